Source: an optimization exercise on an open RTL-to-GDS flow (aim: small area). Production flows keep margins and buffers that such runs may drop. Only simulation tests tie the RTL to the original design; equivalence was not proved. Order is by start time. A run may have started before the one above it ended, and the first run may already hold edits. Not every run is shown, and edits may drop behaviour that the tests do not exercise. Power is estimated from default activity; no workload was simulated.

**flow/config.mk**
```make
export PLATFORM = sky130hd
export DESIGN_NAME = datapath_unit
export DESIGN_NICKNAME = datapath_unit
export VERILOG_FILES = /design/flow/design.v
export SDC_FILE = /design/flow/constraint.sdc
export NUM_CORES = 4
export LEC_CHECK = 0
export CAP_MARGIN = 20
export CORE_MARGIN = 2
export CORE_UTILIZATION = 50
export SLEW_MARGIN = 20
```
**flow/constraint.sdc**
```tcl
create_clock -name core_clock -period 8.0 [get_ports {i_clk}]
set_input_delay 1.6000 -clock core_clock [delete_from_list [all_inputs] [get_ports {i_clk}]]
set_output_delay 1.6000 -clock core_clock [all_outputs]
set_load 0.01 [all_outputs]
```
**flow/design.v**
```verilog
module datapath_unit (
  input  logic       i_clk,
  input  logic       i_rst,
  input  logic       i_load_ar,
  input  logic       i_load_pc,
  input  logic       i_load_dr,
  input  logic       i_load_ac,
  input  logic       i_load_ir,
  input  logic       i_load_tr,
  input  logic       i_clear_ar,
  input  logic       i_clear_pc,
  input  logic       i_clear_dr,
  input  logic       i_clear_ac,
  input  logic       i_clear_tr,
  input  logic       i_inc_ar,
  input  logic       i_inc_pc,
  input  logic       i_inc_dr,
  input  logic       i_inc_ac,
  input  logic       i_inc_tr,
  input  logic       i_seq_counter_reset,
  input  logic       i_memory_read,
  input  logic       i_memory_write,
  input  logic [2:0] i_bus_selectors,
  input  logic       i_alu_enable,
  input  logic [2:0] i_alu_mode,
  input  logic       i_prog_we,
  input  logic [7:0] i_prog_addr,
  input  logic [7:0] i_prog_data,
  output logic [7:0] o_t,
  output logic [7:0] o_ir,
  output logic [7:0] o_ac,
  output logic [7:0] o_pc,
  output logic [7:0] o_ar,
  output logic [7:0] o_dr,
  output logic       o_e,
  output logic [7:0] o_bus
);
  localparam logic [2:0] SelZero = 3'd0;
  localparam logic [2:0] SelAr   = 3'd1;
  localparam logic [2:0] SelPc   = 3'd2;
  localparam logic [2:0] SelDr   = 3'd3;
  localparam logic [2:0] SelAc   = 3'd4;
  localparam logic [2:0] SelIr   = 3'd5;
  localparam logic [2:0] SelTr   = 3'd6;
  localparam logic [2:0] SelMem  = 3'd7;
  localparam logic [2:0] AluAdd  = 3'b000;
  localparam logic [2:0] AluSub  = 3'b001;
  localparam logic [2:0] AluAnd  = 3'b010;
  localparam logic [2:0] AluOr   = 3'b011;
  localparam logic [2:0] AluXor  = 3'b100;
  localparam logic [2:0] AluHold = 3'b101;
  localparam logic [2:0] AluNot  = 3'b110;
  localparam logic [2:0] AluXfer = 3'b111;
  logic [7:0] r_ar;
  logic [7:0] r_pc;
  logic [7:0] r_dr;
  logic [7:0] r_ac;
  logic [7:0] r_ir;
  logic [7:0] r_tr;
  logic       r_e;
  logic [7:0] r_t;
  logic [7:0] r_mem [256];
  logic [7:0] w_mem_rdata;
  logic [7:0] w_bus;
  logic [8:0] w_sum;
  logic [8:0] w_diff;
  logic [7:0] w_alu_ac;
  logic       w_alu_e;
  logic [7:0] w_ar_nxt;
  logic [7:0] w_pc_nxt;
  logic [7:0] w_dr_nxt;
  logic [7:0] w_ac_nxt;
  logic [7:0] w_ir_nxt;
  logic [7:0] w_tr_nxt;
  logic       w_e_nxt;
  logic [7:0] w_t_nxt;
  logic       w_t_onehot;
  assign w_mem_rdata = r_mem[r_ar];
  always_comb begin
    w_bus = 8'h00;
    unique case (i_bus_selectors)
      SelZero: w_bus = 8'h00;
      SelAr:   w_bus = r_ar;
      SelPc:   w_bus = r_pc;
      SelDr:   w_bus = r_dr;
      SelAc:   w_bus = r_ac;
      SelIr:   w_bus = r_ir;
      SelTr:   w_bus = r_tr;
      SelMem:  w_bus = i_memory_read ? w_mem_rdata : 8'h00;
      default: w_bus = 8'h00;
    endcase
  end
  assign w_sum  = {1'b0, r_ac} + {1'b0, r_dr};
  assign w_diff = {1'b0, r_ac} + {1'b0, ~r_dr} + 9'd1;
  always_comb begin
    w_alu_ac = r_ac;
    w_alu_e  = r_e;
    unique case (i_alu_mode)
      AluAdd: begin
        w_alu_ac = w_sum[7:0];
        w_alu_e  = w_sum[8];
      end
      AluSub: begin
        w_alu_ac = w_diff[7:0];
        w_alu_e  = w_diff[8];
      end
      AluAnd:  w_alu_ac = r_ac & r_dr;
      AluOr:   w_alu_ac = r_ac | r_dr;
      AluXor:  w_alu_ac = r_ac ^ r_dr;
      AluHold: w_alu_ac = r_ac;
      AluNot:  w_alu_ac = ~r_ac;
      AluXfer: w_alu_ac = r_dr;
      default: w_alu_ac = r_ac;
    endcase
  end
  always_comb begin
    w_ar_nxt = r_ar;
    if (i_clear_ar)     w_ar_nxt = 8'h00;
    else if (i_load_ar) w_ar_nxt = w_bus;
    else if (i_inc_ar)  w_ar_nxt = r_ar + 8'd1;
    w_pc_nxt = r_pc;
    if (i_clear_pc)     w_pc_nxt = 8'h00;
    else if (i_load_pc) w_pc_nxt = w_bus;
    else if (i_inc_pc)  w_pc_nxt = r_pc + 8'd1;
    w_dr_nxt = r_dr;
    if (i_clear_dr)     w_dr_nxt = 8'h00;
    else if (i_load_dr) w_dr_nxt = w_bus;
    else if (i_inc_dr)  w_dr_nxt = r_dr + 8'd1;
    w_tr_nxt = r_tr;
    if (i_clear_tr)     w_tr_nxt = 8'h00;
    else if (i_load_tr) w_tr_nxt = w_bus;
    else if (i_inc_tr)  w_tr_nxt = r_tr + 8'd1;
    w_ir_nxt = i_load_ir ? w_bus : r_ir;
  end
  always_comb begin
    w_ac_nxt = r_ac;
    w_e_nxt  = r_e;
    if (i_clear_ac) begin
      w_ac_nxt = 8'h00;
    end else if (i_load_ac) begin
      w_ac_nxt = w_bus;
    end else if (i_alu_enable) begin
      w_ac_nxt = w_alu_ac;
      w_e_nxt  = w_alu_e;
    end else if (i_inc_ac) begin
      w_ac_nxt = r_ac + 8'd1;
    end
  end
  assign w_t_onehot = (r_t != 8'h00) && ((r_t & (r_t - 8'd1)) == 8'h00);
  always_comb begin
    w_t_nxt = {r_t[6:0], r_t[7]};
    if (i_seq_counter_reset || !w_t_onehot) w_t_nxt = 8'h01;
  end
  always_ff @(posedge i_clk) begin
    if (i_rst) begin
      r_ar <= 8'h00;
      r_pc <= 8'h00;
      r_dr <= 8'h00;
      r_ac <= 8'h00;
      r_ir <= 8'h00;
      r_tr <= 8'h00;
      r_e  <= 1'b0;
      r_t  <= 8'h01;
    end else begin
      r_ar <= w_ar_nxt;
      r_pc <= w_pc_nxt;
      r_dr <= w_dr_nxt;
      r_ac <= w_ac_nxt;
      r_ir <= w_ir_nxt;
      r_tr <= w_tr_nxt;
      r_e  <= w_e_nxt;
      r_t  <= w_t_nxt;
    end
  end
  always_ff @(posedge i_clk) begin
    if (i_rst) begin
      if (i_prog_we) r_mem[i_prog_addr] <= i_prog_data;
    end else if (i_memory_write) begin
      r_mem[r_ar] <= w_bus;
    end
  end
  assign o_t   = r_t;
  assign o_ir  = r_ir;
  assign o_ac  = r_ac;
  assign o_pc  = r_pc;
  assign o_ar  = r_ar;
  assign o_dr  = r_dr;
  assign o_e   = r_e;
  assign o_bus = w_bus;
endmodule
```
**flow/run.sh**
```bash
#!/bin/bash
# synth_recipe.tcl (not shown) runs the flow's synth.tcl, then flattens the netlist and writes it again
# the make line also repeats each setting of config.mk as NAME=value (left out here)
make -C /OpenROAD-flow-scripts/flow DESIGN_CONFIG=/design/flow/config.mk WORK_HOME=/design/flow/orfs CLKGATE_MAP_FILE= SYNTH_SCRIPT=/design/flow/synth_recipe.tcl finish
```
==> results.sh, run 1 <==
export IMPL_cts_tree="done"
export IMPL_initial_core_util_pct=50.2
export IMPL_drive_gt1_share_pct=21.3
export IMPL_area_growth_syn_to_layout_pct=12.2
export IMPL_postCtsSetupRepairBufs=0
export IMPL_drv_slew=0
export IMPL_synth_distinct_cells=95
export IMPL_synth_edff_count=2048
export IMPL_gr_usage_met3_pct=5.36
export IMPL_cts_sinks=2113
export IMPL_cts_hold_buffers=0
export IMPL_numCtsBuffers=209
export IMPL_ant_nets=0
export IMPL_placed_cells_incl_taps=6531
export IMPL_fin_area_um2=95100
export IMPL_critPathTopFamily="compound AO/OA/AOI/OAI gates"
export IMPL_crit_buf_inv=3
export IMPL_core_area_um2=169000
export IMPL_cts_path_max_buffers=3
export IMPL_start_kind="flip-flop"
export IMPL_power_switching_w=0.00518
export IMPL_insertion_delay_ps=860
export IMPL_cts_root_buf="clkbuf_16"
export IMPL_holdWs_ps=511
export IMPL_dominantRegCellSynth="edfxtp_1"
export IMPL_numPortBuffers=101
export IMPL_cp_depth=8
export IMPL_setup_violations_final=0
export IMPL_ys_warn_count=1
export IMPL_clock_skew_ps=50.1
export IMPL_p_leak_nw=28.7
export IMPL_synth_seq_cells=2113
export IMPL_drtIter0Drc=6012
export IMPL_drc=0
export IMPL_hp_start="r_t[7]$_SDFF_PP0_"
export IMPL_grt_total_usage_pct=26.8
export IMPL_grt_pass1_wl_um=328000
export IMPL_max_stage_delay_ps=930
export IMPL_ys_seq_area_share_pct=74.1
export IMPL_rows=151
export IMPL_rsz0062_at_grt="false"
export IMPL_yosys_area_top_type="edfxtp_1"
export IMPL_synth_top_area_share_pct=72.6
export IMPL_gr_total_overflow=0
export IMPL_power_density_nw_per_um2=244
export IMPL_fin_util_pct=56.3
export IMPL_gp_congestion=0.879
export IMPL_avgViaCountPerCell=6.40
export IMPL_fin_tns_setup_ps=0
export IMPL_grt_start_max_net_pins=225
export IMPL_worst_path_max_delay_cell="dfxtp_4"
export IMPL_path_max_fanout=76
export IMPL_p_int_w=0.0180
export IMPL_hold_path_depth=2
export IMPL_netlist_area_um2=84700
export IMPL_finalCritPeriodShare_pct=92.0
export IMPL_endpoint_kind="primary output"
export IMPL_cp_data_required_time_ps=6400
export IMPL_num_io_pins=102
export IMPL_routed_via_count=44334
export IMPL_hold_end="r_t[0]$_SDFF_PP1_"
export IMPL_synthArstFlopShare_pct=0
export IMPL_avgSynthCellArea_um2=19.5
export IMPL_worstMarginPinSlew_ps=1290
export IMPL_hold_viol_final=0
export IMPL_clockPowerShare_pct=40.8
export IMPL_period_needed_ps=7360
export IMPL_peakVddDrop_uv=215
export IMPL_hold_class="flip-flop to flip-flop"
export IMPL_fin_nets=4601
export IMPL_chipHeight_um=416
export IMPL_cp_arrival_ps=5760
export IMPL_cap_viol_max_count=0
export IMPL_reg2reg_slack_ps=2250
export IMPL_clk_pin_slew_ps=70
export IMPL_drtPass1Iterations=6
export IMPL_crit_type="flip-flop to primary output"
export IMPL_routed_wl_um=231000
export IMPL_combPwrFrac_pct=6.0
export IMPL_place_area_um2=88500
export IMPL_dieArea_um2=173000
export IMPL_slew_headroom_pct=13.0
export IMPL_antenna_found_initial=5
export IMPL_htreeDepth=4
export IMPL_seq_power_share_pct=53.2
export IMPL_wl_per_cell_um=33.4
export IMPL_r2r_cells=12
export IMPL_dp_hpwl_um=143000
export IMPL_p_sw_share_pct=22.4
export IMPL_die_w_um=416
export IMPL_post_cts_resized=0
export IMPL_synth_cells=4337
export IMPL_netlist_top_cells_area="edfxtp_1 (73%), mux4_2 (13%), nor2_1 (1.6%)"
export IMPL_busiest_layer="met2"
export IMPL_status="complete, no violations"
export IMPL_grt_use_met1_pct=38.7
export IMPL_path_cells="buf_12, mux4_2, mux4_2, a211oi_1, a211oi_1, o21ai_2, inv_1, clkdlybuf4s50_1"
export IMPL_grt_pass1_vias=43142
export IMPL_r2r_end="r_mem[154][6]$_DFFE_PP_"
export IMPL_final_cells=6925
export IMPL_fmax_ghz=0.136
export IMPL_grtUsageMet2_pct=41.6
[cells in the final DEF, fill, tap and decap left out, types with 17 or more instances in the layout]
| cell type | count |
|---|---|
| dfxtp_1 | 60 |
| o22ai_1 | 43 |
| clkinv_1 | 44 |
| nor2_1 | 352 |
| clkbuf_16 | 211 |
| mux4_2 | 492 |
| nand2_1 | 125 |
| buf_12 | 29 |
| nor2b_1 | 32 |
| clkinv_2 | 37 |
| mux2i_1 | 116 |
| inv_1 | 41 |
| clkdlybuf4s50_1 | 101 |
| clkbuf_1 | 62 |
| buf_4 | 101 |
| a221oi_1 | 17 |
| nor3_1 | 30 |
| mux2_2 | 28 |
| nand2b_1 | 34 |
| a22oi_1 | 73 |
| a21oi_1 | 77 |
| o21ai_0 | 49 |
| a211oi_1 | 74 |
| xnor2_1 | 25 |
| nand3_1 | 58 |
| ha_1 | 29 |
| edfxtp_1 | 2048 |
[flip-flops by register name (all words and copies together), names as in the netlist, named ones only]
name and flops:
r_ac 8, r_ar 8, r_dr 8, r_e 1, r_ir 8, r_mem 2048
r_pc 8, r_t 8, r_tr 8
[final cells by class]
cell class                      count  area (µm²)
Clock inverter                    115        1010
Fill cell                       12786       73800
Antenna cell                        3        7.51
Sequential cell                  2113       62800
Clock buffer                      275        5540
Inverter                           42         158
Tap cell                         2218        2780
Timing Repair Buffer              233        2400
Multi-Input combinational cell   1926       20400
[cell families after synthesis]
| group | after synthesis | share of synthesized area, % |
|---|---|---|
| multiplexers | 644 | 15.1 |
| flip-flops | 2113 | 74.1 |
| AND/OR/NAND/NOR | 731 | 3.93 |
| AO/OA/AOI/OAI | 486 | 4.00 |
| buffers and inverters | 298 | 2.04 |
| adder cells (fa/ha/maj) | 32 | 0.487 |
| XOR/XNOR | 33 | 0.341 |
[metal layers]
| layer | share of wire [%] | vias to the layer above |
|---|---|---|
| met3 | 8.6 | 383 |
| met5 | 0.021 | - |
| li1 | - | 18244 |
| met4 | 3.1 | 8 |
| met2 | 47 | 2178 |
| met1 | 41 | 23521 |
[metrics by stage]
stage	power [W]	setup slack [ps]
global placement	0.0139	440
finish	0.0232	638
detailed placement	0.0140	1040
global route	0.0238	502
floorplan	0.0134	-2490
CTS	0.0233	606
[worst reg2reg max path, cell delays in order, from the launching register on]
cell	delay, ps
dfxtp_4	930
buf_4	510
mux4_2	330
nor2b_1	200
a2111oi_0	110
buf_4	210
nor4_1	470
nand4_1	300
and3_1	420
a2bb2oi_2	270
buf_4	220
o21ai_4	490
buf_4	790
[how the worst max path moves through the flow]
stage	end	slack, ps
4_1_cts	o_bus[1]	610
5_1_grt	o_bus[1]	500
2_1_floorplan	r_mem[0][5]$_DFFE_PP_	-2490
3_5_place_dp	o_bus[3]	1040
3_3_place_gp	o_bus[0]	440
6_report	o_bus[1]	640
[synthesized netlist by cell type, drive strengths merged (17+ instances only)]
master	count
clkbuf	102
inv	42
o22ai	43
nand2	125
nor3	31
nor2	358
nor2b	36
mux2	28
a221oi	17
dfxtp	65
ha	29
a211oi	74
nand2b	35
mux2i	116
buf	154
edfxtp	2048
xnor2	25
mux4	500
o21ai	68
nand3	59
a22oi	73
a21oi	78
[power by group through the flow]
stage          sequential (W)  combinational [W]  clock [W]
2_1_floorplan          0.0126           0.000813          0
3_3_place_gp           0.0126            0.00137          0
3_5_place_dp           0.0126            0.00139          0
4_1_cts                0.0123            0.00139    0.00957
5_1_grt                0.0123            0.00147     0.0100
6_report               0.0123            0.00139    0.00945
==> run 2, diff against run 1 <==
==> flow/design.v (replaced) <==
module datapath_unit (
  input  logic       i_clk,
  input  logic       i_rst,
  input  logic       i_load_ar,
  input  logic       i_load_pc,
  input  logic       i_load_dr,
  input  logic       i_load_ac,
  input  logic       i_load_ir,
  input  logic       i_load_tr,
  input  logic       i_clear_ar,
  input  logic       i_clear_pc,
  input  logic       i_clear_dr,
  input  logic       i_clear_ac,
  input  logic       i_clear_tr,
  input  logic       i_inc_ar,
  input  logic       i_inc_pc,
  input  logic       i_inc_dr,
  input  logic       i_inc_ac,
  input  logic       i_inc_tr,
  input  logic       i_seq_counter_reset,
  input  logic       i_memory_read,
  input  logic       i_memory_write,
  input  logic [2:0] i_bus_selectors,
  input  logic       i_alu_enable,
  input  logic [2:0] i_alu_mode,
  input  logic       i_prog_we,
  input  logic [7:0] i_prog_addr,
  input  logic [7:0] i_prog_data,
  output logic [7:0] o_t,
  output logic [7:0] o_ir,
  output logic [7:0] o_ac,
  output logic [7:0] o_pc,
  output logic [7:0] o_ar,
  output logic [7:0] o_dr,
  output logic       o_e,
  output logic [7:0] o_bus
);
  logic [7:0]    r_ar;
  logic [7:0]    r_pc;
  logic [7:0]    r_dr;
  logic [7:0]    r_ac;
  logic [7:0]    r_ir;
  logic [7:0]    r_tr;
  logic          r_e;
  logic [7:0]    r_t;
  logic          r_ph;
  logic [2047:0] r_mem;    
  logic [15:0] w_rlo_n, w_rhi_n;
  logic [7:0]  w_mem_raw;
  logic [7:0]  w_mem_rdata;
  always_comb begin
    for (int k = 0; k < 16; k++) begin
      w_rlo_n[k] = (r_ar[3:0] != 4'(k));
      w_rhi_n[k] = (r_ar[7:4] != 4'(k));
    end
  end
  for (genvar b = 0; b < 8; b++) begin : g_rbit
    logic [15:0] w_zero;    
    for (genvar i = 0; i < 16; i++) begin : g_grp
      logic [7:0] w_u;
      for (genvar k = 0; k < 8; k++) begin : g_pair
        dpu_o22ai u_l1 (
          .i_a1(w_rlo_n[2*k]),   .i_a2(r_mem[8*(16*i+2*k)+b]),
          .i_b1(w_rlo_n[2*k+1]), .i_b2(r_mem[8*(16*i+2*k+1)+b]),
          .o_y (w_u[k])
        );
      end
      dpu_rd_group u_l23 (.i_u(w_u), .i_hi_n(w_rhi_n[i]), .o_zero(w_zero[i]));
    end
    assign w_mem_raw[b] = ~|w_zero;
  end
  assign w_mem_rdata = w_mem_raw ^ {8{r_ph}};
  logic [7:0] w_bus;
  always_comb begin
    case (i_bus_selectors)
      3'd1:    w_bus = r_ar;
      3'd2:    w_bus = r_pc;
      3'd3:    w_bus = r_dr;
      3'd4:    w_bus = r_ac;
      3'd5:    w_bus = r_ir;
      3'd6:    w_bus = r_tr;
      3'd7:    w_bus = i_memory_read ? w_mem_rdata : 8'h00;
      default: w_bus = 8'h00;
    endcase
  end
  logic [8:0] w_sum;
  logic [7:0] w_alu_ac;
  logic       w_alu_e;
  logic       w_sub;
  assign w_sub = (i_alu_mode == 3'b001);
  assign w_sum = {1'b0, r_ac} + {1'b0, r_dr ^ {8{w_sub}}} + {8'd0, w_sub};
  always_comb begin
    w_alu_ac = r_ac;
    w_alu_e  = r_e;
    case (i_alu_mode)
      3'b000, 3'b001: begin
        w_alu_ac = w_sum[7:0];
        w_alu_e  = w_sum[8];
      end
      3'b010:  w_alu_ac = r_ac & r_dr;
      3'b011:  w_alu_ac = r_ac | r_dr;
      3'b100:  w_alu_ac = r_ac ^ r_dr;
      3'b110:  w_alu_ac = ~r_ac;
      3'b111:  w_alu_ac = r_dr;
      default: w_alu_ac = r_ac;
    endcase
  end
  always_ff @(posedge i_clk) begin
    if (i_rst) begin
      r_ar <= 8'h00;
      r_pc <= 8'h00;
      r_dr <= 8'h00;
      r_ac <= 8'h00;
      r_ir <= 8'h00;
      r_tr <= 8'h00;
      r_e  <= 1'b0;
      r_t  <= 8'h01;
    end else begin
      if (i_clear_ar)     r_ar <= 8'h00;
      else if (i_load_ar) r_ar <= w_bus;
      else if (i_inc_ar)  r_ar <= r_ar + 8'd1;
      if (i_clear_pc)     r_pc <= 8'h00;
      else if (i_load_pc) r_pc <= w_bus;
      else if (i_inc_pc)  r_pc <= r_pc + 8'd1;
      if (i_clear_dr)     r_dr <= 8'h00;
      else if (i_load_dr) r_dr <= w_bus;
      else if (i_inc_dr)  r_dr <= r_dr + 8'd1;
      if (i_clear_tr)     r_tr <= 8'h00;
      else if (i_load_tr) r_tr <= w_bus;
      else if (i_inc_tr)  r_tr <= r_tr + 8'd1;
      if (i_load_ir) r_ir <= w_bus;
      if (i_clear_ac) begin
        r_ac <= 8'h00;
      end else if (i_load_ac) begin
        r_ac <= w_bus;
      end else if (i_alu_enable) begin
        r_ac <= w_alu_ac;
        r_e  <= w_alu_e;
      end else if (i_inc_ac) begin
        r_ac <= r_ac + 8'd1;
      end
      r_t <= i_seq_counter_reset ? 8'h01 : {r_t[6:0], r_t[7]};
    end
  end
  logic [7:0]   w_waddr;
  logic [7:0]   w_wdata;
  logic         w_we;
  logic [15:0]  w_whi, w_wlo;
  logic [255:0] w_wsel;
  logic [7:0]   w_wz;
  assign w_waddr = i_rst ? i_prog_addr : r_ar;
  assign w_wdata = i_rst ? i_prog_data : w_bus;
  assign w_we    = i_rst ? i_prog_we   : i_memory_write;
  always_comb begin
    for (int k = 0; k < 16; k++) begin
      w_whi[k] = w_we && (w_waddr[7:4] == 4'(k));
      w_wlo[k] = (w_waddr[3:0] == 4'(k));
    end
  end
  logic [255:0] w_wsel_n;
  for (genvar w = 0; w < 256; w++) begin : g_wsel
    dpu_nor2  u_sel  (.i_a(~w_whi[w / 16]), .i_b(~w_wlo[w % 16]), .o_y(w_wsel[w]));
    dpu_nand2 u_nsel (.i_a(w_whi[w / 16]),  .i_b(w_wlo[w % 16]),  .o_y(w_wsel_n[w]));
  end
  assign w_wz = w_wdata ^ {8{r_ph}};
  logic [2047:0] w_mem_nxt;
  for (genvar w = 0; w < 256; w++) begin : g_word
    for (genvar b = 0; b < 8; b++) begin : g_bit
      dpu_o22ai u_nxt (
        .i_a1(r_mem[8*w+b]), .i_a2(w_wsel[w]),
        .i_b1(w_wsel_n[w]),  .i_b2(w_wz[b]),
        .o_y (w_mem_nxt[8*w+b])
      );
    end
  end
  always_ff @(posedge i_clk) begin
    r_ph <= ~r_ph;
    for (int w = 0; w < 256; w++)
      r_mem[8*w +: 8] <= w_mem_nxt[8*w +: 8];
  end
  assign o_t   = r_t;
  assign o_ir  = r_ir;
  assign o_ac  = r_ac;
  assign o_pc  = r_pc;
  assign o_ar  = r_ar;
  assign o_dr  = r_dr;
  assign o_e   = r_e;
  assign o_bus = w_bus;
endmodule
module dpu_o22ai (
  input  logic i_a1,
  input  logic i_a2,
  input  logic i_b1,
  input  logic i_b2,
  output logic o_y
);
  assign o_y = ~((i_a1 | i_a2) & (i_b1 | i_b2));
endmodule
module dpu_rd_group (
  input  logic [7:0] i_u,
  input  logic       i_hi_n,
  output logic       o_zero
);
  logic w_v0, w_v1;
  assign w_v0   = ~|i_u[3:0];
  assign w_v1   = ~|i_u[7:4];
  assign o_zero = ~((w_v0 & w_v1) | i_hi_n);
endmodule
module dpu_nor2 (
  input  logic i_a,
  input  logic i_b,
  output logic o_y
);
  assign o_y = ~(i_a | i_b);
endmodule
module dpu_nand2 (
  input  logic i_a,
  input  logic i_b,
  output logic o_y
);
  assign o_y = ~(i_a & i_b);
endmodule
--- a/flow/config.mk
+++ b/flow/config.mk
@@ -7,2 +7,3 @@
 export LEC_CHECK = 0
+export ABC_CLOCK_PERIOD_IN_PS = 8000
 export CAP_MARGIN = 20
@@ -11 +12,2 @@
 export SLEW_MARGIN = 20
+export SYNTH_HIERARCHICAL = 1
==> results.sh, run 2 <==
export IMPL_cp_arrival_ps=6410
export IMPL_yosysMostFrequentCell="o22ai_1"
export IMPL_power_density_nw_per_um2=292
export IMPL_cp_data_required_time_ps=6400
export IMPL_rows=137
export IMPL_cts_sinks=2106
export IMPL_cts_tree="done"
export IMPL_synth_distinct_cells=75
export IMPL_antenna_found_initial=20
export IMPL_multiInputGateArea_um2=28000
export IMPL_hold_path_depth=1
export IMPL_worst_path_max_delay_cell="nor4_1"
export IMPL_core_area_um2=139000
export IMPL_largest_register="r_mem"
export IMPL_ys_warn_count=7
export IMPL_gp_congestion=0.933
export IMPL_numCtsBuffers=205
export IMPL_endpoint_kind="primary output"
export IMPL_placed_cells_incl_taps=8886
export IMPL_largest_register_ffs=2048
export IMPL_avgSynthCellArea_um2=10.3
export IMPL_avgViaCountPerCell=7.21
export IMPL_p_leak_nw=29.7
export IMPL_initial_core_util_pct=50.4
export IMPL_drv_slew=0
export IMPL_ant_nets=0
export IMPL_synth_commonest_cells="o22ai_1 (3075), dfxtp_1 (2106), nand2_1 (347), nor2_1 (327), nor4_1 (288)"
export IMPL_num_io_pins=102
export IMPL_period_needed_ps=8010
export IMPL_finalWorstSetupSlack_ps=-13.6
export IMPL_worstMarginPinSlew_ps=1190
export IMPL_synth_seq_cells=2106
export IMPL_path_max_fanout=68
export IMPL_synthArstFlopShare_pct=0
export IMPL_ys_seq_area_share_pct=60.1
export IMPL_peakVddDrop_uv=207
export IMPL_area_growth_syn_to_layout_pct=17.5
export IMPL_hold_class="flip-flop to flip-flop"
export IMPL_failed_checks="negative setup slack"
export IMPL_hold_viol_final=0
export IMPL_drive_gt1_share_pct=7.77
export IMPL_path_cells="inv_1, ha_1, nand2_8, buf_4, o22ai_1, nor4_1, a21oi_1, nor4_1, buf_4, nand4_1, xnor2_1, a21oi_2, inv_1, clkdlybuf4s50_1"
export IMPL_die_w_um=379
export IMPL_drtPass1Iterations=6
export IMPL_htreeDepth=4
export IMPL_grt_start_max_net_pins=111
export IMPL_dp_hpwl_um=175000
export IMPL_final_cell_mix="o22ai_1 (3075), dfxtp_1 (2106), nor2_1 (327)"
export IMPL_max_stage_delay_ps=720
export IMPL_dieArea_um2=143000
export IMPL_mostFrequentLayoutCell="o22ai_1"
export IMPL_yosys_area_top_type="dfxtp_1"
export IMPL_slew_headroom_pct=20.2
export IMPL_cts_hold_buffers=0
export IMPL_postCtsSetupRepairBufs=0
export IMPL_power_w=0.0241
export IMPL_start_kind="flip-flop"
export IMPL_synth_edff_count=0
export IMPL_rsz0062_at_grt="false"
export IMPL_fillers=12140
export IMPL_r2r_cells=17
export IMPL_grt_pass1_wl_um=410000
export IMPL_wl_per_cell_um=30.8
export IMPL_cts_path_max_buffers=3
export IMPL_dominantRegCellSynth="dfxtp_1"
export IMPL_grt_pass1_vias=61185
export IMPL_final_cells=9279
export IMPL_synth_top_area_share_pct=60.1
export IMPL_grt_total_usage_pct=38.1
export IMPL_fin_tns_setup_ps=-13.6
export IMPL_insertion_delay_ps=840
export IMPL_drtIter0Drc=8812
export IMPL_synth_cells=6799
export IMPL_finalCritPeriodShare_pct=100
export IMPL_clock_skew_ps=34.8
export IMPL_crit_type="flip-flop to primary output"
export IMPL_status="complete, but fails checks"
export IMPL_critPathTopFamily="simple AND/OR/NAND/NOR gates"
export IMPL_crit_buf_inv=5
export IMPL_routed_wl_um=286000
export IMPL_routed_via_count=66939
export IMPL_numPortBuffers=101
export IMPL_chipHeight_um=379
export IMPL_netlist_area_um2=70200
export IMPL_cp_depth=14
export IMPL_seq_area_um2=42200
export IMPL_cap_viol_max_count=0
export IMPL_fmax_ghz=0.125
export IMPL_cts_root_buf="clkbuf_16"
export IMPL_gr_total_overflow=0
export IMPL_setup_violations_final=1
export IMPL_clk_pin_slew_ps=60
export IMPL_drc=0
export IMPL_fin_nets=7300
export IMPL_netlist_top_cells_area="dfxtp_1 (60%), o22ai_1 (27%), nor4_1 (2.6%)"
[run 2: what timing repair did]
action,CTS,global route
gates resized for setup,1,1
gates cloned,0,4
setup endpoints to repair,1,1
pin swaps,0,3
[run 2: logic make-up (layout without fill, tap and decap cells)]
group,Yosys count,after routing,synth area share [%]
AOI/OAI and AO/OA,3360,3360,30.1
DFF,2106,2106,60.1
and+or+nand+nor,1080,1084,7.24
buffers and inverters,132,718,0.781
xor gates and xnor gates,60,60,0.760
adders and majority gates,34,34,0.617
muxes,27,27,0.458
other,0,14,0
[run 2: modules after synthesis, one instance, submodules excluded]
module | area [µm²] | flops+latches | cells
datapath_unit | 46800 | 2106 | 2831
dpu_rd_group | 17.5 | 0 | 3
dpu_o22ai | 6.26 | 0 | 1
dpu_nand2 | 3.75 | 0 | 1
dpu_nor2 | 3.75 | 0 | 1
[run 2: path summary, 6_finish.rpt]
kind / slack, ps / from / endpoint
hold reg to reg: 440 / r_mem[1496]$_DFF_P_ / r_mem[1496]$_DFF_P_
hold / removal: 440 / r_mem[1496]$_DFF_P_ / r_mem[1496]$_DFF_P_
setup / recovery: -10 / r_ar[1]$_SDFFE_PP0P_ / o_bus[3]
setup reg to reg: 770 / r_ar[1]$_SDFFE_PP0P_ / r_mem[1355]$_DFF_P_
[run 2: per-stage QoR]
step / instance area [µm²] / utilization (%) / hold slack [ps] / setup WS, ps
floorplan: 70400 / - / 422 / 464
global placement: 75400 / 54.1 / 430 / 930
detailed placement: 75400 / 54.1 / 437 / 891
CTS: 82400 / 59.1 / 445 / 203
global route: 82400 / 59.2 / 450 / 7.55
finish: 82500 / 59.2 / 442 / -13.6
[run 2: cell type report]
| class | instances | share of cell area, % |
|---|---|---|
| sequential | 2106 | 51.1 |
| multi-input combinational | 4565 | 33.9 |
| clock buffer | 315 | 7.54 |
| timing repair buffer | 265 | 3.24 |
| tap | 1876 | 2.85 |
| clock inverter | 60 | 0.932 |
| inverter | 78 | 0.355 |
| antenna | 14 | 0.0425 |
[run 2: per-layer routing]
metal | share of wire [%] | up-vias | global-route usage (%)
met5 | 0.040 | - | 0
met4 | 5.5 | 16 | 18.3
met3 | 12 | 762 | 9.72
met2 | 41 | 4266 | 53.7
met1 | 41 | 32762 | 54.0
li1 | - | 29133 | -
[run 2: power breakdown]
group          leakage [nW]  internal, W  switching (W)  total, W
Sequential             19.0       0.0113       0.000482    0.0118
Clock                  3.46      0.00584        0.00415   0.00999
Combinational          7.25     0.000872        0.00143   0.00230
[run 2: worst reg2reg max path: stages (launching register included)]
cell and delay (ps):
dfxtp_1 530, inv_1 150, ha_1 460, nand2_8 550, buf_4 490, o22ai_1 140
nor4_1 610, a21oi_1 290, nor4_1 720, buf_4 280, nand4_1 290, xnor2_1 270
a21oi_2 240, buf_4 220, mux2i_1 160, xnor2_4 810, buf_12 430, o22ai_1 420
==> run 3, diff against run 2 <==
--- a/flow/design.v
+++ b/flow/design.v
@@ -48,10 +48,5 @@
   logic [15:0] w_rlo_n, w_rhi_n;
-  logic [7:0]  w_mem_raw;
   logic [7:0]  w_mem_rdata;
-  always_comb begin
-    for (int k = 0; k < 16; k++) begin
-      w_rlo_n[k] = (r_ar[3:0] != 4'(k));
-      w_rhi_n[k] = (r_ar[7:4] != 4'(k));
-    end
-  end
+  dpu_dec4_n u_rlo (.i_a(r_ar[3:0]), .i_en(1'b1), .o_y_n(w_rlo_n));
+  dpu_dec4_n u_rhi (.i_a(r_ar[7:4]), .i_en(1'b1), .o_y_n(w_rhi_n));
   for (genvar b = 0; b < 8; b++) begin : g_rbit
@@ -69,5 +64,4 @@
     end
-    assign w_mem_raw[b] = ~|w_zero;
-  end
-  assign w_mem_rdata = w_mem_raw ^ {8{r_ph}};
+    dpu_rd_final u_l4 (.i_zero(w_zero), .i_ph(r_ph), .o_data(w_mem_rdata[b]));
+  end
   logic [7:0] w_bus;
@@ -153,12 +147,11 @@
   assign w_we    = i_rst ? i_prog_we   : i_memory_write;
-  always_comb begin
-    for (int k = 0; k < 16; k++) begin
-      w_whi[k] = w_we && (w_waddr[7:4] == 4'(k));
-      w_wlo[k] = (w_waddr[3:0] == 4'(k));
-    end
-  end
+  logic [15:0] w_whi_n, w_wlo_n;
+  dpu_dec4_n u_wlo (.i_a(w_waddr[3:0]), .i_en(1'b1), .o_y_n(w_wlo_n));
+  dpu_dec4_n u_whi (.i_a(w_waddr[7:4]), .i_en(w_we), .o_y_n(w_whi_n));
+  assign w_whi = ~w_whi_n;
+  assign w_wlo = ~w_wlo_n;
   logic [255:0] w_wsel_n;
   for (genvar w = 0; w < 256; w++) begin : g_wsel
-    dpu_nor2  u_sel  (.i_a(~w_whi[w / 16]), .i_b(~w_wlo[w % 16]), .o_y(w_wsel[w]));
-    dpu_nand2 u_nsel (.i_a(w_whi[w / 16]),  .i_b(w_wlo[w % 16]),  .o_y(w_wsel_n[w]));
+    dpu_nor2  u_sel  (.i_a(w_whi_n[w / 16]), .i_b(w_wlo_n[w % 16]), .o_y(w_wsel[w]));
+    dpu_nand2 u_nsel (.i_a(w_whi[w / 16]),   .i_b(w_wlo[w % 16]),   .o_y(w_wsel_n[w]));
   end
@@ -176,3 +169,4 @@
   always_ff @(posedge i_clk) begin
-    r_ph <= ~r_ph;
+    if (r_ph) r_ph <= 1'b0;
+    else      r_ph <= 1'b1;
     for (int w = 0; w < 256; w++)
@@ -208,2 +202,18 @@
 endmodule
+module dpu_rd_final (
+  input  logic [15:0] i_zero,
+  input  logic        i_ph,
+  output logic        o_data
+);
+  assign o_data = ~|i_zero ^ i_ph;
+endmodule
+module dpu_dec4_n (
+  input  logic [3:0]  i_a,
+  input  logic        i_en,
+  output logic [15:0] o_y_n
+);
+  always_comb begin
+    for (int k = 0; k < 16; k++) o_y_n[k] = ~(i_en && (i_a == 4'(k)));
+  end
+endmodule
 module dpu_nor2 (
--- a/flow/config.mk
+++ b/flow/config.mk
@@ -11,2 +11,4 @@
 export CORE_UTILIZATION = 50
+export CTS_BUF_LIST = sky130_fd_sc_hd__clkbuf_8
+export SETUP_SLACK_MARGIN = 0.2
 export SLEW_MARGIN = 20
==> results.sh, run 3 <==
export IMPL_dieArea_um2=143000
export IMPL_cts_path_max_buffers=4
export IMPL_worstMarginPinSlew_ps=1300
export IMPL_mostFrequentLayoutCell="o22ai_1"
export IMPL_path_cells="and2b_2, nand2_4, buf_12, o22ai_1, nor4_1, a21oi_1, nor4_4, buf_4, nand4_1, xnor2_1, and2_1, mux4_2, o21ai_4, inv_1, clkdlybuf4s50_1"
export IMPL_avgViaCountPerCell=7.06
export IMPL_final_cell_mix="o22ai_1 (3073), dfxtp_1 (2102), clkbuf_8 (440)"
export IMPL_start_kind="flip-flop"
export IMPL_yosys_area_top_type="dfxtp_1"
export IMPL_numPortBuffers=101
export IMPL_hold_class="flip-flop to flip-flop"
export IMPL_endpoint_kind="primary output"
export IMPL_finalCritPeriodShare_pct=98.2
export IMPL_rows=137
export IMPL_cts_tree="done"
export IMPL_core_area_um2=139000
export IMPL_largest_register_ffs=2048
export IMPL_chipHeight_um=379
export IMPL_routed_via_count=67271
export IMPL_synth_seq_cells=2106
export IMPL_cp_data_required_time_ps=6400
export IMPL_setup_violations_final=0
export IMPL_synth_top_area_share_pct=60.1
export IMPL_cts_root_buf="clkbuf_8"
export IMPL_startpoint="r_ar[3]$_SDFFE_PP0P_"
export IMPL_ys_seq_area_share_pct=60.1
export IMPL_gr_total_overflow=0
export IMPL_drtPass1Iterations=6
export IMPL_fillers=12074
export IMPL_avgSynthCellArea_um2=10.4
export IMPL_cp_arrival_ps=6250
export IMPL_worst_path_max_delay_cell="dfxtp_4"
export IMPL_power_w=0.0223
export IMPL_ant_nets=0
export IMPL_die_w_um=379
export IMPL_p_leak_nw=30.7
export IMPL_gp_congestion=0.933
export IMPL_status="complete, no violations"
export IMPL_power_density_nw_per_um2=269
export IMPL_largest_register="r_mem"
export IMPL_clk_pin_slew_ps=60
export IMPL_crit_type="flip-flop to primary output"
export IMPL_dp_hpwl_um=176000
export IMPL_synth_commonest_cells="o22ai_1 (3073), dfxtp_1 (2106), nand2_1 (332), nor2_1 (318), nor4_1 (282)"
export IMPL_dominantRegCellSynth="dfxtp_1"
export IMPL_grt_start_max_net_pins=125
export IMPL_fin_tns_setup_ps=0
export IMPL_cap_viol_max_count=0
export IMPL_synth_cells=6774
export IMPL_finalWorstSetupSlack_ps=146
export IMPL_htreeDepth=5
export IMPL_rsz0062_at_grt="true"
export IMPL_fin_nets=7477
export IMPL_r2r_start="r_ar[3]$_SDFFE_PP0P_"
export IMPL_antenna_found_initial=6
export IMPL_initial_core_util_pct=50.4
export IMPL_fmax_ghz=0.127
export IMPL_num_io_pins=102
export IMPL_synth_edff_count=0
export IMPL_hold_viol_final=0
export IMPL_path_max_fanout=37
export IMPL_yosysMostFrequentCell="o22ai_1"
export IMPL_hp_start="r_mem[670]$_DFF_P_"
export IMPL_peakVddDrop_uv=158
export IMPL_area_growth_syn_to_layout_pct=18.1
export IMPL_clock_skew_ps=66.9
export IMPL_drive_gt1_share_pct=10.8
export IMPL_ys_warn_count=8
export IMPL_drv_slew=0
export IMPL_drc=0
export IMPL_crit_buf_inv=4
export IMPL_cts_sinks=2106
export IMPL_grt_total_usage_pct=38.3
export IMPL_insertion_delay_ps=1050
export IMPL_routed_wl_um=286000
export IMPL_grt_pass1_vias=62318
export IMPL_numCtsBuffers=345
export IMPL_synthArstFlopShare_pct=0
export IMPL_netlist_top_cells_area="dfxtp_1 (60%), o22ai_1 (27%), nor4_1 (2.5%)"
export IMPL_netlist_area_um2=70200
export IMPL_max_stage_delay_ps=660
export IMPL_critPathTopFamily="simple AND/OR/NAND/NOR gates"
export IMPL_place_ws_ps=320
export IMPL_wl_per_cell_um=30.1
export IMPL_period_needed_ps=7850
export IMPL_synth_distinct_cells=72
export IMPL_slew_headroom_pct=13.3
export IMPL_drtIter0Drc=7597
export IMPL_grt_pass1_wl_um=414000
-- run 3: timing repair --
action	in CTS	in global routing
hold buffers	0	0
gates cloned	5	1
endpoints found under the setup margin	8	8
gates resized for setup	39	15
setup buffers	6	0
pin swaps	6	1
-- run 3: cells by family after synthesis --
logic type	synth area share [%]
xor+xnor	0.711
flops	60.1
other cells	0.00534
compound gates	29.8
simple gates	7.56
mux	0.556
buf+inv	0.697
fa+ha+maj	0.563
-- run 3: through the flow --
stage / hold WS, ps / area, µm² / utilization (%) / std cells
2_1_floorplan: 422 / 70500 / - / 6785
3_3_place_gp: 429 / 75700 / 54.3 / 8918
3_5_place_dp: 437 / 75700 / 54.3 / 8918
4_1_cts: 445 / 82800 / 59.4 / 9518
5_1_grt: 451 / 82900 / 59.5 / 9520
6_report: 443 / 82900 / 59.5 / 9524
-- run 3: final timing paths --
| path | endpoint | slack (ps) | cells past startpoint |
|---|---|---|---|
| hold reg to reg | r_mem[670]$_DFF_P_ | 440 | 1 |
| setup reg to reg | r_mem[582]$_DFF_P_ | 1550 | 18 |
| setup / recovery | o_bus[6] | 150 | 15 |
| hold / removal | r_mem[670]$_DFF_P_ | 440 | 1 |
-- run 3: power by group --
part / switching, W / internal, W
clock: 0.00424 / 0.00503
combinational: 0.00112 / 0.000641
sequential: 0.000297 / 0.0110
-- run 3: per-module statistics from Yosys (local to each module, per instance) --
module         cells inside  flip-flops and latches  times used  cell area, µm²
datapath_unit          2666                    2106           1           45900
dpu_dec4_n               23                       0           4             123
dpu_rd_final              6                       0           8            46.3
dpu_rd_group              3                       0         128            17.5
dpu_o22ai                 1                       0        3072            6.26
dpu_nand2                 1                       0         256            3.75
dpu_nor2                  1                       0         256            3.75
-- run 3: routing by layer --
| metal | GRT usage, % | share of wire [%] | vias to the layer above |
|---|---|---|---|
| met5 | 0 | 0.014 | - |
| met4 | 21.0 | 5.9 | 6 |
| met3 | 9.83 | 11 | 837 |
| met2 | 55.4 | 42 | 4036 |
| met1 | 52.1 | 41 | 32842 |
| li1 | - | - | 29550 |
-- run 3: cell type report --
class / instances / area, µm² / share of cell area (%)
antenna: 5 / 12.5 / 0.0151
clock buffer: 440 / 6060 / 7.30
clock inverter: 149 / 724 / 0.874
inverter: 72 / 270 / 0.326
multi-input combinational: 4576 / 28300 / 34.1
sequential: 2106 / 42200 / 50.9
tap: 1876 / 2350 / 2.83
timing repair buffer: 300 / 3060 / 3.70
==> run 4, diff against run 3 <==
--- a/flow/config.mk
+++ b/flow/config.mk
@@ -11,3 +11,3 @@
 export CORE_UTILIZATION = 50
-export CTS_BUF_LIST = sky130_fd_sc_hd__clkbuf_8
+export CTS_BUF_LIST = sky130_fd_sc_hd__clkbuf_4
 export SETUP_SLACK_MARGIN = 0.2
==> results.sh, run 4 <==
export IMPL_cp_endpoint="o_bus[3]"
export IMPL_synth_commonest_cells="o22ai_1 (3073), dfxtp_1 (2106), nand2_1 (332), nor2_1 (318), nor4_1 (282)"
export IMPL_fin_nets=7697
export IMPL_drive_gt1_share_pct=14.9
export IMPL_netlist_top_cells_area="dfxtp_1 (60%), o22ai_1 (27%), nor4_1 (2.5%)"
export IMPL_combPwrFrac_pct=8.1
export IMPL_period_needed_ps=7840
export IMPL_fillers=12274
export IMPL_status="complete, no violations"
export IMPL_path_max_fanout=24
export IMPL_avgSynthCellArea_um2=10.4
export IMPL_crit_type="flip-flop to primary output"
export IMPL_grt_total_usage_pct=38.9
export IMPL_cts_sinks=2106
export IMPL_power_density_nw_per_um2=266
export IMPL_synth_top_area_share_pct=60.1
export IMPL_endpoint_kind="primary output"
export IMPL_core_area_um2=139000
export IMPL_fin_tns_setup_ps=0
export IMPL_p_int_w=0.0163
export IMPL_holdWs_ps=440
export IMPL_dominantRegCellSynth="dfxtp_1"
export IMPL_clk_pin_slew_ps=60
export IMPL_synthArstFlopShare_pct=0
export IMPL_max_stage_delay_ps=650
export IMPL_p_sw_share_pct=25.9
export IMPL_cts_root_buf="clkbuf_4"
export IMPL_reg2reg_slack_ps=1760
export IMPL_netlist_area_um2=70200
export IMPL_finalCritPeriodShare_pct=98.0
export IMPL_wl_per_cell_um=29.6
export IMPL_r2r_cells=17
export IMPL_fin_area_um2=82900
export IMPL_routed_via_count=68888
export IMPL_gp_congestion=0.933
export IMPL_cts_path_max_buffers=4
export IMPL_worst_path_max_delay_cell="nor4_1"
export IMPL_routed_wl_um=291000
export IMPL_num_io_pins=102
export IMPL_seq_power_share_pct=51.2
export IMPL_chipHeight_um=379
export IMPL_grt_pass1_vias=64592
export IMPL_drtIter0Drc=8006
export IMPL_drv_slew=0
export IMPL_multiInputGateArea_um2=28500
export IMPL_final_cells=9827
export IMPL_clock_skew_ps=106
export IMPL_fmax_ghz=0.128
export IMPL_yosys_area_top_type="dfxtp_1"
export IMPL_numPortBuffers=101
export IMPL_r2r_end="r_mem[599]$_DFF_P_"
export IMPL_yosysMostFrequentCell="o22ai_1"
export IMPL_worstMarginPinSlew_ps=1310
export IMPL_fin_util_pct=59.5
export IMPL_ys_seq_area_share_pct=60.1
export IMPL_cp_arrival_ps=6240
export IMPL_hold_class="flip-flop to flip-flop"
export IMPL_place_area_um2=75700
export IMPL_clockPowerShare_pct=40.6
export IMPL_grt_start_max_net_pins=125
export IMPL_insertion_delay_ps=1340
export IMPL_placed_cells_incl_taps=8918
export IMPL_ant_nets=0
export IMPL_dieArea_um2=143000
export IMPL_synth_edff_count=0
export IMPL_htreeDepth=6
export IMPL_cts_tree="done"
export IMPL_grt_pass1_wl_um=419000
export IMPL_peakVddDrop_uv=152
export IMPL_largest_register_ffs=2048
export IMPL_hold_viol_final=0
export IMPL_cp_data_required_time_ps=6400
export IMPL_avgViaCountPerCell=7.01
export IMPL_numCtsBuffers=555
export IMPL_initial_core_util_pct=50.4
export IMPL_p_leak_nw=30.8
export IMPL_synth_cells=6774
export IMPL_cap_viol_max_count=0
export IMPL_synth_distinct_cells=72
export IMPL_largest_register="r_mem"
export IMPL_rsz0062_at_grt="true"
export IMPL_seq_area_um2=42200
export IMPL_rows=137
export IMPL_dp_hpwl_um=176000
export IMPL_path_cells="and2b_2, nand2_8, buf_4, o22ai_1, nor4_1, a21oi_1, nor4_2, nand4_1, xnor2_1, nand3_1, a221o_2, inv_2, clkdlybuf4s50_1"
export IMPL_synth_seq_cells=2106
export IMPL_slew_headroom_pct=12.1
export IMPL_power_switching_w=0.00571
export IMPL_mostFrequentLayoutCell="o22ai_1"
export IMPL_gr_total_overflow=0
export IMPL_startpoint="r_ar[1]$_SDFFE_PP0P_"
export IMPL_final_cell_mix="o22ai_1 (3073), dfxtp_1 (2102), clkbuf_4 (782)"
export IMPL_r2r_start="r_ar[1]$_SDFFE_PP0P_"
export IMPL_antenna_found_initial=7
export IMPL_setup_violations_final=0
export IMPL_area_growth_syn_to_layout_pct=18.0
export IMPL_ys_warn_count=8
export IMPL_die_w_um=379
export IMPL_start_kind="flip-flop"
export IMPL_drc=0
export IMPL_drtPass1Iterations=6
## run 4: final cells by class
| cell class | instances | share of cell area, % |
|---|---|---|
| well taps | 1876 | 2.83 |
| diodes | 10 | 0.0302 |
| clock buffers | 782 | 7.09 |
| flip-flops and latches | 2106 | 50.9 |
| repair buffers | 303 | 3.78 |
| clock inverters | 95 | 0.678 |
| inverters | 72 | 0.326 |
| multi-input cells | 4583 | 34.4 |
## run 4: routing by layer
metal  track usage (%)  up-vias  share of wire [%]
li1                  -    30248                  -
met1              52.2    33432                 40
met2              56.4     4345                 43
met3              10.2      861                 11
met4              22.3        2                5.7
met5                 0        -             0.0045
## run 4: stage by stage
stage	worst slack (ps)	total power, W
after floorplan	372	0.0124
after global placement	383	0.0132
after detailed placement	320	0.0132
after CTS	152	0.0220
after global routing	139	0.0228
final	163	0.0220
## run 4: worst min path at each step
stage,slack (ps),cells after the start,startpoint,endpoint
finish,440,1,r_mem[975]$_DFF_P_,r_mem[975]$_DFF_P_
floorplan,420,1,r_mem[0]$_DFF_P_,r_mem[0]$_DFF_P_
global route,450,1,r_mem[428]$_DFF_P_,r_mem[428]$_DFF_P_
CTS,450,1,r_mem[1575]$_DFF_P_,r_mem[1575]$_DFF_P_
global placement,430,1,r_mem[66]$_DFF_P_,r_mem[66]$_DFF_P_
detailed placement,440,1,r_mem[117]$_DFF_P_,r_mem[117]$_DFF_P_
## run 4: power by group through the flow
| stage | Combinational, W | Sequential [W] | Clock, W |
|---|---|---|---|
| global placement | 0.00166 | 0.0115 | 0 |
| detailed placement | 0.00169 | 0.0115 | 0 |
| global route | 0.00183 | 0.0113 | 0.00962 |
| floorplan | 0.000989 | 0.0114 | 0 |
| finish | 0.00179 | 0.0113 | 0.00895 |
| CTS | 0.00172 | 0.0113 | 0.00905 |
## run 4: cells by family (layout without fill, tap and decap cells)
group / after synthesis / after routing / share of synthesized area (%)
AOI/OAI and AO/OA: 3346 / 3346 / 29.8
DFF: 2106 / 2106 / 60.1
xor gates and xnor gates: 57 / 57 / 0.711
and+or+nand+nor: 1089 / 1102 / 7.56
adders and majority gates: 31 / 31 / 0.563
muxes: 35 / 35 / 0.556
buffers and inverters: 109 / 1252 / 0.697
other: 1 / 22 / 0.00534
## run 4: what timing repair did
item / in CTS / in global routing
hold endpoints to repair: 0 / 0
setup endpoints to repair: 8 / 8
setup buffers: 9 / 0
pin swaps: 9 / 4
gates resized for setup: 67 / 17
hold buffers: 0 / 0
gates cloned: 10 / 3
## run 4: modules after synthesis, one instance, submodules excluded
module	cells	cell area (µm²)	times used	flops+latches
datapath_unit	2666	45900	1	2106
dpu_dec4_n	23	123	4	0
dpu_nand2	1	3.75	256	0
dpu_nor2	1	3.75	256	0
dpu_o22ai	1	6.26	3072	0
dpu_rd_final	6	46.3	8	0
dpu_rd_group	3	17.5	128	0
## run 4: critical path, delay by kind of cell, from the launching register on
kind | cells | cell delay [ps]
compound gates | 3 | 970
xor+xnor | 1 | 250
buf+inv | 3 | 1060
flops | 1 | 440
simple gates | 6 | 2200
==> run 5, diff against run 4 <==
==> flow/flow/run.sh (new file) <==
#!/bin/bash
set -euo pipefail
bash standard.sh \
  "CTS_ARGS=-sink_clustering_enable -repair_clock_nets -dont_use_dummy_load -buf_list sky130_fd_sc_hd__clkbuf_4" \
  "BUFFER_PORTS_ARGS=-buffer_cell sky130_fd_sc_hd__buf_2" \
  REMOVE_ABC_BUFFERS=1 \
  finish > standard.log 2>&1
==> flow/standard.sh (new file) <==
#!/bin/bash
# synth_recipe.tcl (not shown) runs the flow's synth.tcl, then flattens the netlist and writes it again
# the make line also repeats each setting of config.mk as NAME=value (left out here)
make -C /OpenROAD-flow-scripts/flow DESIGN_CONFIG=/design/flow/config.mk WORK_HOME=/design/flow/orfs CLKGATE_MAP_FILE= SYNTH_SCRIPT=/design/flow/synth_recipe.tcl "${@:-finish}"
--- a/flow/config.mk
+++ b/flow/config.mk
@@ -11,3 +11,2 @@
 export CORE_UTILIZATION = 50
-export CTS_BUF_LIST = sky130_fd_sc_hd__clkbuf_4
 export SETUP_SLACK_MARGIN = 0.2
removed: flow/run.sh
==> results.sh, run 5 <==
export IMPL_die_w_um=379
export IMPL_hold_class="flip-flop to flip-flop"
export IMPL_routed_wl_um=291000
export IMPL_mostFrequentLayoutCell="o22ai_1"
export IMPL_hold_end="r_mem[858]$_DFF_P_"
export IMPL_gr_total_overflow=0
export IMPL_hold_viol_final=0
export IMPL_dp_hpwl_um=180000
export IMPL_synth_cells=6774
export IMPL_synth_distinct_cells=72
export IMPL_grt_total_usage_pct=39.1
export IMPL_yosys_area_top_type="dfxtp_1"
export IMPL_insertion_delay_ps=1340
export IMPL_cts_root_buf="clkbuf_4"
export IMPL_synth_top_area_share_pct=60.1
export IMPL_synth_seq_cells=2106
export IMPL_start_kind="flip-flop"
export IMPL_numCtsBuffers=562
export IMPL_ys_seq_area_share_pct=60.1
export IMPL_status="complete, no violations"
export IMPL_avgViaCountPerCell=7.22
export IMPL_cts_hold_buffers=0
export IMPL_synth_edff_count=0
export IMPL_worstMarginPinSlew_ps=1250
export IMPL_cap_viol_max_count=0
export IMPL_r2r_start="r_ar[0]$_SDFFE_PP0P_"
export IMPL_fillers=12546
export IMPL_drc=0
export IMPL_cts_sinks=2106
export IMPL_power_w=0.0201
export IMPL_holdWs_ps=441
export IMPL_grt_start_max_net_pins=99
export IMPL_netlist_top_cells_area="dfxtp_1 (60%), o22ai_1 (27%), nor4_1 (2.5%)"
export IMPL_numPortBuffers=101
export IMPL_yosysMostFrequentCell="o22ai_1"
export IMPL_ys_warn_count=8
export IMPL_chipHeight_um=379
export IMPL_power_density_nw_per_um2=251
export IMPL_r2r_end="r_mem[1911]$_DFF_P_"
export IMPL_grt_pass1_wl_um=421000
export IMPL_grt_pass1_vias=64546
export IMPL_rows=137
export IMPL_htreeDepth=6
export IMPL_period_needed_ps=7780
export IMPL_fmax_ghz=0.128
export IMPL_final_cell_mix="o22ai_1 (3073), dfxtp_1 (2102), clkbuf_4 (562)"
export IMPL_fin_nets=7710
export IMPL_seq_area_um2=42200
export IMPL_routed_via_count=68754
export IMPL_peakVddDrop_uv=141
export IMPL_r2r_cells=18
export IMPL_cp_arrival_ps=6180
export IMPL_fin_tns_setup_ps=0
export IMPL_drv_slew=0
export IMPL_finalCritPeriodShare_pct=97.3
export IMPL_netlist_area_um2=70200
export IMPL_clock_skew_ps=108
export IMPL_setup_violations_final=0
export IMPL_synthArstFlopShare_pct=0
export IMPL_largest_register="r_mem"
export IMPL_area_growth_syn_to_layout_pct=13.8
export IMPL_reg2reg_slack_ps=1540
export IMPL_crit_type="flip-flop to primary output"
export IMPL_rsz0062_at_grt="false"
export IMPL_cts_path_max_buffers=4
export IMPL_initial_core_util_pct=50.4
export IMPL_endpoint_kind="primary output"
export IMPL_antenna_found_initial=13
export IMPL_clk_pin_slew_ps=60
export IMPL_multiInputGateArea_um2=28100
export IMPL_synth_commonest_cells="o22ai_1 (3073), dfxtp_1 (2106), nand2_1 (332), nor2_1 (318), nor4_1 (282)"
export IMPL_dieArea_um2=143000
export IMPL_dominantRegCellSynth="dfxtp_1"
export IMPL_core_area_um2=139000
export IMPL_hold_path_depth=1
export IMPL_num_io_pins=102
export IMPL_p_leak_nw=29.5
export IMPL_drive_gt1_share_pct=13.3
export IMPL_wl_per_cell_um=30.6
export IMPL_ant_nets=0
export IMPL_cp_data_required_time_ps=6400
export IMPL_slew_headroom_pct=16.7
export IMPL_largest_register_ffs=2048
export IMPL_drtIter0Drc=8327
export IMPL_gp_congestion=0.980
export IMPL_startpoint="r_ar[0]$_SDFFE_PP0P_"
export IMPL_avgSynthCellArea_um2=10.4
export IMPL_fin_util_pct=57.3
export IMPL_cts_tree="done"
export IMPL_drtPass1Iterations=7
export IMPL_hp_start="r_mem[858]$_DFF_P_"
export IMPL_path_max_fanout=26
==> run 5: cell counts after synthesis <==
Identical to the previous run, type by type.
==> run 5: worst max path at each step <==
| stage | endpoint | slack [ps] | cells past startpoint |
|---|---|---|---|
| 3_3_place_gp | o_bus[6] | 720 | 15 |
| 4_1_cts | o_bus[6] | 230 | 15 |
| 2_1_floorplan | r_mem[1006]$_DFF_P_ | -7730 | 14 |
| 6_report | o_bus[6] | 220 | 15 |
| 3_5_place_dp | o_bus[6] | 710 | 15 |
| 5_1_grt | o_bus[6] | 180 | 15 |
==> run 5: per-module statistics from Yosys (local to each module, per instance) <==
module / cells / flops+latches / area [µm²] / times used
datapath_unit: 2666 / 2106 / 45900 / 1
dpu_dec4_n: 23 / 0 / 123 / 4
dpu_nand2: 1 / 0 / 3.75 / 256
dpu_nor2: 1 / 0 / 3.75 / 256
dpu_o22ai: 1 / 0 / 6.26 / 3072
dpu_rd_final: 6 / 0 / 46.3 / 8
dpu_rd_group: 3 / 0 / 17.5 / 128
==> run 5: layout make-up <==
cell class	instances	share of cell area, %
Antenna cell	18	0.0564
Clock buffer	562	5.28
Inverter	72	0.341
Multi-Input combinational cell	4575	35.2
Sequential cell	2106	52.8
Tap cell	1876	2.94
Timing Repair Buffer	317	3.42
==> run 5: cells by family after synthesis <==
| kind of cell | Yosys count | synth area share (%) |
|---|---|---|
| adders and majority gates | 31 | 0.563 |
| AOI/OAI and AO/OA | 3346 | 29.8 |
| DFF | 2106 | 60.1 |
| and+or+nand+nor | 1089 | 7.56 |
| muxes | 35 | 0.556 |
| buffers and inverters | 109 | 0.697 |
| xor gates and xnor gates | 57 | 0.711 |
| other | 1 | 0.00534 |
==> run 5: what timing repair did <==
item / in CTS / in global routing
setup buffers: 16 / 0
pin swaps: 7 / 0
endpoints found under the setup margin: 8 / 3
cloned: 5 / 0
resized for setup: 33 / 8
==> run 5: per-layer routing <==
layer  global-route usage, %  share of wire [%]
met2                    56.9                 43
met4                    25.1                6.5
met1                    50.4                 39
met3                    11.7                 11
met5                       0              0.014
==> run 5: critical path: stages (launching register included) <==
cell and delay (ps):
dfxtp_2 470, and3b_2 450, nand2_8 350, buf_4 360, o22ai_1 140, nor4_1 490
a21oi_2 260, nor4_4 380, buf_4 190, nand4_1 260, xnor2_1 240, and2_1 180
mux4_2 490, o21ai_4 340, inv_1 80, buf_2 150
==> run 5: power by group <==
part | switching (W) | internal (W) | leakage (nW)
registers | 0.000295 | 0.0110 | 19.1
clock network | 0.00385 | 0.00320 | 2.59
logic | 0.00113 | 0.000614 | 7.78
==> run 5: stage by stage <==
step	setup WS [ps]	instances	instance area (µm²)
2_1_floorplan	-7730	6748	70000
3_3_place_gp	722	8925	75200
3_5_place_dp	706	8925	75200
4_1_cts	233	9508	79800
5_1_grt	177	9517	79900
6_report	216	9526	79900
==> run 6, diff against run 5 <==
--- a/flow/design.v
+++ b/flow/design.v
@@ -101,10 +101,21 @@
   end
+  logic [7:0] w_ar_nxt, w_pc_nxt, w_dr_nxt, w_tr_nxt;
+  dpu_reg8 u_ar (.i_q(r_ar), .i_bus(w_bus), .i_kill(i_rst | i_clear_ar), .i_load(i_load_ar),
+                 .i_inc(i_inc_ar), .o_d(w_ar_nxt));
+  dpu_reg8 u_pc (.i_q(r_pc), .i_bus(w_bus), .i_kill(i_rst | i_clear_pc), .i_load(i_load_pc),
+                 .i_inc(i_inc_pc), .o_d(w_pc_nxt));
+  dpu_reg8 u_dr (.i_q(r_dr), .i_bus(w_bus), .i_kill(i_rst | i_clear_dr), .i_load(i_load_dr),
+                 .i_inc(i_inc_dr), .o_d(w_dr_nxt));
+  dpu_reg8 u_tr (.i_q(r_tr), .i_bus(w_bus), .i_kill(i_rst | i_clear_tr), .i_load(i_load_tr),
+                 .i_inc(i_inc_tr), .o_d(w_tr_nxt));
+  always_ff @(posedge i_clk) begin
+    r_ar <= w_ar_nxt;
+    r_pc <= w_pc_nxt;
+    r_dr <= w_dr_nxt;
+    r_tr <= w_tr_nxt;
+  end
   always_ff @(posedge i_clk) begin
     if (i_rst) begin
-      r_ar <= 8'h00;
-      r_pc <= 8'h00;
-      r_dr <= 8'h00;
       r_ac <= 8'h00;
       r_ir <= 8'h00;
-      r_tr <= 8'h00;
       r_e  <= 1'b0;
@@ -112,14 +123,2 @@
     end else begin
-      if (i_clear_ar)     r_ar <= 8'h00;
-      else if (i_load_ar) r_ar <= w_bus;
-      else if (i_inc_ar)  r_ar <= r_ar + 8'd1;
-      if (i_clear_pc)     r_pc <= 8'h00;
-      else if (i_load_pc) r_pc <= w_bus;
-      else if (i_inc_pc)  r_pc <= r_pc + 8'd1;
-      if (i_clear_dr)     r_dr <= 8'h00;
-      else if (i_load_dr) r_dr <= w_bus;
-      else if (i_inc_dr)  r_dr <= r_dr + 8'd1;
-      if (i_clear_tr)     r_tr <= 8'h00;
-      else if (i_load_tr) r_tr <= w_bus;
-      else if (i_inc_tr)  r_tr <= r_tr + 8'd1;
       if (i_load_ir) r_ir <= w_bus;
@@ -218,2 +217,20 @@
 endmodule
+module dpu_reg8 (
+  input  logic [7:0] i_q,
+  input  logic [7:0] i_bus,
+  input  logic       i_kill,
+  input  logic       i_load,
+  input  logic       i_inc,
+  output logic [7:0] o_d
+);
+  logic [7:0] w_carry;
+  logic       w_take_bus, w_take_inc;
+  assign w_take_bus = i_load & ~i_kill;
+  assign w_take_inc = ~i_load & ~i_kill;
+  assign w_carry[0] = i_inc;
+  for (genvar k = 1; k < 8; k++) begin : g_carry
+    assign w_carry[k] = w_carry[k-1] & i_q[k-1];
+  end
+  assign o_d = ({8{w_take_bus}} & i_bus) | ({8{w_take_inc}} & (i_q ^ w_carry));
+endmodule
 module dpu_nor2 (
==> flow/flow/run.sh (replaced) <==
#!/bin/bash
# The standard layout (standard.sh) with three changes:
#  - clock tree synthesis without dummy loads, clkbuf_16 only, larger sink clusters
#  - every port still gets a buffer, but a plain buf_2
#  - ABC's buffers are removed at floorplan; the resizer re-buffers what needs it
# All of ORFS's output goes to standard.log here and to ORFS's own logs under orfs/logs.
set -euo pipefail
bash standard.sh \
  "CTS_ARGS=-sink_clustering_enable -repair_clock_nets -dont_use_dummy_load -buf_list sky130_fd_sc_hd__clkbuf_16 -root_buf sky130_fd_sc_hd__clkbuf_16 -tree_buf sky130_fd_sc_hd__clkbuf_16 -sink_clustering_size 26 -sink_clustering_max_diameter 130" \
  "BUFFER_PORTS_ARGS=-buffer_cell sky130_fd_sc_hd__buf_2" \
  REMOVE_ABC_BUFFERS=1 \
  finish > standard.log 2>&1
==> results.sh, run 6 <==
export IMPL_status="complete, no violations"
export IMPL_fin_tns_setup_ps=0
export IMPL_period_needed_ps=7680
export IMPL_p_int_w=0.0136
export IMPL_p_leak_nw=28.1
export IMPL_setup_violations_final=0
export IMPL_numCtsBuffers=90
export IMPL_yosysMostFrequentCell="o22ai_1"
export IMPL_synth_commonest_cells="o22ai_1 (3075), dfxtp_1 (2106), nand2_1 (323), nor2_1 (308), nor4_1 (283)"
export IMPL_die_w_um=378
export IMPL_slew_headroom_pct=19.5
export IMPL_hp_start="r_mem[1017]$_DFF_P_"
export IMPL_p_sw_share_pct=25.2
export IMPL_power_density_nw_per_um2=236
export IMPL_largest_register="r_mem"
export IMPL_post_cts_resized=0
export IMPL_path_max_fanout=41
export IMPL_cp_arrival_ps=6080
export IMPL_ys_seq_area_share_pct=60.2
export IMPL_cap_viol_max_count=0
export IMPL_grt_total_usage_pct=36.8
export IMPL_drtIter0Drc=8153
export IMPL_power_switching_w=0.00458
export IMPL_dp_hpwl_um=171000
export IMPL_rows=137
export IMPL_avgSynthCellArea_um2=10.4
export IMPL_finalCritPeriodShare_pct=96.0
export IMPL_area_growth_syn_to_layout_pct=10.2
export IMPL_clock_skew_ps=75.3
export IMPL_worstMarginPinSlew_ps=1210
export IMPL_synth_distinct_cells=67
export IMPL_cts_path_max_buffers=3
export IMPL_netlist_top_cells_area="dfxtp_1 (60%), o22ai_1 (27%), nor4_1 (2.5%)"
export IMPL_synth_cells=6716
export IMPL_grt_pass1_wl_um=398000
export IMPL_peakVddDrop_uv=175
export IMPL_cts_sinks=2106
export IMPL_core_area_um2=139000
export IMPL_cts_tree="done"
export IMPL_cp_data_required_time_ps=6400
export IMPL_clockPowerShare_pct=29.0
export IMPL_drive_gt1_share_pct=6.70
export IMPL_final_cell_mix="o22ai_1 (3075), dfxtp_1 (2106), nor2_1 (308)"
export IMPL_path_cells="nor2_1, nand2_4, buf_4, o22ai_1, nor4_1, a21oi_1, nor4_2, nand4_1, xnor2_1, nand2_1, o21a_1, inv_1, buf_2"
export IMPL_start_kind="flip-flop"
export IMPL_numPortBuffers=101
export IMPL_initial_core_util_pct=50.3
export IMPL_gr_total_overflow=0
export IMPL_clk_pin_slew_ps=110
export IMPL_ys_warn_count=8
export IMPL_postCtsSetupRepairBufs=0
export IMPL_rsz0062_at_grt="false"
export IMPL_dieArea_um2=143000
export IMPL_wl_per_cell_um=30.6
export IMPL_drv_slew=0
export IMPL_ant_nets=0
export IMPL_seq_area_um2=42200
export IMPL_drc=0
export IMPL_fin_nets=7151
export IMPL_crit_buf_inv=3
export IMPL_gp_congestion=0.928
export IMPL_endpoint_kind="primary output"
export IMPL_dominantRegCellSynth="dfxtp_1"
export IMPL_grt_start_max_net_pins=110
export IMPL_hold_viol_final=0
export IMPL_critPathTopFamily="simple AND/OR/NAND/NOR gates"
export IMPL_worst_path_max_delay_cell="nor4_2"
export IMPL_fillers=12409
export IMPL_netlist_area_um2=70100
export IMPL_combPwrFrac_pct=8.9
export IMPL_synthArstFlopShare_pct=0
export IMPL_seq_power_share_pct=62.1
export IMPL_htreeDepth=3
export IMPL_cts_root_buf="clkbuf_16"
export IMPL_synth_seq_cells=2106
export IMPL_r2r_start="r_ar[3]$_DFF_P_"
export IMPL_drtPass1Iterations=5
export IMPL_synth_edff_count=0
export IMPL_startpoint="r_ar[3]$_DFF_P_"
export IMPL_largest_register_ffs=2048
export IMPL_antenna_found_initial=15
export IMPL_crit_type="flip-flop to primary output"
export IMPL_max_stage_delay_ps=790
export IMPL_hold_class="flip-flop to flip-flop"
export IMPL_fmax_ghz=0.130
export IMPL_routed_wl_um=273000
export IMPL_synth_top_area_share_pct=60.2
export IMPL_grt_pass1_vias=59393
export IMPL_fin_util_pct=55.4
export IMPL_avgViaCountPerCell=7.24
export IMPL_insertion_delay_ps=770
export IMPL_cts_hold_buffers=0
export IMPL_yosys_area_top_type="dfxtp_1"
export IMPL_multiInputGateArea_um2=27800
export IMPL_chipHeight_um=378
export IMPL_num_io_pins=102
export IMPL_mostFrequentLayoutCell="o22ai_1"
export IMPL_routed_via_count=64647
==> run 6: worst paths after layout <==
check / to / slack, ps / cells after the start
setup / recovery: o_bus[1] / 320 / 13
hold / removal: r_mem[1017]$_DFF_P_ / 450 / 1
setup reg to reg: r_mem[754]$_DFF_P_ / 960 / 18
hold reg to reg: r_mem[1017]$_DFF_P_ / 450 / 1
==> run 6: stage by stage <==
stage	setup slack, ps	cells	hold slack, ps	area, µm²	total power, W
6_report	317	8934	448	77200	0.0182
5_1_grt	247	8929	458	77200	0.0187
4_1_cts	257	8925	451	77100	0.0182
3_5_place_dp	1060	8835	422	74900	0.0131
3_3_place_gp	943	8835	427	74900	0.0130
2_1_floorplan	-7660	6693	422	69900	0.0124
==> run 6: kinds of logic after synthesis <==
kind of cell,synth area share (%)
flip-flops,60.2
adder cells (fa/ha/maj),0.993
AO/OA/AOI/OAI,29.5
buffers and inverters,0.616
XOR/XNOR,0.425
other,0.00535
multiplexers,1.01
AND/OR/NAND/NOR,7.30
==> run 6: layout make-up <==
cell class | count | share of cell area [%]
sequential | 2106 | 54.6
antenna | 9 | 0.0292
multi-input combinational | 4519 | 36.0
tap | 1876 | 3.04
inverter | 68 | 0.331
timing repair buffer | 266 | 3.02
clock buffer | 90 | 2.92
==> run 6: layer usage <==
layer / global-route usage, % / wire (µm) / vias up
met5: 0 / 37 / -
met4: 20.2 / 16800 / 6
met3: 7.69 / 26300 / 733
met2: 54.4 / 118000 / 3680
met1: 50.1 / 112000 / 31720
li1: - / - / 28508
==> run 6: power by group through the flow <==
stage / clock network, W / registers, W / logic (W)
floorplan: 0 / 0.0115 / 0.000962
global placement: 0 / 0.0115 / 0.00153
detailed placement: 0 / 0.0115 / 0.00156
CTS: 0.00532 / 0.0113 / 0.00156
global route: 0.00564 / 0.0114 / 0.00167
finish: 0.00527 / 0.0113 / 0.00161
==> run 6: modules after synthesis, one instance, submodules excluded <==
module / flops+latches / times used / cells inside / area (µm²)
datapath_unit: 2106 / 1 / 2500 / 44900
dpu_reg8: 0 / 4 / 27 / 238
dpu_dec4_n: 0 / 4 / 23 / 123
dpu_rd_final: 0 / 8 / 6 / 46.3
dpu_rd_group: 0 / 128 / 3 / 17.5
dpu_o22ai: 0 / 3072 / 1 / 6.26
dpu_nand2: 0 / 256 / 1 / 3.75
dpu_nor2: 0 / 256 / 1 / 3.75
==> run 7, diff against run 6 <==
--- a/flow/design.v
+++ b/flow/design.v
@@ -140,5 +140,4 @@
   logic         w_we;
-  logic [15:0]  w_whi, w_wlo;
+  logic [15:0]  w_whi;
   logic [255:0] w_wsel;
-  logic [7:0]   w_wz;
   assign w_waddr = i_rst ? i_prog_addr : r_ar;
@@ -150,17 +149,21 @@
   assign w_whi = ~w_whi_n;
-  assign w_wlo = ~w_wlo_n;
-  logic [255:0] w_wsel_n;
   for (genvar w = 0; w < 256; w++) begin : g_wsel
-    dpu_nor2  u_sel  (.i_a(w_whi_n[w / 16]), .i_b(w_wlo_n[w % 16]), .o_y(w_wsel[w]));
-    dpu_nand2 u_nsel (.i_a(w_whi[w / 16]),   .i_b(w_wlo[w % 16]),   .o_y(w_wsel_n[w]));
-  end
-  assign w_wz = w_wdata ^ {8{r_ph}};
+    dpu_nor2 u_sel (.i_a(w_whi_n[w / 16]), .i_b(w_wlo_n[w % 16]), .o_y(w_wsel[w]));
+  end
+  logic [7:0] w_wz_n;
+  assign w_wz_n = ~(w_wdata ^ {8{r_ph}});
   logic [2047:0] w_mem_nxt;
-  for (genvar w = 0; w < 256; w++) begin : g_word
-    for (genvar b = 0; b < 8; b++) begin : g_bit
-      dpu_o22ai u_nxt (
-        .i_a1(r_mem[8*w+b]), .i_a2(w_wsel[w]),
-        .i_b1(w_wsel_n[w]),  .i_b2(w_wz[b]),
-        .o_y (w_mem_nxt[8*w+b])
-      );
+  for (genvar i = 0; i < 16; i++) begin : g_row
+    logic [7:0] w_rz;
+    for (genvar b = 0; b < 8; b++) begin : g_rz
+      dpu_nand2 u_rz (.i_a(w_whi[i]), .i_b(w_wz_n[b]), .o_y(w_rz[b]));
+    end
+    for (genvar j = 0; j < 16; j++) begin : g_word
+      for (genvar b = 0; b < 8; b++) begin : g_bit
+        dpu_o22ai u_nxt (
+          .i_a1(r_mem[8*(16*i+j)+b]), .i_a2(w_wsel[16*i+j]),
+          .i_b1(w_wlo_n[j]),          .i_b2(w_rz[b]),
+          .o_y (w_mem_nxt[8*(16*i+j)+b])
+        );
+      end
     end
==> results.sh, run 7 <==
export IMPL_synthArstFlopShare_pct=0
export IMPL_place_area_um2=74300
export IMPL_drive_gt1_share_pct=7.24
export IMPL_routed_via_count=63865
export IMPL_drtIter0Drc=7366
export IMPL_dp_hpwl_um=170000
export IMPL_path_cells="and3b_2, nand3_4, buf_4, o22ai_1, nor4_1, a21oi_1, nor4_2, buf_4, nand4_1, xnor2_1, and2_1, mux4_2, a21oi_2, inv_1, buf_2"
export IMPL_clockPowerShare_pct=29.7
export IMPL_power_switching_w=0.00424
export IMPL_chipHeight_um=377
export IMPL_largest_register="r_mem"
export IMPL_power_w=0.0177
export IMPL_yosysMostFrequentCell="o22ai_1"
export IMPL_area_growth_syn_to_layout_pct=10.5
export IMPL_slew_headroom_pct=25.9
export IMPL_crit_top_cell="buf_4"
export IMPL_synth_seq_cells=2106
export IMPL_synth_commonest_cells="o22ai_1 (3072), dfxtp_1 (2106), nor2_1 (314), nor4_1 (281), nand2_1 (196)"
export IMPL_finalCritPeriodShare_pct=94.8
export IMPL_fin_util_pct=55.8
export IMPL_synth_distinct_cells=66
export IMPL_fin_tns_setup_ps=0
export IMPL_combPwrFrac_pct=6.9
export IMPL_period_needed_ps=7580
export IMPL_numCtsBuffers=90
export IMPL_final_cell_mix="o22ai_1 (3072), dfxtp_1 (2103), nor2_1 (313)"
export IMPL_power_density_nw_per_um2=231
export IMPL_avgSynthCellArea_um2=10.6
export IMPL_peakVddDrop_uv=188
export IMPL_dominantRegCellSynth="dfxtp_1"
export IMPL_grt_pass1_wl_um=388000
export IMPL_worstMarginPinSlew_ps=1100
export IMPL_cts_sinks=2106
export IMPL_ant_nets=0
export IMPL_worst_path_max_delay_cell="nor4_1"
export IMPL_num_io_pins=102
export IMPL_clk_pin_slew_ps=100
export IMPL_numPortBuffers=101
export IMPL_fmax_ghz=0.132
export IMPL_clock_skew_ps=70.8
export IMPL_p_sw_share_pct=24.0
export IMPL_crit_type="flip-flop to primary output"
export IMPL_synth_cells=6563
export IMPL_fin_area_um2=76800
export IMPL_status="complete, no violations"
export IMPL_rsz0062_at_grt="false"
export IMPL_cp_arrival_ps=5980
export IMPL_grt_pass1_vias=59390
export IMPL_cts_tree="done"
export IMPL_synth_edff_count=0
export IMPL_max_stage_delay_ps=550
export IMPL_drtPass1Iterations=6
export IMPL_setup_violations_final=0
export IMPL_p_int_w=0.0135
export IMPL_hold_viol_final=0
export IMPL_cts_root_buf="clkbuf_16"
export IMPL_netlist_area_um2=69500
export IMPL_gp_congestion=0.912
export IMPL_htreeDepth=3
export IMPL_p_leak_nw=28.1
export IMPL_start_kind="flip-flop"
export IMPL_dieArea_um2=142000
export IMPL_routed_wl_um=264000
export IMPL_cts_path_max_buffers=3
export IMPL_fin_nets=7034
export IMPL_netlist_top_cells_area="dfxtp_1 (61%), o22ai_1 (28%), nor4_1 (2.5%)"
export IMPL_path_max_fanout=11
export IMPL_wl_per_cell_um=30.3
export IMPL_initial_core_util_pct=50.5
export IMPL_grt_total_usage_pct=35.5
export IMPL_drv_slew=0
export IMPL_antenna_found_initial=4
export IMPL_yosys_area_top_type="dfxtp_1"
export IMPL_cap_viol_max_count=0
export IMPL_hold_class="flip-flop to flip-flop"
export IMPL_mostFrequentLayoutCell="o22ai_1"
export IMPL_synth_top_area_share_pct=60.7
export IMPL_avgViaCountPerCell=7.32
export IMPL_gr_total_overflow=0
export IMPL_ys_warn_count=8
export IMPL_drc=0
export IMPL_insertion_delay_ps=750
export IMPL_rows=136
export IMPL_seq_power_share_pct=63.4
export IMPL_core_area_um2=138000
export IMPL_cp_data_required_time_ps=6400
export IMPL_endpoint_kind="primary output"
export IMPL_largest_register_ffs=2048
export IMPL_grt_start_max_net_pins=82
export IMPL_die_w_um=377
export IMPL_ys_seq_area_share_pct=60.7
==> run 7: critical path, delay by kind of cell (launching register included) <==
family	cells	cell delay, ps
and+or+nand+nor	6	2400
AOI/OAI and AO/OA	3	730
xor gates and xnor gates	1	220
DFF	1	470
muxes	1	480
buffers and inverters	4	900
==> run 7: final timing paths <==
kind                startpoint                  to  slack [ps]  depth (start not counted)
max            r_ar[2]$_DFF_P_            o_bus[5]         420                         15
min reg2reg  r_t[7]$_SDFF_PP0_   r_t[0]$_SDFF_PP1_         440                          1
max reg2reg    r_ar[2]$_DFF_P_  r_mem[777]$_DFF_P_         830                         20
min          r_t[7]$_SDFF_PP0_   r_t[0]$_SDFF_PP1_         440                          1
==> run 7: cells by family (layout without fill, tap and decap cells) <==
| kind of cell | after synthesis | in the layout | share of synthesized area (%) |
|---|---|---|---|
| xor gates and xnor gates | 33 | 33 | 0.416 |
| AOI/OAI and AO/OA | 3304 | 3304 | 29.7 |
| and+or+nand+nor | 918 | 920 | 6.64 |
| DFF | 2106 | 2106 | 60.7 |
| other | 1 | 14 | 0.00540 |
| adders and majority gates | 55 | 55 | 1.00 |
| muxes | 67 | 67 | 1.05 |
| buffers and inverters | 79 | 435 | 0.492 |
==> run 7: area by class of cell <==
cell class,count,area (µm²)
antenna,2,5.00
clock buffer,90,2250
fill,12225,60900
inverter,50,188
multi-input combinational,4391,27500
sequential,2106,42200
tap,1794,2240
timing repair buffer,295,2410
==> run 7: metal layers <==
| metal | GRT usage (%) | vias up | part of all wire [%] | routed length (µm) |
|---|---|---|---|---|
| met5 | 0 | - | 0.012 | 33 |
| met4 | 15.5 | 6 | 4.9 | 12900 |
| met3 | 7.56 | 619 | 9.6 | 25300 |
| met2 | 53.6 | 3348 | 44 | 117000 |
| met1 | 48.9 | 31770 | 41 | 110000 |
| li1 | - | 28122 | - | - |
==> run 7: modules after synthesis (local to each module, per instance), a selection <==
module	cells	flip-flops and latches	copies in the design	area, µm²
dpu_o22ai	1	0	3072	6.26
datapath_unit	2475	2106	1	44700
dpu_rd_group	3	0	128	17.5
dpu_rd_final	6	0	8	46.3
dpu_reg8	27	0	4	238
dpu_nor2	1	0	256	3.75
==> run 7: power by group through the flow <==
stage / logic, W / registers, W / clock network [W]
floorplan: 0.000728 / 0.0114 / 0
global placement: 0.00115 / 0.0115 / 0
detailed placement: 0.00118 / 0.0115 / 0
CTS: 0.00118 / 0.0112 / 0.00532
global route: 0.00129 / 0.0113 / 0.00566
finish: 0.00123 / 0.0112 / 0.00526
==> run 7: metrics by stage <==
step	setup slack, ps	std cells	hold slack [ps]
after floorplan	707	6545	422
after global placement	273	8626	429
after detailed placement	570	8626	427
after CTS	127	8716	451
after global routing	291	8726	458
final	416	8728	441
==> run 7: timing repair <==
action	in CTS	in global routing
hold buffers	0	0
setup buffers	0	8
cloned	0	2
resized for setup	7	19
setup endpoints to repair	3	3
pin swaps	1	4
==> run 8, diff against run 7 <==
--- a/flow/config.mk
+++ b/flow/config.mk
@@ -8,7 +8,7 @@
 export ABC_CLOCK_PERIOD_IN_PS = 8000
-export CAP_MARGIN = 20
+export CAP_MARGIN = 10
 export CORE_MARGIN = 2
-export CORE_UTILIZATION = 50
+export CORE_UTILIZATION = 70
 export SETUP_SLACK_MARGIN = 0.2
-export SLEW_MARGIN = 20
+export SLEW_MARGIN = 10
 export SYNTH_HIERARCHICAL = 1
==> results.sh, run 8 <==
export IMPL_status="complete, no violations"
export IMPL_cp_data_required_time_ps=6400
export IMPL_cts_tree="done"
export IMPL_reg2reg_slack_ps=370
export IMPL_drive_gt1_share_pct=6.72
export IMPL_fmax_ghz=0.130
export IMPL_drtIter0Drc=10461
export IMPL_clockPowerShare_pct=29.4
export IMPL_p_int_w=0.0135
export IMPL_slew_headroom_pct=21.9
export IMPL_rows=115
export IMPL_num_io_pins=102
export IMPL_finalCritPeriodShare_pct=96.3
export IMPL_p_sw_share_pct=23.6
export IMPL_largest_register_ffs=2048
export IMPL_r2r_end="r_mem[1631]$_DFF_P_"
export IMPL_dieArea_um2=102000
export IMPL_ys_warn_count=8
export IMPL_seq_power_share_pct=63.8
export IMPL_worstMarginPinSlew_ps=1170
export IMPL_setup_violations_final=0
export IMPL_endpoint_kind="primary output"
export IMPL_worst_path_max_delay_cell="nor4_2"
export IMPL_area_growth_syn_to_layout_pct=9.24
export IMPL_peakVddDrop_uv=211
export IMPL_synth_edff_count=0
export IMPL_rsz0062_at_grt="false"
export IMPL_ys_seq_area_share_pct=60.7
export IMPL_path_max_fanout=63
export IMPL_antenna_found_initial=4
export IMPL_routed_wl_um=246000
export IMPL_mostFrequentLayoutCell="o22ai_1"
export IMPL_cts_path_max_buffers=3
export IMPL_final_cell_mix="o22ai_1 (3072), dfxtp_1 (2104), nor2_1 (314)"
export IMPL_cts_sinks=2106
export IMPL_fin_tns_setup_ps=0
export IMPL_clk_pin_slew_ps=100
export IMPL_r2r_start="r_ar[0]$_DFF_P_"
export IMPL_netlist_area_um2=69500
export IMPL_hold_class="flip-flop to flip-flop"
export IMPL_largest_register="r_mem"
export IMPL_cp_arrival_ps=6100
export IMPL_combPwrFrac_pct=6.8
export IMPL_cts_root_buf="clkbuf_16"
export IMPL_numCtsBuffers=90
export IMPL_hp_start="r_mem[2043]$_DFF_P_"
export IMPL_fin_nets=7004
export IMPL_yosys_area_top_type="dfxtp_1"
export IMPL_grt_pass1_vias=61783
export IMPL_insertion_delay_ps=740
export IMPL_gp_congestion=0.988
export IMPL_period_needed_ps=7700
export IMPL_path_cells="and3b_1, nand3_4, buf_12, buf_4, o22ai_1, nor4_1, a21oi_1, nor4_2, nand4_1, xnor2_1, nand3_1, a221oi_2, buf_2"
export IMPL_wl_per_cell_um=30.0
export IMPL_chipHeight_um=319
export IMPL_synth_cells=6563
export IMPL_synth_distinct_cells=66
export IMPL_cap_viol_max_count=0
export IMPL_avgSynthCellArea_um2=10.6
export IMPL_synth_top_area_share_pct=60.7
export IMPL_routed_via_count=65673
export IMPL_grt_total_usage_pct=46.1
export IMPL_fin_area_um2=75900
export IMPL_grt_pass1_wl_um=367000
export IMPL_gr_total_overflow=0
export IMPL_power_switching_w=0.00416
export IMPL_p_leak_nw=28.1
export IMPL_initial_core_util_pct=70.6
export IMPL_dp_hpwl_um=154000
export IMPL_synth_commonest_cells="o22ai_1 (3072), dfxtp_1 (2106), nor2_1 (314), nor4_1 (281), nand2_1 (196)"
export IMPL_die_w_um=319
export IMPL_numPortBuffers=101
export IMPL_avgViaCountPerCell=8.02
export IMPL_netlist_top_cells_area="dfxtp_1 (61%), o22ai_1 (28%), nor4_1 (2.5%)"
export IMPL_drv_slew=0
export IMPL_drc=0
export IMPL_synth_seq_cells=2106
export IMPL_yosysMostFrequentCell="o22ai_1"
export IMPL_hold_end="r_mem[2043]$_DFF_P_"
export IMPL_clock_skew_ps=44.3
export IMPL_ant_nets=0
export IMPL_max_stage_delay_ps=810
export IMPL_core_area_um2=98400
export IMPL_htreeDepth=3
export IMPL_dominantRegCellSynth="dfxtp_1"
export IMPL_start_kind="flip-flop"
export IMPL_r2r_cells=17
export IMPL_power_density_nw_per_um2=232
export IMPL_hold_viol_final=0
export IMPL_synthArstFlopShare_pct=0
export IMPL_cts_hold_buffers=0
export IMPL_crit_type="flip-flop to primary output"
export IMPL_grt_start_max_net_pins=109
export IMPL_drtPass1Iterations=8
export IMPL_hold_path_depth=1
export IMPL_place_area_um2=73600
run 8: cell counts after synthesis:
No cell type changed its count.
run 8: worst max path at each step:
stage / startpoint / endpoint / slack, ps
2_1_floorplan: r_ar[2]$_DFF_P_ / r_mem[1015]$_DFF_P_ / 710
5_1_grt: r_ar[0]$_DFF_P_ / o_bus[0] / 360
6_report: r_ar[0]$_DFF_P_ / o_bus[7] / 300
3_3_place_gp: r_ar[3]$_DFF_P_ / r_mem[511]$_DFF_P_ / 610
3_5_place_dp: r_ar[3]$_DFF_P_ / r_mem[1631]$_DFF_P_ / 540
4_1_cts: r_ar[1]$_DFF_P_ / o_bus[7] / 210
run 8: per-layer routing:
metal | GRT usage [%] | vias to the layer above | wire (µm)
met2 | 68.5 | 5102 | 104000
met4 | 27.7 | 2 | 17300
met3 | 13.8 | 1126 | 35000
met5 | 0 | - | 17
met1 | 59.5 | 31449 | 89600
li1 | - | 27994 | -
run 8: power by group through the flow:
stage	Combinational, W	Clock [W]	Sequential (W)
after floorplan	0.000728	0	0.0114
after global placement	0.00110	0	0.0114
after global routing	0.00124	0.00550	0.0113
final	0.00120	0.00519	0.0112
after detailed placement	0.00113	0	0.0115
after CTS	0.00114	0.00513	0.0112
run 8: Yosys stat by module, one instance, submodules excluded:
module | times used | flip-flops and latches
dpu_reg8 | 4 | 0
dpu_dec4_n | 4 | 0
dpu_rd_group | 128 | 0
dpu_o22ai | 3072 | 0
dpu_nand2 | 128 | 0
datapath_unit | 1 | 2106
dpu_rd_final | 8 | 0
dpu_nor2 | 256 | 0
run 8: worst max-delay path, delay by kind of cell, from the launching register on:
family	cells	cell delay [ps]
buf+inv	3	1040
flops	1	570
compound gates	3	1020
simple gates	6	2430
xor+xnor	1	290
run 8: final cells by class:
type                    count  area (µm²)
clock buffers              90        2250
diodes                      3        7.51
inverters                  50         188
flip-flops and latches   2106       42200
fillers                  6866       22500
well taps                1287        1610
repair buffers            267        2270
multi-input cells        4389       27400
run 8: kinds of logic (layout without fill, tap and decap cells):
group                    count (synthesis)  after routing  share of synthesized area, %
AO/OA/AOI/OAI                         3304           3304                          29.7
XOR/XNOR                                33             33                         0.416
adder cells (fa/ha/maj)                 55             55                          1.00
buffers and inverters                   79            407                         0.492
flip-flops                            2106           2106                          60.7
multiplexers                            67             67                          1.05
other                                    1             15                       0.00540
AND/OR/NAND/NOR                        918            918                          6.64
run 8: repair_timing:
item	4_1_cts	5_1_grt
gates resized for setup	1	7
setup endpoints to repair	1	164
endpoints found under the hold margin	0	0
setup buffers	0	0
run 8: through the flow:
stage	utilization [%]	hold slack [ps]	setup slack, ps	std cells	total power, W
3_3_place_gp	74.7	413	610	8098	0.0125
3_5_place_dp	74.8	425	536	8099	0.0126
2_1_floorplan	-	422	707	6545	0.0121
4_1_cts	77.0	450	207	8189	0.0175
5_1_grt	77.1	457	359	8189	0.0180
6_report	77.1	447	299	8192	0.0176
==> run 9, diff against run 8 <==
--- a/flow/design.v
+++ b/flow/design.v
@@ -79,22 +79,19 @@
   end
+  logic       w_arith;      
+  logic [7:0] w_add_b;
+  logic       w_add_cin;
   logic [8:0] w_sum;
-  logic [7:0] w_alu_ac;
-  logic       w_alu_e;
-  logic       w_sub;
-  assign w_sub = (i_alu_mode == 3'b001);
-  assign w_sum = {1'b0, r_ac} + {1'b0, r_dr ^ {8{w_sub}}} + {8'd0, w_sub};
+  logic [7:0] w_logic;
+  assign w_arith   = (i_alu_mode[2:1] == 2'b00);
+  assign w_add_b   = {8{i_alu_enable & w_arith}} & (r_dr ^ {8{i_alu_mode[0]}});
+  assign w_add_cin = ~i_alu_enable | (i_alu_mode == 3'b001);
+  assign w_sum     = {1'b0, r_ac} + {1'b0, w_add_b} + {8'd0, w_add_cin};
   always_comb begin
-    w_alu_ac = r_ac;
-    w_alu_e  = r_e;
     case (i_alu_mode)
-      3'b000, 3'b001: begin
-        w_alu_ac = w_sum[7:0];
-        w_alu_e  = w_sum[8];
-      end
-      3'b010:  w_alu_ac = r_ac & r_dr;
-      3'b011:  w_alu_ac = r_ac | r_dr;
-      3'b100:  w_alu_ac = r_ac ^ r_dr;
-      3'b110:  w_alu_ac = ~r_ac;
-      3'b111:  w_alu_ac = r_dr;
-      default: w_alu_ac = r_ac;
+      3'b010:  w_logic = r_ac & r_dr;
+      3'b011:  w_logic = r_ac | r_dr;
+      3'b100:  w_logic = r_ac ^ r_dr;
+      3'b110:  w_logic = ~r_ac;
+      3'b111:  w_logic = r_dr;
+      default: w_logic = r_ac;
     endcase
@@ -129,6 +126,10 @@
       end else if (i_alu_enable) begin
-        r_ac <= w_alu_ac;
-        r_e  <= w_alu_e;
+        if (w_arith) begin
+          r_ac <= w_sum[7:0];
+          r_e  <= w_sum[8];
+        end else begin
+          r_ac <= w_logic;
+        end
       end else if (i_inc_ac) begin
-        r_ac <= r_ac + 8'd1;
+        r_ac <= w_sum[7:0];
       end
--- a/flow/flow/run.sh
+++ b/flow/flow/run.sh
@@ -1,3 +1,3 @@
 #!/bin/bash
-# The standard layout (standard.sh) with three changes:
+# The standard layout (standard.sh) with these changes:
 #  - clock tree synthesis without dummy loads, clkbuf_16 only, larger sink clusters
@@ -5,2 +5,3 @@
 #  - ABC's buffers are removed at floorplan; the resizer re-buffers what needs it
+#  - after global routing, cells with timing slack are sized down (RECOVER_POWER)
 # All of ORFS's output goes to standard.log here and to ORFS's own logs under orfs/logs.
@@ -11,2 +12,3 @@
   REMOVE_ABC_BUFFERS=1 \
+  RECOVER_POWER=100 \
   finish > standard.log 2>&1
==> results.sh, run 9 <==
export IMPL_postCtsSetupRepairBufs=0
export IMPL_drtIter0Drc=10288
export IMPL_synth_distinct_cells=77
export IMPL_synth_cells=6556
export IMPL_largest_register="r_mem"
export IMPL_core_area_um2=98300
export IMPL_final_cell_mix="o22ai_1 (3077), dfxtp_1 (2106), nor2_1 (314)"
export IMPL_slew_headroom_pct=-16.8
export IMPL_status="complete, but fails checks"
export IMPL_grt_pass1_wl_um=376000
export IMPL_initial_core_util_pct=70.6
export IMPL_hold_class="flip-flop to flip-flop"
export IMPL_gp_congestion=0.963
export IMPL_avgViaCountPerCell=8.13
export IMPL_drtPass1Iterations=14
export IMPL_crit_buf_inv=2
export IMPL_ys_seq_area_share_pct=60.7
export IMPL_reg2reg_slack_ps=-30
export IMPL_finalWorstSetupSlack_ps=-28.4
export IMPL_path_max_fanout=21
export IMPL_mostFrequentLayoutCell="o22ai_1"
export IMPL_max_stage_delay_ps=1160
export IMPL_peakVddDrop_uv=219
export IMPL_cts_path_max_buffers=3
export IMPL_fin_area_um2=75600
export IMPL_cts_sinks=2106
export IMPL_netlist_area_um2=69400
export IMPL_failed_checks="max-capacitance violations, max-slew violations, negative setup slack"
export IMPL_fillers=6815
export IMPL_cp_arrival_ps=8660
export IMPL_grt_start_max_net_pins=100
export IMPL_netlist_top_cells_area="dfxtp_1 (61%), o22ai_1 (28%), nor4_1 (2.6%)"
export IMPL_crit_type="flip-flop to flip-flop"
export IMPL_fin_nets=6987
export IMPL_antenna_found_initial=11
export IMPL_grt_total_usage_pct=47.5
export IMPL_worst_path_max_delay_cell="nor4_1"
export IMPL_numCtsBuffers=90
export IMPL_yosys_area_top_type="dfxtp_1"
export IMPL_cp_depth=16
export IMPL_synthArstFlopShare_pct=0
export IMPL_routed_wl_um=252000
export IMPL_r2r_cells=16
export IMPL_ys_warn_count=8
export IMPL_grt_pass1_vias=62535
export IMPL_critPathTopFamily="simple AND/OR/NAND/NOR gates"
export IMPL_cts_root_buf="clkbuf_16"
export IMPL_dp_hpwl_um=158000
export IMPL_period_needed_ps=8030
export IMPL_drv_slew=31
export IMPL_rsz0062_at_grt="true"
export IMPL_clk_pin_slew_ps=100
export IMPL_numPortBuffers=101
export IMPL_rows=115
export IMPL_worstMarginPinSlew_ps=1750
export IMPL_synth_seq_cells=2106
export IMPL_ant_nets=0
export IMPL_holdWs_ps=447
export IMPL_avgSynthCellArea_um2=10.6
export IMPL_fmax_ghz=0.125
export IMPL_power_density_nw_per_um2=231
export IMPL_clock_skew_ps=39.2
export IMPL_final_cells=8180
export IMPL_cts_tree="done"
export IMPL_cap_viol_max_count=1
export IMPL_finalCritPeriodShare_pct=100
export IMPL_setup_violations_final=6
export IMPL_fin_tns_setup_ps=-94.6
export IMPL_num_io_pins=102
export IMPL_fin_util_pct=77.0
export IMPL_start_kind="flip-flop"
export IMPL_die_w_um=319
export IMPL_insertion_delay_ps=730
export IMPL_yosysMostFrequentCell="o22ai_1"
export IMPL_hold_viol_final=0
export IMPL_area_growth_syn_to_layout_pct=8.97
export IMPL_cp_data_required_time_ps=8630
export IMPL_dieArea_um2=102000
export IMPL_drc=0
export IMPL_synth_edff_count=0
export IMPL_synth_top_area_share_pct=60.7
export IMPL_chipHeight_um=319
export IMPL_place_area_um2=73500
export IMPL_placed_cells_incl_taps=8084
export IMPL_drive_gt1_share_pct=5.56
export IMPL_p_leak_nw=27.8
export IMPL_endpoint_kind="flip-flop"
export IMPL_htreeDepth=3
export IMPL_synth_commonest_cells="o22ai_1 (3077), dfxtp_1 (2106), nor2_1 (314), nor4_1 (283), nand2_1 (199)"
export IMPL_dominantRegCellSynth="dfxtp_1"
export IMPL_path_cells="nor2_1, nand2_4, buf_12, o22ai_1, nor4_1, a21oi_1, nor4_1, nand4_1, xnor2_1, nand2_1, o21ai_0, mux2i_1, xnor2_2, clkbuf_2, nand2_1, o22ai_1"
export IMPL_largest_register_ffs=2048
export IMPL_routed_via_count=66509
export IMPL_wl_per_cell_um=30.8
export IMPL_gr_total_overflow=0
export IMPL_hold_path_depth=1
run 9: cell types whose count changed after synthesis, sizes merged, moves of 4 or more:
cell and delta:
nand3 -5, buf +8, o22ai +5, nor2b -5, a31oi -4, mux2 +6, a211oi -4, xnor2 -4
clkbuf -8
run 9: repair_timing:
action | CTS | global route
hold buffers | 0 | 0
endpoints found under the setup margin | 1 | 2
gates resized for setup | 1 | 3
gates cloned | 0 | 0
run 9: report_power, final:
group | internal, W | total [W] | switching, W
Clock | 0.00202 | 0.00516 | 0.00314
Combinational | 0.000429 | 0.00111 | 0.000686
Sequential | 0.0109 | 0.0112 | 0.000248
run 9: per-module statistics from Yosys (local to each module, per instance):
| module | cells inside | area (µm²) | flip-flops and latches |
|---|---|---|---|
| datapath_unit | 2468 | 44700 | 2106 |
| dpu_reg8 | 27 | 238 | 0 |
| dpu_dec4_n | 23 | 123 | 0 |
| dpu_rd_final | 6 | 46.3 | 0 |
| dpu_rd_group | 3 | 17.5 | 0 |
| dpu_o22ai | 1 | 6.26 | 0 |
| dpu_nand2 | 1 | 3.75 | 0 |
| dpu_nor2 | 1 | 3.75 | 0 |
run 9: path summary, 6_finish.rpt:
kind                       startpoint             endpoint
setup / recovery      r_ar[3]$_DFF_P_    r_mem[24]$_DFF_P_
hold / removal    r_mem[1980]$_DFF_P_  r_mem[1980]$_DFF_P_
setup reg to reg      r_ar[3]$_DFF_P_    r_mem[24]$_DFF_P_
hold reg to reg   r_mem[1980]$_DFF_P_  r_mem[1980]$_DFF_P_
run 9: metrics by stage:
stage / total power (W) / setup slack, ps
2_1_floorplan: 0.0120 / 1450
3_3_place_gp: 0.0124 / 805
3_5_place_dp: 0.0125 / 770
4_1_cts: 0.0173 / 289
5_1_grt: 0.0179 / 82.3
6_report: 0.0175 / -28.4
run 9: cell type report:
type                    instances  area, µm²  share of cell area, %
well taps                    1287       1610                   2.13
inverters                      49        184                  0.243
clock buffers                  90       2250                   2.98
diodes                          6       15.0                 0.0199
flip-flops and latches       2106      42200                   55.7
repair buffers                259       2110                   2.79
multi-input cells            4383      27300                   36.1
run 9: logic make-up after synthesis:
| family | Yosys count | synth area share, % |
|---|---|---|
| AOI/OAI and AO/OA | 3309 | 29.7 |
| DFF | 2106 | 60.7 |
| and+or+nand+nor | 909 | 6.55 |
| buffers and inverters | 78 | 0.492 |
| muxes | 70 | 1.11 |
| adders and majority gates | 53 | 0.977 |
| xor gates and xnor gates | 30 | 0.379 |
| other | 1 | 0.00540 |
run 9: routing by layer:
| metal | vias to the layer above | part of all wire (%) | global-route usage (%) |
|---|---|---|---|
| met5 | - | 0.027 | 0 |
| met4 | 12 | 7.9 | 31.2 |
| met3 | 1374 | 15 | 14.4 |
| met2 | 5480 | 42 | 69.1 |
| met1 | 31640 | 36 | 61.5 |
| li1 | 28003 | - | - |
==> run 10, diff against run 9 <==
--- a/flow/design.v
+++ b/flow/design.v
@@ -67,13 +67,13 @@
   logic [7:0] w_bus;
+  logic [6:0] w_bus_sel;
   always_comb begin
-    case (i_bus_selectors)
-      3'd1:    w_bus = r_ar;
-      3'd2:    w_bus = r_pc;
-      3'd3:    w_bus = r_dr;
-      3'd4:    w_bus = r_ac;
-      3'd5:    w_bus = r_ir;
-      3'd6:    w_bus = r_tr;
-      3'd7:    w_bus = i_memory_read ? w_mem_rdata : 8'h00;
-      default: w_bus = 8'h00;
-    endcase
+    for (int k = 1; k < 7; k++) w_bus_sel[k-1] = (i_bus_selectors == 3'(k));
+    w_bus_sel[6] = (i_bus_selectors == 3'd7) & i_memory_read;
+  end
+  for (genvar b = 0; b < 8; b++) begin : g_bus
+    dpu_bus_bit u_bus (
+      .i_sel(w_bus_sel),
+      .i_d  ({w_mem_rdata[b], r_tr[b], r_ir[b], r_ac[b], r_dr[b], r_pc[b], r_ar[b]}),
+      .o_y  (w_bus[b])
+    );
   end
@@ -87,3 +87,9 @@
   assign w_add_cin = ~i_alu_enable | (i_alu_mode == 3'b001);
-  assign w_sum     = {1'b0, r_ac} + {1'b0, w_add_b} + {8'd0, w_add_cin};
+  logic [8:0] w_add_c;
+  assign w_add_c[0] = w_add_cin;
+  for (genvar k = 0; k < 8; k++) begin : g_add
+    dpu_fa u_fa (.i_a(r_ac[k]), .i_b(w_add_b[k]), .i_c(w_add_c[k]), .o_s(w_sum[k]),
+                 .o_c(w_add_c[k+1]));
+  end
+  assign w_sum[8] = w_add_c[8];
   always_comb begin
@@ -229,3 +235,3 @@
 );
-  logic [7:0] w_carry;
+  logic [8:0] w_carry;
   logic       w_take_bus, w_take_inc;
@@ -234,6 +240,37 @@
   assign w_carry[0] = i_inc;
-  for (genvar k = 1; k < 8; k++) begin : g_carry
-    assign w_carry[k] = w_carry[k-1] & i_q[k-1];
-  end
-  assign o_d = ({8{w_take_bus}} & i_bus) | ({8{w_take_inc}} & (i_q ^ w_carry));
+  for (genvar k = 0; k < 8; k++) begin : g_bit
+    dpu_reg_bit u_bit (
+      .i_q(i_q[k]), .i_bus(i_bus[k]), .i_take_bus(w_take_bus), .i_take_inc(w_take_inc),
+      .i_c(w_carry[k]), .o_d(o_d[k]), .o_c(w_carry[k+1])
+    );
+  end
+endmodule
+module dpu_reg_bit (
+  input  logic i_q,
+  input  logic i_bus,
+  input  logic i_take_bus,
+  input  logic i_take_inc,
+  input  logic i_c,
+  output logic o_d,
+  output logic o_c
+);
+  logic w_s;
+  assign {o_c, w_s} = {1'b0, i_q} + {1'b0, i_c};
+  assign o_d = (i_take_bus & i_bus) | (i_take_inc & w_s);
+endmodule
+module dpu_bus_bit (
+  input  logic [6:0] i_sel,
+  input  logic [6:0] i_d,
+  output logic       o_y
+);
+  assign o_y = |(i_sel & i_d);
+endmodule
+module dpu_fa (
+  input  logic i_a,
+  input  logic i_b,
+  input  logic i_c,
+  output logic o_s,
+  output logic o_c
+);
+  assign {o_c, o_s} = {1'b0, i_a} + {1'b0, i_b} + {1'b0, i_c};
 endmodule
--- a/flow/flow/run.sh
+++ b/flow/flow/run.sh
@@ -1,3 +1,3 @@
 #!/bin/bash
-# The standard layout (standard.sh) with these changes:
+# The standard layout (standard.sh) with three changes:
 #  - clock tree synthesis without dummy loads, clkbuf_16 only, larger sink clusters
@@ -5,3 +5,2 @@
 #  - ABC's buffers are removed at floorplan; the resizer re-buffers what needs it
-#  - after global routing, cells with timing slack are sized down (RECOVER_POWER)
 # All of ORFS's output goes to standard.log here and to ORFS's own logs under orfs/logs.
@@ -12,3 +11,2 @@
   REMOVE_ABC_BUFFERS=1 \
-  RECOVER_POWER=100 \
   finish > standard.log 2>&1
--- a/flow/config.mk
+++ b/flow/config.mk
@@ -8,7 +8,7 @@
 export ABC_CLOCK_PERIOD_IN_PS = 8000
-export CAP_MARGIN = 10
+export CAP_MARGIN = 15
 export CORE_MARGIN = 2
-export CORE_UTILIZATION = 70
-export SETUP_SLACK_MARGIN = 0.2
-export SLEW_MARGIN = 10
+export CORE_UTILIZATION = 60
+export SETUP_SLACK_MARGIN = 0.3
+export SLEW_MARGIN = 15
 export SYNTH_HIERARCHICAL = 1
==> results.sh, run 10 <==
export IMPL_htreeDepth=3
export IMPL_worstMarginPinSlew_ps=1230
export IMPL_synth_edff_count=0
export IMPL_clk_pin_slew_ps=110
export IMPL_start_kind="flip-flop"
export IMPL_fmax_ghz=0.132
export IMPL_power_density_nw_per_um2=227
export IMPL_yosys_area_top_type="dfxtp_1"
export IMPL_fin_nets=6896
export IMPL_numPortBuffers=101
export IMPL_avgViaCountPerCell=7.60
export IMPL_synth_seq_cells=2106
export IMPL_ant_nets=0
export IMPL_hold_class="flip-flop to flip-flop"
export IMPL_insertion_delay_ps=730
export IMPL_mostFrequentLayoutCell="o22ai_1"
export IMPL_drv_slew=0
export IMPL_avgSynthCellArea_um2=10.7
export IMPL_dieArea_um2=117000
export IMPL_netlist_area_um2=68700
export IMPL_endpoint_kind="primary output"
export IMPL_synth_top_area_share_pct=61.4
export IMPL_cts_root_buf="clkbuf_16"
export IMPL_wl_per_cell_um=29.5
export IMPL_status="complete, no violations"
export IMPL_drtPass1Iterations=7
export IMPL_grt_pass1_vias=58894
export IMPL_drc=0
export IMPL_routed_wl_um=245000
export IMPL_area_growth_syn_to_layout_pct=9.84
export IMPL_holdWs_ps=447
export IMPL_cts_sinks=2106
export IMPL_cap_viol_max_count=0
export IMPL_grt_pass1_wl_um=364000
export IMPL_dp_hpwl_um=157000
export IMPL_ys_warn_count=8
export IMPL_cts_tree="done"
export IMPL_cp_arrival_ps=5980
export IMPL_grt_start_max_net_pins=115
export IMPL_cts_hold_buffers=0
export IMPL_die_w_um=342
export IMPL_rows=124
export IMPL_yosysMostFrequentCell="o22ai_1"
export IMPL_hold_viol_final=0
export IMPL_gr_total_overflow=0
export IMPL_initial_core_util_pct=60.3
export IMPL_core_area_um2=114000
export IMPL_ys_seq_area_share_pct=61.4
export IMPL_slew_headroom_pct=17.0
export IMPL_gp_congestion=0.922
export IMPL_p_leak_nw=27.8
export IMPL_final_cell_mix="o22ai_1 (3079), dfxtp_1 (2106), nor2_1 (293)"
export IMPL_path_max_fanout=31
export IMPL_rsz0062_at_grt="false"
export IMPL_cp_data_required_time_ps=6400
export IMPL_routed_via_count=63127
export IMPL_num_io_pins=102
export IMPL_post_cts_resized=0
export IMPL_synth_distinct_cells=51
export IMPL_cts_path_max_buffers=3
export IMPL_period_needed_ps=7580
export IMPL_antenna_found_initial=2
export IMPL_largest_register="r_mem"
export IMPL_netlist_top_cells_area="dfxtp_1 (61%), o22ai_1 (28%), nor4_1 (2.6%)"
export IMPL_clock_skew_ps=39.5
export IMPL_crit_type="flip-flop to primary output"
export IMPL_synth_commonest_cells="o22ai_1 (3079), dfxtp_1 (2106), nor2_1 (293), nor4_1 (280), nand2_1 (190)"
export IMPL_numCtsBuffers=90
export IMPL_postCtsSetupRepairBufs=0
export IMPL_chipHeight_um=342
export IMPL_drtIter0Drc=7594
export IMPL_grt_total_usage_pct=40.1
export IMPL_setup_violations_final=0
export IMPL_dominantRegCellSynth="dfxtp_1"
export IMPL_largest_register_ffs=2048
export IMPL_finalCritPeriodShare_pct=94.8
export IMPL_synthArstFlopShare_pct=0
export IMPL_drive_gt1_share_pct=6.55
export IMPL_synth_cells=6436
export IMPL_peakVddDrop_uv=176
export IMPL_fin_tns_setup_ps=0
-- run 10: cell types whose count changed after synthesis, sizes merged, moves of 9 or more --
cell and delta:
buf -17, a211oi -11, inv -15, nor2 -22, a22o +31, nand2 -9
a22oi +14, mux2 -12, a221oi -10, a21oi -22, mux2i -29
-- run 10: final cells by class --
type                       instances  area [µm²]
timing repair buffer             270        2280
inverter                          34         128
clock buffer                      90        2250
sequential                      2106       42200
antenna                            2        5.00
fill                            9233       38500
multi-input combinational       4293       26700
tap                             1512        1890
-- run 10: logic make-up after synthesis --
kind of cell / count (synthesis) / share of synthesized area [%]
adders and majority gates: 56 / 1.11
and+or+nand+nor: 872 / 6.38
DFF: 2106 / 61.4
xor gates and xnor gates: 24 / 0.306
AOI/OAI and AO/OA: 3303 / 30.1
other: 1 / 0.00546
buffers and inverters: 48 / 0.270
muxes: 26 / 0.395
-- run 10: worst paths after layout --
| kind | slack (ps) | depth (start not counted) | from | to |
|---|---|---|---|---|
| worst max-delay path | 420 | 13 | r_ar[1]$_DFF_P_ | o_bus[4] |
| worst min-delay path | 450 | 1 | r_mem[491]$_DFF_P_ | r_mem[491]$_DFF_P_ |
| worst max register to register | 1020 | 17 | r_ar[1]$_DFF_P_ | r_mem[1396]$_DFF_P_ |
| worst min register to register | 450 | 1 | r_mem[491]$_DFF_P_ | r_mem[491]$_DFF_P_ |
-- run 10: stage by stage --
stage	area, µm²	instances	power [W]	util, %	setup WS (ps)
after floorplan	68700	6433	0.0118	-	1860
after global placement	73200	8214	0.0121	64.2	1250
after detailed placement	73200	8214	0.0121	64.2	1180
after CTS	75400	8304	0.0171	66.2	505
after global routing	75400	8305	0.0176	66.2	354
final	75400	8307	0.0171	66.2	415
-- run 10: power breakdown --
group	total, W	leakage, nW	internal, W	switching, W
logic	0.000872	7.52	0.000356	0.000516
clock network	0.00520	1.11	0.00202	0.00318
registers	0.0111	19.1	0.0109	0.000203
-- run 10: per-module statistics from Yosys, one instance, submodules excluded --
module	area, µm²	cells	flops+latches	times used
dpu_rd_final	46.3	6	0	8
dpu_rd_group	17.5	3	0	128
dpu_nor2	3.75	1	0	256
dpu_nand2	3.75	1	0	128
dpu_fa	20.0	1	0	8
datapath_unit	43800	2344	2106	1
dpu_reg8	17.5	2	0	4
dpu_dec4_n	123	23	0	4
dpu_reg_bit	21.3	2	0	32
dpu_o22ai	6.26	1	0	3072
dpu_bus_bit	30.0	4	0	8
-- run 10: worst max-delay path, stage by stage (launching register included) --
cell     delay [ps]
dfxtp_1         760
nor2_1          340
nand2_4         530
buf_12          290
buf_4           270
o22ai_1         110
nor4_1          300
a21oi_1         210
nor4_1         1090
nand4_1         280
xnor2_1         200
a22oi_1         180
nand3_1         380
buf_2           300
-- run 10: per-layer routing --
layer	vias up	share of wire (%)	GRT usage, %
li1	27680	-	-
met4	4	5.3	19.6
met5	-	0.053	0
met2	3907	44	61.3
met1	30756	40	55.0
met3	780	11	7.16
==> run 11, diff against run 10 <==
--- a/flow/config.mk
+++ b/flow/config.mk
@@ -8,7 +8,7 @@
 export ABC_CLOCK_PERIOD_IN_PS = 8000
-export CAP_MARGIN = 15
+export CAP_MARGIN = 10
 export CORE_MARGIN = 2
-export CORE_UTILIZATION = 60
-export SETUP_SLACK_MARGIN = 0.3
-export SLEW_MARGIN = 15
+export CORE_UTILIZATION = 70
+export SETUP_SLACK_MARGIN = 0.2
+export SLEW_MARGIN = 10
 export SYNTH_HIERARCHICAL = 1
==> results.sh, run 11 <==
export IMPL_status="complete, but fails checks"
export IMPL_failed_checks="negative setup slack"
export IMPL_netlist_top_cells_area="dfxtp_1 (61%), o22ai_1 (28%), nor4_1 (2.6%)"
export IMPL_crit_type="flip-flop to primary output"
export IMPL_start_kind="flip-flop"
export IMPL_synth_top_area_share_pct=61.4
export IMPL_die_w_um=317
export IMPL_drv_slew=0
export IMPL_dieArea_um2=101000
export IMPL_final_cells=8085
export IMPL_hold_viol_final=0
export IMPL_grt_total_usage_pct=47.8
export IMPL_synth_seq_cells=2106
export IMPL_drtPass1Iterations=9
export IMPL_dominantRegCellSynth="dfxtp_1"
export IMPL_routed_via_count=65801
export IMPL_grt_pass1_wl_um=370000
export IMPL_synth_commonest_cells="o22ai_1 (3079), dfxtp_1 (2106), nor2_1 (293), nor4_1 (280), nand2_1 (190)"
export IMPL_place_area_um2=73000
export IMPL_synth_cells=6436
export IMPL_holdWs_ps=447
export IMPL_drtIter0Drc=10074
export IMPL_numCtsBuffers=90
export IMPL_avgViaCountPerCell=8.14
export IMPL_dp_hpwl_um=155000
export IMPL_synth_distinct_cells=51
export IMPL_synth_edff_count=0
export IMPL_cts_hold_buffers=0
export IMPL_fmax_ghz=0.124
export IMPL_grt_pass1_vias=62170
export IMPL_ys_warn_count=8
export IMPL_synthArstFlopShare_pct=0
export IMPL_cts_tree="done"
export IMPL_fin_area_um2=75300
export IMPL_fin_tns_setup_ps=-34.9
export IMPL_insertion_delay_ps=730
export IMPL_slew_headroom_pct=4.88
export IMPL_avgSynthCellArea_um2=10.7
export IMPL_path_max_fanout=31
export IMPL_htreeDepth=3
export IMPL_postCtsSetupRepairBufs=0
export IMPL_largest_register="r_mem"
export IMPL_largest_register_ffs=2048
export IMPL_cp_data_required_time_ps=6400
export IMPL_placed_cells_incl_taps=7989
export IMPL_clk_pin_slew_ps=110
export IMPL_p_leak_nw=27.8
export IMPL_mostFrequentLayoutCell="o22ai_1"
export IMPL_reg2reg_slack_ps=490
export IMPL_wl_per_cell_um=31.1
export IMPL_cts_root_buf="clkbuf_16"
export IMPL_grt_start_max_net_pins=114
export IMPL_yosysMostFrequentCell="o22ai_1"
export IMPL_ys_seq_area_share_pct=61.4
export IMPL_finalWorstSetupSlack_ps=-34.9
export IMPL_cap_viol_max_count=0
export IMPL_cts_path_max_buffers=3
export IMPL_netlist_area_um2=68700
export IMPL_initial_core_util_pct=70.8
export IMPL_chipHeight_um=317
export IMPL_core_area_um2=97000
export IMPL_clock_skew_ps=46.6
export IMPL_fin_nets=6906
export IMPL_drive_gt1_share_pct=6.75
export IMPL_finalCritPeriodShare_pct=100
export IMPL_period_needed_ps=8030
export IMPL_worst_path_max_delay_cell="nor4_1"
export IMPL_crit_top_cell="nor4_1"
export IMPL_fillers=6701
export IMPL_ant_nets=0
export IMPL_rsz0062_at_grt="true"
export IMPL_yosys_area_top_type="dfxtp_1"
export IMPL_max_stage_delay_ps=840
export IMPL_endpoint_kind="primary output"
export IMPL_drc=0
export IMPL_gp_congestion=0.955
export IMPL_antenna_found_initial=8
export IMPL_worstMarginPinSlew_ps=1420
export IMPL_area_growth_syn_to_layout_pct=9.62
export IMPL_post_cts_resized=0
export IMPL_final_cell_mix="o22ai_1 (3079), dfxtp_1 (2106), nor2_1 (293)"
export IMPL_gr_total_overflow=0
export IMPL_cp_arrival_ps=6430
export IMPL_num_io_pins=102
export IMPL_numPortBuffers=101
export IMPL_hold_class="flip-flop to flip-flop"
export IMPL_cts_sinks=2106
export IMPL_path_cells="and2b_2, nand2_4, buf_4, o22ai_1, nor4_1, a21oi_1, nor4_1, nand4_1, xnor2_1, a22oi_1, nand3_1, buf_2"
export IMPL_setup_violations_final=1
export IMPL_power_density_nw_per_um2=227
export IMPL_peakVddDrop_uv=208
export IMPL_routed_wl_um=251000
export IMPL_rows=114
-- run 11: cell count changes in the layout (fill, tap and decap cells not counted), sizes merged --
cell,change
buf,+10
diode,+4
-- run 11: power breakdown --
| group | switching (W) | internal (W) | leakage [nW] |
|---|---|---|---|
| registers | 0.000210 | 0.0109 | 19.1 |
| clock network | 0.00314 | 0.00202 | 1.11 |
| logic | 0.000529 | 0.000350 | 7.58 |
| total | 0.00388 | 0.0132 | 27.8 |
-- run 11: layout make-up --
class | count | area (µm²) | area share (%)
Tap cell | 1276 | 1600 | 2.12
Sequential cell | 2106 | 42200 | 56.0
Antenna cell | 6 | 15.0 | 0.0199
Multi-Input combinational cell | 4293 | 26700 | 35.5
Clock buffer | 90 | 2250 | 2.99
Timing Repair Buffer | 280 | 2390 | 3.17
Inverter | 34 | 128 | 0.170
-- run 11: cell families after synthesis --
group	share of synthesized area (%)
flops	61.4
buf+inv	0.270
compound gates	30.1
other cells	0.00546
mux	0.395
fa+ha+maj	1.11
xor+xnor	0.306
simple gates	6.38
-- run 11: final timing paths --
kind | start | endpoint | cells after the start
worst max register to register | r_ar[1]$_DFF_P_ | r_mem[807]$_DFF_P_ | 16
worst min-delay path | r_mem[1614]$_DFF_P_ | r_mem[1614]$_DFF_P_ | 1
worst min register to register | r_mem[1614]$_DFF_P_ | r_mem[1614]$_DFF_P_ | 1
worst max-delay path | r_ar[1]$_DFF_P_ | o_bus[7] | 12
-- run 11: modules after synthesis, one instance, submodules excluded --
module	times used	cells	area, µm²	flops+latches
dpu_reg_bit	32	2	21.3	0
dpu_rd_group	128	3	17.5	0
dpu_fa	8	1	20.0	0
dpu_nor2	256	1	3.75	0
datapath_unit	1	2344	43800	2106
dpu_reg8	4	2	17.5	0
dpu_dec4_n	4	23	123	0
dpu_rd_final	8	6	46.3	0
dpu_o22ai	3072	1	6.26	0
dpu_nand2	128	1	3.75	0
dpu_bus_bit	8	4	30.0	0
-- run 11: critical path: cells and delay by family, from the launching register on --
family | cells | cell delay (ps)
AO/OA/AOI/OAI | 3 | 680
XOR/XNOR | 1 | 300
buffers and inverters | 2 | 630
flip-flops | 1 | 750
AND/OR/NAND/NOR | 6 | 3300
-- run 11: per-layer routing --
| layer | global-route usage [%] | vias up | routed length [µm] |
|---|---|---|---|
| li1 | - | 27692 | - |
| met1 | 60.6 | 31229 | 88100 |
| met2 | 69.1 | 5492 | 104000 |
| met3 | 15.9 | 1380 | 38700 |
| met4 | 32.9 | 8 | 20100 |
| met5 | 0 | - | 53 |
-- run 11: metrics by stage --
step                setup WS [ps]  power [W]  utilization (%)
floorplan                    1860     0.0118                -
global placement             1120     0.0121             75.2
detailed placement           1080     0.0121             75.2
CTS                           349     0.0170             77.6
global route                  181     0.0175             77.6
finish                      -34.9     0.0171             77.6
==> run 12, diff against run 11 <==
--- a/flow/config.mk
+++ b/flow/config.mk
@@ -8,7 +8,7 @@
 export ABC_CLOCK_PERIOD_IN_PS = 8000
-export CAP_MARGIN = 10
+export CAP_MARGIN = 5
 export CORE_MARGIN = 2
-export CORE_UTILIZATION = 70
-export SETUP_SLACK_MARGIN = 0.2
-export SLEW_MARGIN = 10
+export CORE_UTILIZATION = 60
+export SETUP_SLACK_MARGIN = 0.3
+export SLEW_MARGIN = 5
 export SYNTH_HIERARCHICAL = 1
==> results.sh, run 12 <==
export IMPL_yosys_area_top_type="dfxtp_1"
export IMPL_synth_commonest_cells="o22ai_1 (3079), dfxtp_1 (2106), nor2_1 (293), nor4_1 (280), nand2_1 (190)"
export IMPL_p_leak_nw=27.8
export IMPL_rows=124
export IMPL_post_cts_resized=0
export IMPL_drc=0
export IMPL_worstMarginPinSlew_ps=1380
export IMPL_place_ws_ps=1100
export IMPL_drive_gt1_share_pct=6.55
export IMPL_fin_tns_setup_ps=0
export IMPL_drtPass1Iterations=8
export IMPL_cap_viol_max_count=0
export IMPL_netlist_area_um2=68700
export IMPL_insertion_delay_ps=730
export IMPL_hold_class="flip-flop to flip-flop"
export IMPL_numCtsBuffers=90
export IMPL_multiInputGateArea_um2=26700
export IMPL_gr_total_overflow=0
export IMPL_setup_violations_final=0
export IMPL_rsz0062_at_grt="false"
export IMPL_cts_path_max_buffers=3
export IMPL_status="complete, no violations"
export IMPL_fin_nets=6896
export IMPL_finalWorstSetupSlack_ps=390
export IMPL_synth_seq_cells=2106
export IMPL_cts_root_buf="clkbuf_16"
export IMPL_synthArstFlopShare_pct=0
export IMPL_drv_slew=0
export IMPL_cp_arrival_ps=6010
export IMPL_peakVddDrop_uv=185
export IMPL_num_io_pins=102
export IMPL_netlist_top_cells_area="dfxtp_1 (61%), o22ai_1 (28%), nor4_1 (2.6%)"
export IMPL_path_max_fanout=24
export IMPL_avgSynthCellArea_um2=10.7
export IMPL_finalCritPeriodShare_pct=95.1
export IMPL_cts_sinks=2106
export IMPL_dominantRegCellSynth="dfxtp_1"
export IMPL_largest_register_ffs=2048
export IMPL_drtIter0Drc=7699
export IMPL_period_needed_ps=7610
export IMPL_cts_tree="done"
export IMPL_seq_area_um2=42200
export IMPL_ant_nets=0
export IMPL_die_w_um=342
export IMPL_placed_cells_incl_taps=8214
export IMPL_cp_data_required_time_ps=6400
export IMPL_numPortBuffers=101
export IMPL_grt_total_usage_pct=40.2
export IMPL_final_cells=8305
export IMPL_dieArea_um2=117000
export IMPL_largest_register="r_mem"
export IMPL_chipHeight_um=342
export IMPL_synth_cells=6436
export IMPL_ys_seq_area_share_pct=61.4
export IMPL_avgViaCountPerCell=7.63
export IMPL_max_stage_delay_ps=1200
export IMPL_final_cell_mix="o22ai_1 (3079), dfxtp_1 (2106), nor2_1 (293)"
export IMPL_slew_headroom_pct=6.82
export IMPL_postCtsSetupRepairBufs=0
export IMPL_hold_viol_final=0
export IMPL_crit_type="flip-flop to primary output"
export IMPL_place_area_um2=73200
export IMPL_worst_path_max_delay_cell="nor4_1"
export IMPL_dp_hpwl_um=157000
export IMPL_grt_pass1_vias=58987
export IMPL_holdWs_ps=447
export IMPL_path_cells="and3b_1, nand3_4, buf_12, buf_4, o22ai_1, nor4_1, a21oi_1, nor4_1, nand4_1, xnor2_1, a22oi_1, nand3_1, buf_4, buf_2"
export IMPL_wl_per_cell_um=29.6
export IMPL_synth_top_area_share_pct=61.4
export IMPL_synth_edff_count=0
export IMPL_htreeDepth=3
export IMPL_ys_warn_count=8
export IMPL_fmax_ghz=0.131
export IMPL_gp_congestion=0.922
export IMPL_start_kind="flip-flop"
export IMPL_routed_wl_um=246000
export IMPL_area_growth_syn_to_layout_pct=9.83
export IMPL_grt_start_max_net_pins=115
export IMPL_routed_via_count=63337
export IMPL_cts_hold_buffers=0
export IMPL_initial_core_util_pct=60.3
export IMPL_clk_pin_slew_ps=110
export IMPL_num_antenna_cells=0
export IMPL_power_density_nw_per_um2=227
export IMPL_grt_pass1_wl_um=365000
export IMPL_clock_skew_ps=42.2
export IMPL_synth_distinct_cells=51
export IMPL_yosysMostFrequentCell="o22ai_1"
export IMPL_fin_area_um2=75400
export IMPL_fillers=9198
export IMPL_endpoint_kind="primary output"
export IMPL_core_area_um2=114000
export IMPL_antenna_found_initial=1
export IMPL_mostFrequentLayoutCell="o22ai_1"
## run 12: per-stage QoR
stage	power, W	util [%]
final	0.0171	66.2
after global placement	0.0121	64.2
after CTS	0.0171	66.2
after floorplan	0.0118	-
after detailed placement	0.0121	64.2
after global routing	0.0176	66.2
## run 12: Yosys stat by module, one instance, submodules excluded, a selection
| module | cells inside | flops+latches | cell area (µm²) |
|---|---|---|---|
| datapath_unit | 2344 | 2106 | 43800 |
| dpu_dec4_n | 23 | 0 | 123 |
| dpu_rd_final | 6 | 0 | 46.3 |
| dpu_bus_bit | 4 | 0 | 30.0 |
| dpu_reg_bit | 2 | 0 | 21.3 |
| dpu_reg8 | 2 | 0 | 17.5 |
| dpu_o22ai | 1 | 0 | 6.26 |
## run 12: report_power, final
| group | switching (W) | internal, W | total (W) | leakage [nW] |
|---|---|---|---|---|
| Sequential | 0.000204 | 0.0109 | 0.0111 | 19.1 |
| Combinational | 0.000518 | 0.000356 | 0.000874 | 7.51 |
| Clock | 0.00318 | 0.00202 | 0.00521 | 1.11 |
| Total | 0.00391 | 0.0132 | 0.0171 | 27.8 |
## run 12: layout make-up
| type | count | area share [%] |
|---|---|---|
| Clock buffer | 90 | 2.99 |
| Inverter | 34 | 0.169 |
| Multi-Input combinational cell | 4293 | 35.4 |
| Tap cell | 1512 | 2.51 |
| Timing Repair Buffer | 270 | 3.02 |
| Sequential cell | 2106 | 55.9 |
## run 12: critical path: cells and delay by family (launching register included)
kind                      cells  cell delay (ps)
AOI/OAI and AO/OA             3              630
xor gates and xnor gates      1              220
buffers and inverters         4              920
DFF                           1              600
and+or+nand+nor               6             2880
## run 12: final timing paths
check,startpoint,to,slack [ps],cells after the start
setup / recovery,r_ar[0]$_DFF_P_,o_bus[6],390,14
setup reg to reg,r_ar[0]$_DFF_P_,r_mem[678]$_DFF_P_,610,18
hold / removal,r_mem[1198]$_DFF_P_,r_mem[1198]$_DFF_P_,450,1
hold reg to reg,r_mem[1198]$_DFF_P_,r_mem[1198]$_DFF_P_,450,1
## run 12: layer usage
| layer | GRT usage [%] | up-vias | wire length (µm) |
|---|---|---|---|
| met5 | 0 | - | 14 |
| met4 | 19.0 | 2 | 12700 |
| met3 | 7.67 | 748 | 26900 |
| met2 | 61.4 | 3960 | 109000 |
| met1 | 55.1 | 30958 | 97400 |
| li1 | - | 27669 | - |
## run 12: logic make-up after synthesis
group / share of synthesized area [%]
flops: 61.4
other cells: 0.00546
xor+xnor: 0.306
mux: 0.395
simple gates: 6.38
fa+ha+maj: 1.11
buf+inv: 0.270
compound gates: 30.1
==> run 13, diff against run 12 <==
--- a/flow/flow/run.sh
+++ b/flow/flow/run.sh
@@ -8,3 +8,3 @@
 bash standard.sh \
-  "CTS_ARGS=-sink_clustering_enable -repair_clock_nets -dont_use_dummy_load -buf_list sky130_fd_sc_hd__clkbuf_16 -root_buf sky130_fd_sc_hd__clkbuf_16 -tree_buf sky130_fd_sc_hd__clkbuf_16 -sink_clustering_size 26 -sink_clustering_max_diameter 130" \
+  "CTS_ARGS=-sink_clustering_enable -repair_clock_nets -dont_use_dummy_load -buf_list sky130_fd_sc_hd__clkbuf_16 -root_buf sky130_fd_sc_hd__clkbuf_16 -tree_buf sky130_fd_sc_hd__clkbuf_16 -sink_clustering_size 28 -sink_clustering_max_diameter 140" \
   "BUFFER_PORTS_ARGS=-buffer_cell sky130_fd_sc_hd__buf_2" \
--- a/flow/config.mk
+++ b/flow/config.mk
@@ -8,3 +8,3 @@
 export ABC_CLOCK_PERIOD_IN_PS = 8000
-export CAP_MARGIN = 5
+export CAP_MARGIN = 10
 export CORE_MARGIN = 2
@@ -12,3 +12,3 @@
 export SETUP_SLACK_MARGIN = 0.3
-export SLEW_MARGIN = 5
+export SLEW_MARGIN = 10
 export SYNTH_HIERARCHICAL = 1
==> results.sh, run 13 <==
export IMPL_finalCritPeriodShare_pct=92.9
export IMPL_crit_type="flip-flop to primary output"
export IMPL_ys_seq_area_share_pct=61.4
export IMPL_drtIter0Drc=7636
export IMPL_peakVddDrop_uv=181
export IMPL_gp_congestion=0.922
export IMPL_chipHeight_um=342
export IMPL_synth_edff_count=0
export IMPL_num_io_pins=102
export IMPL_ant_nets=0
export IMPL_ys_warn_count=8
export IMPL_cts_root_buf="clkbuf_16"
export IMPL_endpoint_kind="primary output"
export IMPL_synth_distinct_cells=51
export IMPL_postCtsSetupRepairBufs=0
export IMPL_path_max_fanout=29
export IMPL_rows=124
export IMPL_max_stage_delay_ps=780
export IMPL_dominantRegCellSynth="dfxtp_1"
export IMPL_drv_slew=0
export IMPL_area_growth_syn_to_layout_pct=9.66
export IMPL_routed_via_count=62997
export IMPL_htreeDepth=3
export IMPL_period_needed_ps=7430
export IMPL_die_w_um=342
export IMPL_hold_class="flip-flop to flip-flop"
export IMPL_grt_pass1_vias=58805
export IMPL_routed_wl_um=245000
export IMPL_clk_pin_slew_ps=110
export IMPL_grt_pass1_wl_um=364000
export IMPL_setup_violations_final=0
export IMPL_numPortBuffers=101
export IMPL_worstMarginPinSlew_ps=1190
export IMPL_largest_register_ffs=2048
export IMPL_num_antenna_cells=0
export IMPL_p_leak_nw=27.7
export IMPL_worst_path_max_delay_cell="dfxtp_1"
export IMPL_largest_register="r_mem"
export IMPL_synth_seq_cells=2106
export IMPL_avgViaCountPerCell=7.59
export IMPL_post_cts_resized=0
export IMPL_cp_data_required_time_ps=6400
export IMPL_insertion_delay_ps=740
export IMPL_power_w=0.0170
export IMPL_fmax_ghz=0.135
export IMPL_synth_cells=6436
export IMPL_path_cells="nor2_1, nand2_4, buf_4, o22ai_1, nor4_1, a21oi_1, nor4_2, nand4_1, xnor2_1, a22oi_1, nand3_1, buf_2"
export IMPL_cp_arrival_ps=5830
export IMPL_status="complete, no violations"
export IMPL_numCtsBuffers=85
export IMPL_hold_viol_final=0
export IMPL_antenna_found_initial=3
export IMPL_grt_use_met1_pct=55.0
export IMPL_busiest_layer="met2"
export IMPL_grt_start_max_net_pins=115
export IMPL_dieArea_um2=117000
export IMPL_netlist_top_cells_area="dfxtp_1 (61%), o22ai_1 (28%), nor4_1 (2.6%)"
export IMPL_cts_tree="done"
export IMPL_drive_gt1_share_pct=6.50
export IMPL_drc=0
export IMPL_synthArstFlopShare_pct=0
export IMPL_grt_total_usage_pct=40.1
export IMPL_fin_tns_setup_ps=0
export IMPL_reg2reg_slack_ps=930
export IMPL_grtUsageMet2_pct=61.5
export IMPL_yosysMostFrequentCell="o22ai_1"
export IMPL_netlist_area_um2=68700
export IMPL_fin_nets=6891
export IMPL_wl_per_cell_um=29.5
export IMPL_slew_headroom_pct=20.5
export IMPL_cts_path_max_buffers=3
export IMPL_start_kind="flip-flop"
export IMPL_cap_viol_max_count=0
export IMPL_gr_total_overflow=0
export IMPL_cts_hold_buffers=0
export IMPL_final_cell_mix="o22ai_1 (3079), dfxtp_1 (2106), nor2_1 (293)"
export IMPL_power_density_nw_per_um2=226
export IMPL_synth_commonest_cells="o22ai_1 (3079), dfxtp_1 (2106), nor2_1 (293), nor4_1 (280), nand2_1 (190)"
export IMPL_rsz0062_at_grt="false"
export IMPL_gr_usage_met3_pct=7.10
export IMPL_yosys_area_top_type="dfxtp_1"
export IMPL_initial_core_util_pct=60.3
export IMPL_mostFrequentLayoutCell="o22ai_1"
export IMPL_core_area_um2=114000
export IMPL_avgSynthCellArea_um2=10.7
export IMPL_clock_skew_ps=61.9
export IMPL_drtPass1Iterations=8
export IMPL_cts_sinks=2106
export IMPL_synth_top_area_share_pct=61.4
export IMPL_dp_hpwl_um=157000
-- run 13: path summary, 6_finish.rpt --
path / from / end / depth (start not counted)
min: r_mem[763]$_DFF_P_ / r_mem[763]$_DFF_P_ / 1
max: r_ar[1]$_DFF_P_ / o_bus[2] / 12
min reg2reg: r_mem[763]$_DFF_P_ / r_mem[763]$_DFF_P_ / 1
max reg2reg: r_ar[1]$_DFF_P_ / r_mem[192]$_DFF_P_ / 17
-- run 13: logic make-up (layout without fill, tap and decap cells) --
group,count (synthesis),after routing,synth area share [%]
buffers and inverters,48,389,0.270
AOI/OAI and AO/OA,3303,3303,30.1
adders and majority gates,56,56,1.11
other,1,12,0.00546
DFF,2106,2106,61.4
and+or+nand+nor,872,872,6.38
xor gates and xnor gates,24,24,0.306
muxes,26,26,0.395
-- run 13: cell type report --
| type | instances | area, µm² |
|---|---|---|
| fill | 9264 | 38600 |
| multi-input combinational | 4293 | 26700 |
| sequential | 2106 | 42200 |
| tap | 1512 | 1890 |
| clock buffer | 85 | 2130 |
| inverter | 34 | 128 |
| timing repair buffer | 270 | 2270 |
-- run 13: modules after synthesis (local to each module, per instance) --
module / cells inside / flops+latches / copies in the design / area [µm²]
dpu_reg_bit: 2 / 0 / 32 / 21.3
dpu_bus_bit: 4 / 0 / 8 / 30.0
dpu_rd_final: 6 / 0 / 8 / 46.3
dpu_rd_group: 3 / 0 / 128 / 17.5
datapath_unit: 2344 / 2106 / 1 / 43800
dpu_nor2: 1 / 0 / 256 / 3.75
dpu_fa: 1 / 0 / 8 / 20.0
dpu_nand2: 1 / 0 / 128 / 3.75
dpu_reg8: 2 / 0 / 4 / 17.5
dpu_dec4_n: 23 / 0 / 4 / 123
dpu_o22ai: 1 / 0 / 3072 / 6.26
-- run 13: report_power, final --
group          switching, W  internal, W  total [W]  leakage (nW)
registers          0.000204       0.0109     0.0111          19.1
clock network       0.00316      0.00192    0.00508          1.05
logic              0.000519     0.000356   0.000875          7.52
-- run 13: layer usage --
layer	vias up	part of all wire, %
met5	-	0.020
met4	6	5.0
met1	30735	40
li1	27656	-
met2	3894	45
met3	706	11
-- run 13: per-stage QoR --
step                std cells  hold slack (ps)  worst slack [ps]  cell area [µm²]  utilization (%)
floorplan                6433              422              1860            68700                -
global placement         8214              429              1250            73200             64.2
detailed placement       8214              437              1180            73200             64.2
CTS                      8299              444               523            75300             66.1
global route             8300              459               433            75300             66.1
finish                   8300              443               568            75300             66.1
-- run 13: critical path: cells and delay by family (launching register included) --
| kind | cells | cell delay, ps |
|---|---|---|
| AOI/OAI and AO/OA | 3 | 550 |
| buffers and inverters | 2 | 610 |
| DFF | 1 | 780 |
| and+or+nand+nor | 6 | 2910 |
| xor gates and xnor gates | 1 | 240 |

re-timing with driven ports:
In the flow no input, the clock included, has a driving cell. The finished layouts below were timed again as built, in two steps.
Step 1 (the two cells are an assumption about what drives the block):
set clk [get_ports {i_clk}]
set_driving_cell -lib_cell sky130_fd_sc_hd__clkbuf_16 $clk
set_driving_cell -lib_cell sky130_fd_sc_hd__buf_2 [delete_from_list [all_inputs] $clk]
Step 2 adds t to the input delays and takes it off the output delays; t is the mean of the earliest and latest rising clock arrival at the registers after step 1. Input paths then give back, and output paths get back, about the clock's delay inside the block.
a / b / c = no drivers / after step 1 / after step 2; a / b = the first two.
run | t, ns | setup WS [ns] | hold WS [ns] | latest minus earliest clock arrival (ns)
run 1 | 0.917 | 0.638 / 0.553 / 0.851 | 0.511 / 0.511 / 0.511 | 0.050 / 0.050
run 2 | 0.913 | -0.014 / -0.104 / 0.769 | 0.442 / 0.442 / 0.442 | 0.035 / 0.035
run 3 | 1.095 | 0.146 / 0.068 / 1.162 | 0.443 / 0.443 / 0.443 | 0.067 / 0.067
run 4 | 1.357 | 0.163 / 0.090 / 1.447 | 0.440 / 0.440 / 0.440 | 0.106 / 0.106
run 5 | 1.356 | 0.216 / 0.141 / 1.497 | 0.441 / 0.441 / 0.441 | 0.108 / 0.108
run 6 | 0.821 | 0.317 / 0.229 / 0.961 | 0.448 / 0.448 / 0.448 | 0.075 / 0.076
run 7 | 0.801 | 0.416 / 0.334 / 0.833 | 0.441 / 0.441 / 0.441 | 0.072 / 0.072
run 8 | 0.787 | 0.299 / 0.225 / 0.370 | 0.447 / 0.447 / 0.447 | 0.044 / 0.044
run 9 | 0.784 | -0.028 / -0.028 / -0.028 | 0.447 / 0.447 / 0.447 | 0.040 / 0.039
run 10 | 0.785 | 0.415 / 0.342 / 1.018 | 0.447 / 0.447 / 0.447 | 0.040 / 0.040
run 11 | 0.785 | -0.035 / -0.114 / 0.486 | 0.447 / 0.447 / 0.447 | 0.047 / 0.048
run 12 | 0.789 | 0.390 / 0.311 / 0.613 | 0.447 / 0.447 / 0.447 | 0.043 / 0.044
run 13 | 0.782 | 0.568 / 0.493 / 0.931 | 0.443 / 0.443 / 0.443 | 0.062 / 0.062
